What follows belongs to an exercise in optimizing a design on an open flow for small area and a short achievable clock period; a production flow would make more cautious choices. RTL that was checked went through simulation tests only; none was proved equivalent to the original. Order is by start time. A run may have started before the one above it ended, and the first run may already hold edits. Not every run is shown, and edits may drop behaviour that the tests do not exercise. No functional check of the RTL was part of runs 2 to 4. Power is estimated from default activity; no workload was simulated.

File: design/flow/config.mk
export PLATFORM = sky130hd
export DESIGN_NAME = exec_stage
export DESIGN_NICKNAME = exec_stage
export VERILOG_FILES = /design/flow/design.v
export SDC_FILE = /design/flow/constraint.sdc
export NUM_CORES = 4
export LEC_CHECK = 0
export CAP_MARGIN = 20
export CORE_MARGIN = 2
export CORE_UTILIZATION = 40
export SETUP_SLACK_MARGIN = 0.3
export SLEW_MARGIN = 20
export TNS_END_PERCENT = 100
File: design/flow/constraint.sdc
create_clock -name core_clock -period 8.0 [get_ports {clk}]
set_input_delay 1.6000 -clock core_clock [delete_from_list [all_inputs] [get_ports {clk}]]
set_output_delay 1.6000 -clock core_clock [all_outputs]
set_load 0.01 [all_outputs]
File: design/flow/design.v
`timescale 1ns/1ps
package exec_pkg;
  typedef logic [32-1:0]         word_t;         
  typedef logic [5-1:0]   reg_addr_t;     
  typedef logic [26-1:0] inst_field_t;   
  typedef enum logic [4-1:0] {
    ADD, ADDU, SUB, SUBU,
    AND, OR, XOR, NOR,
    SLT, SLTU,
    SLL, SRL, SRA,
    LUI
  } alu_op_e;
  typedef enum logic [3-1:0] {
    NORM = 3'd0,   
    JR   = 3'd1,   
    BEQ  = 3'd2,
    BNE  = 3'd3,
    BLEZ = 3'd4,
    BLTZ = 3'd5,
    BGEZ = 3'd6,
    BGTZ = 3'd7
  } br_type_e;
  typedef enum logic [2-1:0] {
    NO_FWD = 2'd0,   
    FWD_M1 = 2'd1,   
    FWD_M2 = 2'd2,   
    FWD_WB = 2'd3    
  } fwd_sel_e;
  typedef enum logic [1:0] {
    RT = 2'd0,   
    RD = 2'd1,   
    RA = 2'd2    
  } reg_dst_e;
endpackage
`timescale 1ns/1ps
module alu_unit (
  input  exec_pkg::alu_op_e     alu_op,       
  input  logic                  alu_src_a,    
  input  logic                  alu_src_b,    
  input  exec_pkg::fwd_sel_e    fwd_a,        
  input  exec_pkg::fwd_sel_e    fwd_b,        
  input  exec_pkg::word_t       rd1,          
  input  exec_pkg::word_t       rd2,          
  input  exec_pkg::word_t       immed,        
  input  exec_pkg::word_t       pc,           
  input  exec_pkg::word_t       aluout_m1,    
  input  exec_pkg::word_t       aluout_m2,    
  input  exec_pkg::word_t       wb_data,      
  input  exec_pkg::inst_field_t inst_field,   
  output exec_pkg::word_t       src_a_fwd,    
  output exec_pkg::word_t       src_b_fwd,    
  output exec_pkg::word_t       alu_result,
  output logic                  ov            
);
  exec_pkg::word_t src_a;    
  exec_pkg::word_t src_b;    
  exec_pkg::word_t sum;
  exec_pkg::word_t diff;
  logic [4:0]      shamt;
  logic            ov_add;
  logic            ov_sub;
  logic            lt_signed;
  logic            lt_unsigned;
  function automatic exec_pkg::word_t fwd_pick(
    input exec_pkg::fwd_sel_e sel,
    input exec_pkg::word_t    reg_val,
    input exec_pkg::word_t    m1_val,
    input exec_pkg::word_t    m2_val,
    input exec_pkg::word_t    wb_val
  );
    case (sel)
      exec_pkg::FWD_M1: fwd_pick = m1_val;
      exec_pkg::FWD_M2: fwd_pick = m2_val;
      exec_pkg::FWD_WB: fwd_pick = wb_val;
      default:          fwd_pick = reg_val;   
    endcase
  endfunction
  assign src_a_fwd = fwd_pick(fwd_a, rd1, aluout_m1, aluout_m2, wb_data);
  assign src_b_fwd = fwd_pick(fwd_b, rd2, aluout_m1, aluout_m2, wb_data);
  assign src_a = alu_src_a ? (pc + 4) : src_a_fwd;   
  assign src_b = alu_src_b ? immed : src_b_fwd;
  assign shamt = inst_field[10:6];
  assign sum  = src_a + src_b;
  assign diff = src_a - src_b;
  assign ov_add = (src_a[32-1] == src_b[32-1]) & (sum[32-1] != src_a[32-1]);
  assign ov_sub = (src_a[32-1] != src_b[32-1]) & (diff[32-1] != src_a[32-1]);
  assign lt_signed   = $signed(src_a) < $signed(src_b);
  assign lt_unsigned = src_a < src_b;
  always_comb begin
    case (alu_op)
      exec_pkg::ADD,
      exec_pkg::ADDU: alu_result = sum;
      exec_pkg::SUB,
      exec_pkg::SUBU: alu_result = diff;
      exec_pkg::AND:  alu_result = src_a & src_b;
      exec_pkg::OR:   alu_result = src_a | src_b;
      exec_pkg::XOR:  alu_result = src_a ^ src_b;
      exec_pkg::NOR:  alu_result = ~(src_a | src_b);
      exec_pkg::SLT:  alu_result = exec_pkg::word_t'(lt_signed);     
      exec_pkg::SLTU: alu_result = exec_pkg::word_t'(lt_unsigned);
      exec_pkg::SLL:  alu_result = src_b << shamt;    
      exec_pkg::SRL:  alu_result = src_b >> shamt;
      exec_pkg::SRA:  alu_result = exec_pkg::word_t'($signed(src_b) >>> shamt);
      exec_pkg::LUI:  alu_result = {src_b[32/2-1:0], {(32/2){1'b0}}};
      default:        alu_result = '0;
    endcase
  end
  assign ov = ((alu_op == exec_pkg::ADD) & ov_add) |
              ((alu_op == exec_pkg::SUB) & ov_sub);
endmodule
`timescale 1ns/1ps
module branch_unit (
  input  exec_pkg::br_type_e    br_type,         
  input  logic                  jump,            
  input  exec_pkg::word_t       src_a_fwd,       
  input  exec_pkg::word_t       src_b_fwd,       
  input  exec_pkg::word_t       alu_result,      
  input  exec_pkg::word_t       pc,
  input  exec_pkg::inst_field_t inst_field,      
  output logic                  br_take,         
  output logic                  br_inst,         
  output exec_pkg::word_t       branch_target,   
  output exec_pkg::word_t       ret_addr         
);
  exec_pkg::word_t pc_plus_step;
  exec_pkg::word_t jump_target;
  logic            regs_equal;
  logic            reg_zero;
  logic            reg_neg;
  assign pc_plus_step = pc + 4;
  assign jump_target = {pc_plus_step[32-1:32-4], inst_field, 2'b00};
  assign branch_target = jump ? jump_target : alu_result;
  assign regs_equal = (src_a_fwd == src_b_fwd);
  assign reg_zero   = (src_a_fwd == '0);
  assign reg_neg    = src_a_fwd[32-1];   
  always_comb begin
    case (br_type)
      exec_pkg::NORM: br_take = 1'b0;
      exec_pkg::JR:   br_take = 1'b1;   
      exec_pkg::BEQ:  br_take = regs_equal;
      exec_pkg::BNE:  br_take = ~regs_equal;
      exec_pkg::BLEZ: br_take = reg_neg | reg_zero;
      exec_pkg::BLTZ: br_take = reg_neg;
      exec_pkg::BGEZ: br_take = ~reg_neg;
      exec_pkg::BGTZ: br_take = ~reg_neg & ~reg_zero;
      default:        br_take = 1'b0;
    endcase
  end
  assign br_inst = (br_type != exec_pkg::NORM);
  assign ret_addr = pc + 8;
endmodule
`timescale 1ns/1ps
module ex_mem_reg (
  input  logic                  clk,
  input  logic                  rst_n,
  input  logic                  run,               
  input  logic                  ien,               
  input  logic                  write_reg,         
  input  exec_pkg::reg_dst_e    reg_dst,           
  input  exec_pkg::inst_field_t inst_field,        
  input  exec_pkg::word_t       alu_result,
  input  exec_pkg::word_t       src_b_fwd,         
  input  exec_pkg::word_t       ret_addr,          
  input  logic                  br_inst,
  input  logic                  ov,
  output logic                  ien_m1,
  output logic                  write_reg_m1,
  output logic                  br_inst_m1,
  output logic                  ov_m1,
  output exec_pkg::word_t       aluout_m1,
  output exec_pkg::word_t       src_b_m1,
  output exec_pkg::reg_addr_t   reg_dst_addr_m1
);
  exec_pkg::word_t     result;          
  exec_pkg::reg_addr_t reg_dst_addr;
  logic                write_reg_ok;    
  assign result = br_inst ? ret_addr : alu_result;
  always_comb begin
    case (reg_dst)
      exec_pkg::RT: reg_dst_addr = inst_field[20:16];
      exec_pkg::RD: reg_dst_addr = inst_field[15:11];
      default:      reg_dst_addr = exec_pkg::reg_addr_t'(31);   
    endcase
  end
  assign write_reg_ok = write_reg & ~ov;   
  always_ff @(posedge clk) begin
    if (!rst_n) begin
      ien_m1          <= 1'b0;
      write_reg_m1    <= 1'b0;
      br_inst_m1      <= 1'b0;
      ov_m1           <= 1'b0;
      aluout_m1       <= '0;
      src_b_m1        <= '0;
      reg_dst_addr_m1 <= '0;
    end else if (run) begin   
      ien_m1          <= ien;
      write_reg_m1    <= write_reg_ok;
      br_inst_m1      <= br_inst;
      ov_m1           <= ov;
      aluout_m1       <= result;
      src_b_m1        <= src_b_fwd;
      reg_dst_addr_m1 <= reg_dst_addr;
    end
  end
endmodule
`timescale 1ns/1ps
module exec_stage (
  input  logic                  clk,
  input  logic                  rst_n,
  input  logic                  run,
  input  logic                  ien,
  input  logic                  write_reg,
  input  logic [3:0]            alu_op,            
  input  logic                  alu_src_a,
  input  logic                  alu_src_b,
  input  logic [1:0]            fwd_a,             
  input  logic [1:0]            fwd_b,
  input  logic [2:0]            br_type,
  input  logic                  jump,
  input  logic [1:0]            reg_dst,
  input  logic [31:0]           rd1,
  input  logic [31:0]           rd2,
  input  logic [31:0]           immed,
  input  logic [31:0]           pc,
  input  logic [25:0]           inst_field,
  input  logic [31:0]           aluout_m2,         
  input  logic [31:0]           wb_data,           
  output logic                  br_take,           
  output logic [31:0]           branch_target,     
  output logic                  ien_m1,
  output logic                  write_reg_m1,
  output logic [31:0]           aluout_m1,
  output logic [31:0]           src_b_m1,
  output logic [4:0]            reg_dst_addr_m1,
  output logic                  br_inst_m1,
  output logic                  ov_m1
);
  exec_pkg::word_t src_a_fwd;
  exec_pkg::word_t src_b_fwd;
  exec_pkg::word_t alu_result;
  exec_pkg::word_t ret_addr;
  logic            ov;
  logic            br_inst;
  alu_unit u_alu (
    .alu_op     (exec_pkg::alu_op_e'(alu_op)),
    .alu_src_a  (alu_src_a),
    .alu_src_b  (alu_src_b),
    .fwd_a      (exec_pkg::fwd_sel_e'(fwd_a)),
    .fwd_b      (exec_pkg::fwd_sel_e'(fwd_b)),
    .rd1        (rd1),
    .rd2        (rd2),
    .immed      (immed),
    .pc         (pc),
    .aluout_m1  (aluout_m1),   
    .aluout_m2  (aluout_m2),
    .wb_data    (wb_data),
    .inst_field (inst_field),
    .src_a_fwd  (src_a_fwd),
    .src_b_fwd  (src_b_fwd),
    .alu_result (alu_result),
    .ov         (ov)
  );
  branch_unit u_branch (
    .br_type       (exec_pkg::br_type_e'(br_type)),
    .jump          (jump),
    .src_a_fwd     (src_a_fwd),
    .src_b_fwd     (src_b_fwd),
    .alu_result    (alu_result),   
    .pc            (pc),
    .inst_field    (inst_field),
    .br_take       (br_take),
    .br_inst       (br_inst),
    .branch_target (branch_target),
    .ret_addr      (ret_addr)
  );
  ex_mem_reg u_m1_reg (
    .clk             (clk),
    .rst_n           (rst_n),
    .run             (run),
    .ien             (ien),
    .write_reg       (write_reg),
    .reg_dst         (exec_pkg::reg_dst_e'(reg_dst)),
    .inst_field      (inst_field),
    .alu_result      (alu_result),
    .src_b_fwd       (src_b_fwd),
    .ret_addr        (ret_addr),
    .br_inst         (br_inst),
    .ov              (ov),
    .ien_m1          (ien_m1),
    .write_reg_m1    (write_reg_m1),
    .br_inst_m1      (br_inst_m1),
    .ov_m1           (ov_m1),
    .aluout_m1       (aluout_m1),
    .src_b_m1        (src_b_m1),
    .reg_dst_addr_m1 (reg_dst_addr_m1)
  );
endmodule
File: design/flow/run.sh
#!/bin/bash
# synth_recipe.tcl (not shown) runs the flow's synth.tcl, then flattens the netlist and writes it again
# the make line also repeats each setting of config.mk as NAME=value (left out here)
make -C /OpenROAD-flow-scripts/flow DESIGN_CONFIG=/design/flow/config.mk WORK_HOME=/design/flow/orfs CLKGATE_MAP_FILE= SYNTH_SCRIPT=/design/flow/synth_recipe.tcl finish
==> summary.md, run 1 <==
| Metric | Value |
|---|---|
| Nets | `roughly 3300` |
| CP Launch Type | `input port` |
| Seq cells post-synth | `73` |
| FMAX | `between 0.1 and 0.15 GHz` |
| Clk pwr share | `0.110` |
| Async S/R FF share, synth | `0` |
| Yosys top cell area share | `0.118` |
| Core area | `around 42000 µm²` |
| Worst Hold Class | `reg -> reg` |
| Final Setup Violations | `0` |
| Final hold slack | `around 0.49 ns` |
| Seq pwr share | `0.122` |
| Root Buffer | `clkbuf_16` |
| Clk sinks | `73` |
| Initial antenna violation count | `12` |
| Static leakage | `around 11 nW` |
| Pint | `between 0.0015 and 0.002 W` |
| Most common cell after layout, fill and taps aside | `buf_4` |
| Total track usage | `0.503` |
| DR vias/cell | `6.86` |
| Pwr dens | `~140 nW/µm²` |
| Post-synth EDFFs | `0` |
| FF-to-FF Start | `u_m1_reg.aluout_m1[7]` |
| Placer Congestion | `about 1.2` |
| Status | `finished clean` |
| Cells after Synth | `between 2000 and 2500` |
| Worst-Skew Late Latency | `approximately 0.36 ns` |
| Cell Area, Synth | `17100 µm²` |
| Total nets after synthesis | `~2600` |
| Setup Crit Path Kind | `in -> out` |
| Clk pin slew, worst setup/hold paths | `approximately 0.06 ns` |
| Die area | `~45000 µm²` |
| Routed vias | `24300` |
| Layout cell share with drive strength beyond 1 | `0.304` |
| Hold Path Sink | `u_m1_reg.write_reg_m1` |
| CTS buffer count | `9` |
| DP HPWL | `approximately 94 mm` |
| Height of the chip | `~210 µm` |
| Drc violations | `0` |
| Worst vdd ir | `112 µV` |
| Worst slew margin | `0.385` |
| Final core utilization | `0.614` |
| MaxCap Viol Count | `0` |
| Unrepaired setup endpoints after global routing | `true` |
| Synth unique cells | `between 80 and 90` |
| Max Root-Sink Buffers | `2` |
| Post-synthesis sequential area ratio | `0.0853` |
| Most frequent cells in the layout | `buf_4, clkdlybuf4s50_1, nand2_1` |
| Comb power frac | `0.768` |
| Num ports | `345` |
| Final wirelength | `between 100 and 150 mm` |
| Crit path max fanout | `5` |
| CTS H-tree lvls | `3` |
| Die W | `about 210 µm` |
| DP Cell Count | `~3500` |
| Slew @ Worst Pin | `0.916 ns` |
| Syn avg cell area | `7.51 µm²` |
| Final period util | `0.971` |
| Reg2Reg Capture Point | `u_m1_reg.aluout_m1[0]` |
| Most area-hungry cell type in the Yosys netlist | `mux4_2` |
| Crit path capture type | `output pin` |
| Grt ovf | `0` |
| Hold depth | `2` |
| CTS Hold Bufs | `0` |
| Sw frac | `0.491` |
| Skew final | `0.0106 ns` |
| DR WL/cell | `32.9 µm` |
| Worst reg2reg path depth | `16` |
| First-pass GRT wire length | `roughly 160 mm` |
| Initial Util | `0.407` |
| Worst Path Required | `6.40 ns` |
| Critical Path AT | `between 6 and 7 ns` |
| Ys flop type | `dfxtp_1` |
| Number of port buffers | `between 300 and 400` |
| Row count | `between 70 and 80` |
| Drt initial violations | `4074` |
| Tmin final | `slightly below 8 ns` |
| Slew Limit Fails | `0` |
| CTS tree | `done` |
| Pin count of the biggest net entering global routing | `66` |
| Setup TNS | `0 ns` |
| Worst hold start | `u_m1_reg.write_reg_m1` |
| Sw power | `roughly 0.0017 W` |
| Routed Antenna Nets | `0` |
| Final hold vios | `0` |
| Top area cells in the synthesized netlist | `mux4_2, dfxtp_1, ha_1` |
| Non-Filler Instances | `about 3500` |
| Vias in the first global route | `approximately 23000` |
| First drt pass iteration count | `9` |
| Area grow syn2layout | `51.0%` |
| Yosys warns | `3` |
| R2R Setup Slk | `~3.4 ns` |
[power groups by stage]
| stage | clock, W | sequential, W | combinational [W] |
|---|---|---|---|
| 2_1_floorplan | 0 | 0.000427 | 0.00113 |
| 3_3_place_gp | 0 | 0.000436 | 0.00237 |
| 3_5_place_dp | 0 | 0.000437 | 0.00239 |
| 4_1_cts | 0.000387 | 0.000429 | 0.00253 |
| 5_1_grt | 0.000402 | 0.000434 | 0.00281 |
| 6_report | 0.000392 | 0.000436 | 0.00274 |
[worst max-delay path, stage by stage]
cell,delay (ns)
dlygate4sd2_1,0.25
ha_2,0.20
nand3_1,0.10
or2_4,0.29
nor3_2,0.16
buf_4,0.16
buf_4,0.13
nand3_1,0.13
xor2_2,0.23
a21oi_4,0.11
ha_4,0.31
buf_4,0.12
nand2_1,0.08
o21ai_2,0.21
nor3_2,0.08
a21oi_2,0.26
buf_4,0.17
o21ai_2,0.07
a32oi_1,0.27
mux2i_1,0.14
xnor2_1,0.26
a211oi_1,0.12
a21oi_1,0.30
buf_4,0.19
clkdlybuf4s15_2,0.22
[timing repair]
item	in CTS	in global routing
setup buffers	34	18
endpoints found under the setup margin	27	26
gates resized for setup	195	103
pin swaps	67	47
[cell type report]
class	instances	area, µm²
well taps	539	674
clock buffers	11	243
inverters	121	454
fillers	3720	16300
clock inverters	4	20.0
flip-flops and latches	73	1460
diodes	8	20.0
repair buffers	872	7430
multi-input cells	1913	15600
[Yosys cell counts, types with 30 or more instances]
| master | n |
|---|---|
| nand2_1 | 230 |
| nor2_1 | 219 |
| a21oi_1 | 174 |
| o21ai_0 | 126 |
| mux2i_1 | 124 |
| inv_1 | 117 |
| clkbuf_1 | 115 |
| ha_1 | 110 |
| xnor2_1 | 102 |
| mux4_2 | 90 |
| dfxtp_1 | 73 |
| mux2_2 | 63 |
| nand3_1 | 47 |
| nor2b_1 | 44 |
| xor2_1 | 43 |
| nor3_1 | 40 |
| buf_1 | 38 |
| o22ai_1 | 37 |
| a211oi_1 | 31 |
| o211ai_1 | 30 |
[layer usage]
| layer | GRT usage | vias to the layer above | wire length (µm) |
|---|---|---|---|
| met1 | 0.636 | 11600 | 42500 |
| met4 | 0.287 | 12 | 8970 |
| li1 | - | 9910 | - |
| met3 | 0.189 | 539 | 17900 |
| met5 | 0 | - | 83 |
| met2 | 0.733 | 2166 | 47200 |
[metrics by stage]
step | total power (W) | worst slack (ns) | area [µm²]
after CTS | 0.00335 | 0.221 | 25300
after global routing | 0.00365 | 0.149 | 25900
after global placement | 0.00281 | -0.647 | 24100
after floorplan | 0.00156 | 0.363 | 17100
final | 0.00357 | 0.234 | 25900
after detailed placement | 0.00282 | -0.653 | 24100
[cells by family (layout without fill, tap and decap cells)]
family                     after synthesis  count (layout)  synth area share
buffers and inverters                  297            1008            0.0694
AOI/OAI and AO/OA                      676             676             0.263
muxes                                  283             283             0.241
DFF                                     73              73            0.0853
adders and majority gates              112             112            0.0827
and+or+nand+nor                        697             697             0.185
other                                    0               8                 0
xor gates and xnor gates               145             145            0.0741
[sequential cells by signal, summed over array words and instances, names as in the netlist]
register / count
u_m1_reg.aluout_m1: 32
u_m1_reg.src_b_m1: 32
u_m1_reg.reg_dst_addr_m1: 5
u_m1_reg.br_inst_m1: 1
u_m1_reg.ien_m1: 1
u_m1_reg.ov_m1: 1
u_m1_reg.write_reg_m1: 1
[worst max path at each step]
stage	start	endpoint	cells past startpoint
floorplan	fwd_a[1]	branch_target[30]	18
global placement	pc[3]	branch_target[29]	23
detailed placement	pc[3]	branch_target[0]	21
CTS	wb_data[0]	branch_target[0]	19
global route	pc[2]	branch_target[31]	25
finish	pc[2]	branch_target[31]	25
==> run 2: changes to the inputs <==
==> design/flow/design.v (replaced) <==
`timescale 1ns/1ps
module exec_stage (
  input  logic                  clk,
  input  logic                  rst_n,
  input  logic                  run,
  input  logic                  ien,
  input  logic                  write_reg,
  input  logic [3:0]            alu_op,
  input  logic                  alu_src_a,
  input  logic                  alu_src_b,
  input  logic [1:0]            fwd_a,
  input  logic [1:0]            fwd_b,
  input  logic [2:0]            br_type,
  input  logic                  jump,
  input  logic [1:0]            reg_dst,
  input  logic [31:0]           rd1,
  input  logic [31:0]           rd2,
  input  logic [31:0]           immed,
  input  logic [31:0]           pc,
  input  logic [25:0]           inst_field,
  input  logic [31:0]           aluout_m2,
  input  logic [31:0]           wb_data,
  output logic                  br_take,
  output logic [31:0]           branch_target,
  output logic                  ien_m1,
  output logic                  write_reg_m1,
  output logic [31:0]           aluout_m1,
  output logic [31:0]           src_b_m1,
  output logic [4:0]            reg_dst_addr_m1,
  output logic                  br_inst_m1,
  output logic                  ov_m1
);
  logic [31:0] a_fwd, b_fwd;
  always_comb begin
    case (fwd_a)
      2'd0:    a_fwd = rd1;
      2'd1:    a_fwd = aluout_m1;
      2'd2:    a_fwd = aluout_m2;
      default: a_fwd = wb_data;
    endcase
    case (fwd_b)
      2'd0:    b_fwd = rd2;
      2'd1:    b_fwd = aluout_m1;
      2'd2:    b_fwd = aluout_m2;
      default: b_fwd = wb_data;
    endcase
  end
  logic [31:0] pc4, pc8;
  assign pc4 = pc + 32'd4;
  assign pc8 = pc + 32'd8;
  logic [31:0] opa, opb;
  assign opa = alu_src_a ? pc4 : a_fwd;
  assign opb = alu_src_b ? immed : b_fwd;
  logic op_sub;     
  assign op_sub = (alu_op[3:1] == 3'b001) | (alu_op[3:1] == 3'b100);
  logic [31:0] bx, p, g, sum;
  logic [32:0] c;   
  assign bx = opb ^ {32{op_sub}};
  assign p  = opa ^ bx;
  assign g  = opa & bx;
  assign c[0] = op_sub;
  assign {c[32], sum} = {1'b0, opa} + {1'b0, bx} + {32'd0, op_sub};
  assign c[31:1] = sum[31:1] ^ p[31:1];
  logic ov_raw, lt_s, lt_u;
  assign ov_raw = (opa[31] == bx[31]) & (sum[31] != opa[31]);
  assign lt_s   = (opa[31] == bx[31]) ? opa[31] : sum[31];
  assign lt_u   = ~c[32];
  logic        sh_left;
  logic [4:0]  sh_amt;
  logic [31:0] sh_in, sh_out, sh_rev;
  logic        sh_fill;
  assign sh_left = (alu_op == 4'd10) | (alu_op == 4'd13);
  assign sh_amt  = (alu_op == 4'd13) ? 5'd16 : inst_field[10:6];
  always_comb for (int i = 0; i < 32; i++) sh_in[i] = sh_left ? opb[31-i] : opb[i];
  assign sh_fill = (alu_op == 4'd12) & opb[31];
  logic [63:0] sh_wide;
  assign sh_wide = {{32{sh_fill}}, sh_in} >> sh_amt;
  assign sh_out  = sh_wide[31:0];
  always_comb for (int i = 0; i < 32; i++) sh_rev[i] = sh_out[31-i];
  logic [31:0] r;
  always_comb begin
    case (alu_op)
      4'd0, 4'd1, 4'd2, 4'd3: r = sum;
      4'd4:   r = opa & opb;
      4'd5:   r = opa | opb;
      4'd6:   r = opa ^ opb;
      4'd7:   r = ~(opa | opb);
      4'd8:   r = {31'd0, lt_s};
      4'd9:   r = {31'd0, lt_u};
      4'd10, 4'd13: r = sh_rev;
      4'd11, 4'd12: r = sh_out;
      default: r = 32'd0;
    endcase
  end
  logic ov;
  assign ov = ((alu_op == 4'd0) | (alu_op == 4'd2)) & ov_raw;
  logic eq, a_zero, a_neg;
  assign eq     = (a_fwd == b_fwd);
  assign a_zero = (a_fwd == 32'd0);
  assign a_neg  = a_fwd[31];
  always_comb begin
    case (br_type)
      3'd0: br_take = 1'b0;
      3'd1: br_take = 1'b1;
      3'd2: br_take = eq;
      3'd3: br_take = ~eq;
      3'd4: br_take = a_neg | a_zero;
      3'd5: br_take = a_neg;
      3'd6: br_take = ~a_neg;
      default: br_take = ~a_neg & ~a_zero;
    endcase
  end
  assign branch_target = jump ? {pc4[31:28], inst_field, 2'b00} : r;
  logic br_inst;
  assign br_inst = (br_type != 3'd0);
  logic [4:0] dst;
  always_comb begin
    case (reg_dst)
      2'd0:    dst = inst_field[20:16];
      2'd1:    dst = inst_field[15:11];
      default: dst = 5'd31;
    endcase
  end
  always_ff @(posedge clk) begin
    if (!rst_n) begin
      ien_m1          <= 1'b0;
      write_reg_m1    <= 1'b0;
      br_inst_m1      <= 1'b0;
      ov_m1           <= 1'b0;
      aluout_m1       <= '0;
      src_b_m1        <= '0;
      reg_dst_addr_m1 <= '0;
    end else if (run) begin
      ien_m1          <= ien;
      write_reg_m1    <= write_reg & ~ov;
      br_inst_m1      <= br_inst;
      ov_m1           <= ov;
      aluout_m1       <= br_inst ? pc8 : r;
      src_b_m1        <= b_fwd;
      reg_dst_addr_m1 <= dst;
    end
  end
endmodule
==> run 2 against run 1 <==
Core utilization decreased by 1.8 points. Sequential share of layout area is 0.70 points higher. Power shrank 8.0%. Count of clock-buffer cells in the layout is 2 lower. Non-clock buffer count shrank 127.
==> summary.md, run 2 <==
| Metric | Value |
|---|---|
| Drt initial violations | `between 3000 and 4000` |
| Number of port buffers | `344` |
| Worst vdd ir | `roughly 110 µV` |
| DP Cell Count | `about 3200` |
| Static leakage | `approximately 9.6 nW` |
| Die area | `slightly above 40000 µm²` |
| Setup Crit Path Kind | `in -> out` |
| Top area cells in the synthesized netlist | `mux4_2, dfxtp_1, ha_1` |
| Unrepaired setup endpoints after global routing | `true` |
| Most common library cells after synthesis | `nor2_1, a21oi_1, nand2_1, xnor2_1, clkbuf_1` |
| Final wirelength | `between 100 and 150 mm` |
| Num ports | `between 300 and 400` |
| Yosys warns | `1` |
| Initial antenna violation count | `11` |
| Crit path capture type | `output pin` |
| Vias in the first global route | `~21000` |
| Final hold slack | `approximately 0.48 ns` |
| Ys flop type | `dfxtp_1` |
| Cell Area, Synth | `roughly 16000 µm²` |
| Area grow syn2layout | `46.9%` |
| Worst-Skew Late Latency | `around 0.36 ns` |
| Status | `finished clean` |
| Fill cell count | `3508` |
| Routed vias | `~22000` |
| Critical Path AT | `~6.2 ns` |
| Top-count cell post-synth | `nor2_1` |
| Worst Hold Class | `reg -> reg` |
| CTS Hold Bufs | `0` |
| Async S/R FF share, synth | `0` |
| Drc violations | `0` |
| Tmin final | `about 8 ns` |
| Hold depth | `1` |
| Row count | `72` |
| Layout cell share with drive strength beyond 1 | `0.246` |
| Slew Limit Fails | `0` |
| Cells after Synth | `2077` |
| Non-Filler Instances | `around 3200` |
| CTS H-tree lvls | `3` |
| Nets | `3007` |
| First-pass GRT wire length | `about 140 mm` |
| Pin count of the biggest net entering global routing | `70` |
| Syn avg cell area | `around 7.5 µm²` |
| Root Buffer | `clkbuf_16` |
| Initial Util | `0.406` |
| Placer Congestion | `approximately 1.1` |
| CTS buffer count | `9` |
| Seq cells post-synth | `73` |
| Routed Antenna Nets | `0` |
| Post-synthesis sequential area ratio | `0.0932` |
| Grt ovf | `0` |
| Clk sinks | `73` |
| Most common cell after layout, fill and taps aside | `buf_4` |
| Clk pin slew, worst setup/hold paths | `0.06 ns` |
| Setup TNS | `0 ns` |
| DP HPWL | `roughly 86 mm` |
| Worst slew margin | `0.348` |
| DR vias/cell | `6.71` |
| Final Setup Violations | `0` |
| Synth unique cells | `90` |
| CTS tree | `done` |
| Crit path max fanout | `4` |
| Slew @ Worst Pin | `just under 1 ns` |
| Final period util | `0.978` |
| Skew final | `roughly 0.011 ns` |
| Largest regs | `aluout_m1 x32, src_b_m1 x32, reg_dst_addr_m1 x5` |
| MaxCap Viol Count | `0` |
| CP Launch Type | `input port` |
| Core area | `about 39000 µm²` |
| Yosys top cell area share | `0.102` |
| Worst Path Required | `6.40 ns` |
| FMAX | `around 0.13 GHz` |
| Height of the chip | `roughly 200 µm` |
| Most area-hungry cell type in the Yosys netlist | `mux4_2` |
| Total nets after synthesis | `~2400` |
| Most frequent cells in the layout | `buf_4, clkdlybuf4s50_1, nor2_1` |
| Total track usage | `0.489` |
| Pwr dens | `about 140 nW/µm²` |
| Worst reg2reg path depth | `18` |
| Max Root-Sink Buffers | `2` |
| Die W | `approximately 200 µm` |
| First drt pass iteration count | `7` |
| Final hold vios | `0` |
| Post-synth EDFFs | `0` |
| DR WL/cell | `32.3 µm` |
==> run 2: cell count changes in the layout (fill, tap and decap cells not counted), sizes merged, moves of 23 or more <==
cell and delta:
mux2 -31, xor2 +23, o21ai -27, inv -27, buf -132, nand2 -81, nor2 -56, nand3 +40
mux2i -26
==> run 2: logic make-up after synthesis <==
logic type	count (synthesis)	synth area share
fa+ha+maj	98	0.0787
mux	207	0.197
compound gates	606	0.260
xor+xnor	181	0.101
flops	73	0.0932
simple gates	655	0.205
buf+inv	257	0.0654
==> run 2: layout make-up <==
class / count / area (µm²) / area share
sequential: 73 / 1460 / 0.0634
tap: 518 / 648 / 0.0281
multi-input combinational: 1747 / 13700 / 0.594
clock buffer: 9 / 225 / 0.00978
timing repair buffer: 745 / 6520 / 0.283
antenna: 15 / 37.5 / 0.00163
inverter: 94 / 353 / 0.0153
clock inverter: 7 / 95.1 / 0.00413
==> run 2: layer usage <==
| layer | vias to the layer above | part of all wire | track usage |
|---|---|---|---|
| met5 | - | 0.00012 | 0 |
| li1 | 8986 | - | - |
| met3 | 486 | 0.12 | 0.133 |
| met1 | 10200 | 0.36 | 0.590 |
| met2 | 1816 | 0.43 | 0.752 |
| met4 | 2 | 0.090 | 0.350 |
==> run 2: report_power, final <==
part           internal, W  leakage, nW  switching, W
sequential        0.000391        0.602     0.0000461
combinational      0.00105         8.88       0.00133
clock             0.000273        0.155      0.000187
==> run 2: stage by stage <==
stage                     cell area, µm²  setup WS (ns)  utilization  power [W]
after floorplan                    15700          0.381            -    0.00150
after global placement             21900         -0.187        0.568    0.00259
after detailed placement           21900         -0.334        0.568    0.00260
after CTS                          22500          0.124        0.583    0.00310
after global routing               23000       -0.00581        0.596    0.00337
final                              23000          0.177        0.596    0.00328
==> run 2: timing repair <==
action	in CTS	in global routing
setup buffers	9	18
pin swaps	20	33
endpoints found under the setup margin	25	28
resized for setup	69	92
==> run 2: path summary, 6_finish.rpt <==
kind,slack (ns),start,end
max,0.18,pc[17],branch_target[28]
max reg2reg,3.33,aluout_m1[12],write_reg_m1
min,0.48,write_reg_m1,write_reg_m1
min reg2reg,0.48,write_reg_m1,write_reg_m1
==> run 2: critical path, stage by stage <==
cell	delay (ns)
clkdlybuf4s50_1	0.50
and4_4	0.24
nand4_1	0.16
nor3_2	0.24
nor4b_4	0.23
buf_4	0.17
buf_4	0.13
xnor2_1	0.08
a21oi_2	0.29
ha_1	0.31
a21o_1	0.20
a21o_1	0.18
a21oi_1	0.14
buf_4	0.15
o211ai_1	0.11
nor2_1	0.16
xnor2_1	0.08
a221oi_1	0.30
nand2_1	0.17
mux2_2	0.31
clkdlybuf4s50_1	0.49
==> run 3: changes to the inputs <==
--- a/design/flow/design.v
+++ b/design/flow/design.v
@@ -31,4 +31,5 @@
   output logic                  ov_m1
 );
+  localparam int ADDER = 1;   
   logic [31:0] a_fwd, b_fwd;
   always_comb begin
@@ -47,52 +48,89 @@
   end
   logic [31:0] pc4, pc8;
-  assign pc4 = pc + 32'd4;
-  assign pc8 = pc + 32'd8;
-  logic [31:0] opa, opb;
+  logic [31:3] inc;   
+  always_comb begin
+    logic [31:3] t;
+    t = {pc[30:3], 1'b1};
+    for (int d = 1; d < 29; d = d * 2)
+      for (int k = 31; k >= 3 + d; k--)
+        if (((k - 3) % (2 * d)) >= d)
+          t[k] = t[k] & t[3 + ((k - 3) / (2 * d)) * (2 * d) + d - 1];
+    inc = t;
+  end
+  assign pc8 = {pc[31:3] ^ inc, pc[2:0]};
+  assign pc4 = {pc[2] ? pc8[31:3] : pc[31:3], ~pc[2], pc[1:0]};
+  logic        op_sub;    
+  logic [31:0] opa, bx;
+  assign op_sub = (alu_op[3:1] == 3'b001) | (alu_op[3:1] == 3'b100);
   assign opa = alu_src_a ? pc4 : a_fwd;
-  assign opb = alu_src_b ? immed : b_fwd;
-  logic op_sub;     
-  assign op_sub = (alu_op[3:1] == 3'b001) | (alu_op[3:1] == 3'b100);
-  logic [31:0] bx, p, g, sum;
+  assign bx  = (alu_src_b ? immed : b_fwd) ^ {32{op_sub}};
+  logic [31:0] p, g;
   logic [32:0] c;   
-  assign bx = opb ^ {32{op_sub}};
-  assign p  = opa ^ bx;
-  assign g  = opa & bx;
-  assign c[0] = op_sub;
-  assign {c[32], sum} = {1'b0, opa} + {1'b0, bx} + {32'd0, op_sub};
-  assign c[31:1] = sum[31:1] ^ p[31:1];
-  logic ov_raw, lt_s, lt_u;
-  assign ov_raw = (opa[31] == bx[31]) & (sum[31] != opa[31]);
-  assign lt_s   = (opa[31] == bx[31]) ? opa[31] : sum[31];
-  assign lt_u   = ~c[32];
+  assign p = opa ^ bx;
+  assign g = opa & bx;
+  always_comb begin
+    logic [32:0] gg, pp;
+    gg = {g, op_sub};
+    pp = {p, 1'b0};
+    if (ADDER == 0) begin
+      for (int d = 1; d < 33; d = d * 2)
+        for (int i = 32; i >= d; i--) begin
+          gg[i] = gg[i] | (pp[i] & gg[i-d]);
+          pp[i] = pp[i] & pp[i-d];
+        end
+    end else if (ADDER == 2) begin
+      for (int l = 0; l < 6; l++)
+        for (int i = 32; i >= 0; i--)
+          if ((i >> l) & 1) begin
+            gg[i] = gg[i] | (pp[i] & gg[((i >> l) << l) - 1]);
+            pp[i] = pp[i] & pp[((i >> l) << l) - 1];
+          end
+    end else begin
+      for (int d = 1; d < 33; d = d * 2)
+        for (int i = 2*d-1; i < 33; i = i + 2*d) begin
+          gg[i] = gg[i] | (pp[i] & gg[i-d]);
+          pp[i] = pp[i] & pp[i-d];
+        end
+      for (int d = 16; d >= 1; d = d / 2)
+        for (int i = 3*d-1; i < 33; i = i + 2*d) begin
+          gg[i] = gg[i] | (pp[i] & gg[i-d]);
+          pp[i] = pp[i] & pp[i-d];
+        end
+    end
+    c = gg;
+  end
+  logic lt_s, lt_u, ov;
+  assign lt_s = p[31] ? ~c[31] : opa[31];
+  assign lt_u = ~c[32];
+  assign ov   = ((alu_op == 4'd0) | (alu_op == 4'd2)) & ~p[31] & (c[31] != opa[31]);
   logic        sh_left;
   logic [4:0]  sh_amt;
-  logic [31:0] sh_in, sh_out, sh_rev;
-  logic        sh_fill;
+  logic [31:0] sr;
   assign sh_left = (alu_op == 4'd10) | (alu_op == 4'd13);
   assign sh_amt  = (alu_op == 4'd13) ? 5'd16 : inst_field[10:6];
-  always_comb for (int i = 0; i < 32; i++) sh_in[i] = sh_left ? opb[31-i] : opb[i];
-  assign sh_fill = (alu_op == 4'd12) & opb[31];
-  logic [63:0] sh_wide;
-  assign sh_wide = {{32{sh_fill}}, sh_in} >> sh_amt;
-  assign sh_out  = sh_wide[31:0];
-  always_comb for (int i = 0; i < 32; i++) sh_rev[i] = sh_out[31-i];
+  always_comb begin
+    logic [31:0] s;
+    logic        fill;
+    fill = (alu_op == 4'd12) & bx[31];
+    for (int i = 0; i < 32; i++) s[i] = sh_left ? bx[31-i] : bx[i];
+    for (int k = 0; k < 5; k++)
+      for (int i = 0; i < 32; i++)
+        if (sh_amt[k]) s[i] = (i + (1 << k) < 32) ? s[(i + (1 << k)) % 32] : fill;
+    sr = s;
+  end
+  logic e_sum, e_xor, e_and, e_nor, e_sr, e_sl;
+  assign e_sum = (alu_op[3:2] == 2'b00);                  
+  assign e_xor = (alu_op == 4'd6) | (alu_op == 4'd5);    
+  assign e_and = (alu_op == 4'd4) | (alu_op == 4'd5);
+  assign e_nor = (alu_op == 4'd7);
+  assign e_sr  = (alu_op == 4'd11) | (alu_op == 4'd12);
+  assign e_sl  = sh_left;
   logic [31:0] r;
   always_comb begin
-    case (alu_op)
-      4'd0, 4'd1, 4'd2, 4'd3: r = sum;
-      4'd4:   r = opa & opb;
-      4'd5:   r = opa | opb;
-      4'd6:   r = opa ^ opb;
-      4'd7:   r = ~(opa | opb);
-      4'd8:   r = {31'd0, lt_s};
-      4'd9:   r = {31'd0, lt_u};
-      4'd10, 4'd13: r = sh_rev;
-      4'd11, 4'd12: r = sh_out;
-      default: r = 32'd0;
-    endcase
+    for (int i = 0; i < 32; i++)
+      r[i] = (e_sum & (p[i] ^ c[i])) | (e_xor & p[i]) | (e_and & g[i]) |
+             (e_nor & ~(p[i] | g[i])) | (e_sr & sr[i]) | (e_sl & sr[31-i]);
+    r[0] = r[0] | ((alu_op == 4'd8) & lt_s) | ((alu_op == 4'd9) & lt_u);
   end
-  logic ov;
-  assign ov = ((alu_op == 4'd0) | (alu_op == 4'd2)) & ov_raw;
   logic eq, a_zero, a_neg;
   assign eq     = (a_fwd == b_fwd);
@@ -101,11 +139,11 @@
   always_comb begin
     case (br_type)
-      3'd0: br_take = 1'b0;
-      3'd1: br_take = 1'b1;
-      3'd2: br_take = eq;
-      3'd3: br_take = ~eq;
-      3'd4: br_take = a_neg | a_zero;
-      3'd5: br_take = a_neg;
-      3'd6: br_take = ~a_neg;
+      3'd0:    br_take = 1'b0;
+      3'd1:    br_take = 1'b1;
+      3'd2:    br_take = eq;
+      3'd3:    br_take = ~eq;
+      3'd4:    br_take = a_neg | a_zero;
+      3'd5:    br_take = a_neg;
+      3'd6:    br_take = ~a_neg;
       default: br_take = ~a_neg & ~a_zero;
     endcase
==> design/flow/flow/run.sh (new file) <==
#!/bin/bash
# Own layout flow: the standard synthesis (which names the registers), then
# an area-oriented resynthesis of the same RTL that keeps those registers, then
# the standard layout steps on the resynthesized netlist. Every tool writes
# its full output to a log file in the work folder.
set -uo pipefail
W=$(pwd)
F=$W/flow
YOSYS=$FLOW_HOME/../tools/install/yosys/bin/yosys
R=$W/orfs/results/$FLOW_PLATFORM/exec_stage/base
LIB=$FLOW_HOME/platforms/$FLOW_PLATFORM/lib/sky130_fd_sc_hd__tt_025C_1v80.lib

bash standard.sh synth > $W/std_synth.log 2>&1 || exit 1
cp $R/1_2_yosys.v $W/std_netlist.v

RTLIL=$R/1_1_yosys_canonicalize.rtlil LIB=$LIB ABC_SCRIPT=$F/abc.script OUT=$W/my_netlist.v \
  $YOSYS -c $F/mysynth.tcl > $W/my_synth.log 2>&1
if python3 $F/same_regs.py $W/std_netlist.v $W/my_netlist.v > $W/same_regs.log 2>&1; then
  cp $W/my_netlist.v $R/1_2_yosys.v
  rm -f $R/1_synth.odb $R/1_synth.sdc
fi

export BUFFER_PORTS_ARGS="-buffer_cell sky130_fd_sc_hd__buf_1"
bash standard.sh "BUFFER_PORTS_ARGS=$BUFFER_PORTS_ARGS" finish > $W/layout.log 2>&1
==> design/flow/flow/abc.script (new file) <==
strash; dch -f; amap; topo
==> design/flow/flow/mysynth.tcl (new file) <==
# Custom synthesis: the standard front end and register naming, then an
# area-oriented ABC mapping. Env: RTLIL (canonicalized design), LIB, ABC_SCRIPT, OUT.
yosys -import
set lib $::env(LIB)
set du {}
foreach c {sky130_fd_sc_hd__probe_p_8 sky130_fd_sc_hd__probec_p_8 sky130_fd_sc_hd__lpflow_*} { lappend du -dont_use $c }
read_rtlil $::env(RTLIL)
hierarchy -check -top exec_stage
synth -flatten -nofsm -noshare -top exec_stage -run :fine
synth -nofsm -noshare -top exec_stage -run fine:
chformal -remove
delete t:\$print
renames -wire
opt -purge
dfflibmap -liberty $lib {*}$du
opt
setundef -zero
abc -liberty $lib {*}$du -script $::env(ABC_SCRIPT)
splitnets
opt_clean -purge
hilomap -singleton -hicell sky130_fd_sc_hd__conb_1 HI -locell sky130_fd_sc_hd__conb_1 LO
insbuf -buf sky130_fd_sc_hd__buf_4 A X
# left out here: flatten, clean up, hide names made inside functions
tee -o $::env(OUT).stat stat -liberty $lib
check -assert -mapped
write_verilog -noattr -nohex -nodec $::env(OUT)
==> design/flow/flow/same_regs.py (new file) <==
# Exit 0 only if both netlists hold the same flip-flops: same instance names,
# each of the same cell type.
import re, sys
pat = re.compile(r'^\s*(sky130_fd_sc_hd__(?:dfxtp|dfrtp|dfstp|dfbbp|dfxbp|dfrbp|dfsbp|edfxtp|sdf|dlx|dlrtp)\w*)\s+(\S+)\s*\(', re.M)
def regs(path):
    return sorted((m.group(2), m.group(1)) for m in pat.finditer(open(path).read()))
a, b = regs(sys.argv[1]), regs(sys.argv[2])
print(len(a), "registers in", sys.argv[1]); print(len(b), "registers in", sys.argv[2])
if a != b or not a:
    print("registers differ"); sys.exit(1)
print("same registers")
==> design/flow/standard.sh (new file) <==
#!/bin/bash
# synth_recipe.tcl (not shown) runs the flow's synth.tcl, then flattens the netlist and writes it again
# the make line also repeats each setting of config.mk as NAME=value (left out here)
make -C /OpenROAD-flow-scripts/flow DESIGN_CONFIG=/design/flow/config.mk WORK_HOME=/design/flow/orfs CLKGATE_MAP_FILE= SYNTH_SCRIPT=/design/flow/synth_recipe.tcl "${@:-finish}"
removed: design/flow/run.sh
==> run 3 against run 2 <==
The layout now fails its checks (negative setup slack). Fmax fell by 11%. Global-route usage shrank 4.3 points. Sequential cell count did not move. Sequential power down 4.6%. Non-clock buffer count increased by 170. Register-to-register slack worse by 1.2 ns. Synthesized area fell by 37%. Combinational power decreased by 28%. Cell count down 11%. Die area fell by 36%. Critical endpoint is now branch_target[31].
==> summary.md, run 3 <==
| Metric | Value |
|---|---|
| DP Cell Count | `2718` |
| Final hold vios | `0` |
| Area grow syn2layout | `77.4%` |
| Worst Path Required | `~6.4 ns` |
| Blocking Checks | `negative setup slack` |
| Met1 Use GR | `0.580` |
| Height of the chip | `161 µm` |
| Drt initial violations | `~2900` |
| DP HPWL | `approximately 48 mm` |
| CTS buffer count | `9` |
| Nets | `~2800` |
| Num ports | `345` |
| Clk pin slew, worst setup/hold paths | `around 0.070 ns` |
| Max Root-Sink Buffers | `2` |
| Final WS setup | `-0.742 ns` |
| CP top delay family | `simple AND/OR/NAND/NOR gates` |
| Die area | `25900 µm²` |
| Worst hold start | `ov_m1` |
| Setup TNS | `-3.69 ns` |
| Pin count of the biggest net entering global routing | `between 70 and 80` |
| Placer Congestion | `1.08` |
| Skew final | `~0.012 ns` |
| Cell Area, Synth | `9860 µm²` |
| Number of port buffers | `about 340` |
| Busiest metal layer after global routing | `met2` |
| Static leakage | `roughly 7.2 nW` |
| Reg2Reg Capture Point | `aluout_m1[0]` |
| Hold depth | `2` |
| Most common cell after layout, fill and taps aside | `buf_4` |
| Grt ovf | `0` |
| MaxCap Viol Count | `0` |
| Cells after Synth | `approximately 1600` |
| Crit path capture type | `output pin` |
| Worst Hold Class | `reg -> reg` |
| Critical Path AT | `slightly above 7 ns` |
| Met3 usage | `0.0645` |
| Final period util | `1.09` |
| Fill cell count | `2027` |
| CP Buf/Inv Count | `8` |
| Total track usage | `0.446` |
| Row count | `57` |
| Most frequent cells in the layout | `buf_4, buf_1, nor2_1` |
| First-pass GRT wire length | `a little over 90 mm` |
| FMAX | `0.114 GHz` |
| Slowest CP cell | `or4_4` |
| Yosys warns | `1` |
| Placed instance area | `between 15000 and 20000 µm²` |
| CTS H-tree lvls | `3` |
| Final wirelength | `between 60 and 70 mm` |
| Largest regs | `aluout_m1 x32, src_b_m1 x32, reg_dst_addr_m1 x5` |
| Layout cell share with drive strength beyond 1 | `0.310` |
| Initial antenna violation count | `2` |
| Setup Crit Path Kind | `in -> out` |
| CP Launch Type | `input port` |
| Slew Limit Fails | `0` |
| DR vias/cell | `~6.5` |
| Critical Path Max Stage Delay | `approximately 0.56 ns` |
| Unrepaired setup endpoints after global routing | `true` |
| Slew @ Worst Pin | `between 1 and 1.5 ns` |
| FF-to-FF Start | `aluout_m1[19]` |
| Initial Util | `0.407` |
| Routed vias | `about 18000` |
| Routed Antenna Nets | `0` |
| Root Buffer | `clkbuf_16` |
| R2R Setup Slk | `2.18 ns` |
| Global Route met2 Usage | `0.708` |
| Status | `complete, but fails checks` |
| Drc violations | `0` |
| Worst slew margin | `0.271` |
| DR WL/cell | `between 20 and 25 µm` |
| Clk sinks | `73` |
| Design area | `17500 µm²` |
| Syn avg cell area | `about 6.2 µm²` |
| Die W | `roughly 160 µm` |
| Non-Filler Instances | `2849` |
| Vias in the first global route | `16400` |
| Tmin final | `slightly below 9 ns` |
| Total nets after synthesis | `approximately 1800` |
| Pwr dens | `about 150 nW/µm²` |
| Worst reg2reg path depth | `32` |
| First drt pass iteration count | `8` |
| Worst vdd ir | `about 120 µV` |
| Crit path max fanout | `3` |
| Final Setup Violations | `9` |
| CTS tree | `done` |
| Core area | `between 20000 and 25000 µm²` |
| Worst-Skew Late Latency | `0.35 ns` |
| Hold Path Sink | `ov_m1` |
-- run 3: per-stage QoR --
stage	power, W	setup WS, ns	hold WS (ns)	util
global route	0.00269	-0.946	0.539	0.721
CTS	0.00239	-0.474	0.489	0.684
detailed placement	0.00183	-0.984	0.480	0.632
finish	0.00259	-0.742	0.489	0.722
floorplan	0.00110	-0.0356	0.502	-
global placement	0.00181	-0.788	0.474	0.632
-- run 3: worst max path at each step --
stage                   endpoint     start  slack (ns)  cells after the start
2_1_floorplan  branch_target[31]  fwd_b[0]       -0.04                     30
3_3_place_gp   branch_target[31]     pc[4]       -0.79                     36
3_5_place_dp   branch_target[31]     pc[3]       -0.98                     35
4_1_cts        branch_target[31]     pc[4]       -0.47                     34
5_1_grt        branch_target[31]     pc[3]       -0.95                     35
6_report       branch_target[31]     pc[3]       -0.74                     35
-- run 3: worst min-delay path, delay by kind of cell (launching register included) --
family	cells	cell delay, ns
DFF	1	0.31
and+or+nand+nor	2	0.13
-- run 3: what timing repair did --
action / CTS / global route
hold buffers: 0 / 0
setup buffers: 77 / 31
setup endpoints to repair: 20 / 33
resized for setup: 124 / 175
pin swaps: 43 / 44
gates cloned: 0 / 2
-- run 3: final cells by class --
cell class / instances / area, µm² / area share
clock buffer: 10 / 229 / 0.0131
antenna: 4 / 10.0 / 0.000572
multi-input combinational: 1352 / 8680 / 0.496
clock inverter: 5 / 81.3 / 0.00465
tap: 324 / 405 / 0.0232
sequential: 73 / 1460 / 0.0835
timing repair buffer: 915 / 5950 / 0.340
inverter: 166 / 683 / 0.0390
-- run 3: layer usage --
| metal | vias up | share of wire | wire [µm] |
|---|---|---|---|
| met3 | 307 | 0.12 | 7440 |
| met1 | 8461 | 0.37 | 23700 |
| li1 | 8147 | - | - |
| met5 | - | 0 | 0 |
| met2 | 1471 | 0.44 | 27800 |
| met4 | 0 | 0.071 | 4520 |
-- run 3: power breakdown --
part	switching [W]	leakage, nW	internal [W]
logic	0.000937	6.42	0.000779
clock network	0.000188	0.149	0.000272
registers	0.0000279	0.604	0.000389
==> run 4: changes to the inputs <==
==> design/flow/flow/abc.script (replaced) <==
&get -n; &st; &dch -f; &nf -R 1000 -p -F 8 -A 4; &put
==> run 4 against run 3 <==
The run now finishes clean. Cell count shrank 13%. Fmax grew 14%. Combinational power shrank 17%. Count of clock-buffer cells in the layout is the same. Critical path depth shrank 9. Largest power group unchanged. Critical path type unchanged. Core utilization shrank 14 points. First-iteration DRC count shrank 17%. Synthesized cell count shrank 1.1%. Largest cell class unchanged.
==> summary.md, run 4 <==
| Metric | Value |
|---|---|
| Final hold vios | `0` |
| First-pass GRT wire length | `~84 mm` |
| Number of port buffers | `roughly 340` |
| Fill cell count | `about 2600` |
| Setup Crit Path Kind | `in -> out` |
| Placed instance area | `13400 µm²` |
| Setup TNS | `0 ns` |
| Status | `finished clean` |
| Skew final | `between 0.01 and 0.015 ns` |
| Pint | `approximately 0.0013 W` |
| Pin count of the biggest net entering global routing | `between 70 and 80` |
| DR vias/cell | `approximately 6.2` |
| Worst slew margin | `0.259` |
| Core area | `roughly 25000 µm²` |
| Clk pin slew, worst setup/hold paths | `~0.07 ns` |
| Die area | `~26000 µm²` |
| Worst Hold Class | `reg -> reg` |
| Placer Congestion | `between 0.9 and 1` |
| Most common cell after layout, fill and taps aside | `buf_1` |
| Sw frac | `0.459` |
| Initial antenna violation count | `6` |
| CP Launch Type | `input port` |
| Unrepaired setup endpoints after global routing | `true` |
| CTS H-tree lvls | `3` |
| Initial Util | `0.403` |
| FMAX | `roughly 0.13 GHz` |
| Crit-path most repeated cell | `nand2_1` |
| Worst-Skew Late Latency | `0.36 ns` |
| Routed vias | `~15000` |
| Grt ovf | `0` |
| Height of the chip | `~160 µm` |
| Pwr dens | `163 nW/µm²` |
| Tmin final | `roughly 7.7 ns` |
| Sw power | `approximately 0.0011 W` |
| Area of the multi-input gates | `a little under 9000 µm²` |
| Design area | `14400 µm²` |
| Worst vdd ir | `91.5 µV` |
| Final period util | `0.960` |
| Yosys warns | `1` |
| Cell Area, Synth | `10100 µm²` |
| Most frequent cells in the layout | `buf_1, nand2_1, o21ai_0` |
| Nets | `roughly 2400` |
| Overall Power | `0.00235 W` |
| Critical Path AT | `a little over 6 ns` |
| MaxCap Viol Count | `0` |
| Vias in the first global route | `about 14000` |
| Die W | `between 150 and 200 µm` |
| Crit path capture type | `output pin` |
| Row count | `58` |
| DP HPWL | `45.6 mm` |
| Routed Antenna Nets | `0` |
| Slew @ Worst Pin | `approximately 1.1 ns` |
| Comb power frac | `0.605` |
| Clk pwr share | `0.216` |
| CTS tree | `done` |
| Critical Path Max Stage Delay | `roughly 0.46 ns` |
| Drc violations | `0` |
| Final WS setup | `around 0.32 ns` |
| Largest regs | `aluout_m1 x32, src_b_m1 x32, reg_dst_addr_m1 x5` |
| Syn avg cell area | `approximately 6.4 µm²` |
| Num ports | `approximately 350` |
| FF+latch area | `roughly 1500 µm²` |
| Final Setup Violations | `0` |
| DR WL/cell | `about 23 µm` |
| Max Root-Sink Buffers | `2` |
| Cells after Synth | `between 1500 and 2000` |
| Total track usage | `0.413` |
| Slew Limit Fails | `0` |
| Crit path max fanout | `6` |
| Final wirelength | `around 57 mm` |
| Worst Path Required | `6.40 ns` |
| Drt initial violations | `~2400` |
| Slowest CP cell | `a222oi_1` |
| Seq pwr share | `0.179` |
| Total nets after synthesis | `approximately 1800` |
| CTS buffer count | `9` |
| R2R Setup Slk | `between 3 and 4 ns` |
| First drt pass iteration count | `10` |
| Pre-CTS setup slack | `-0.129 ns` |
| Layout cell share with drive strength beyond 1 | `0.148` |
| Static leakage | `approximately 5.5 nW` |
| Area grow syn2layout | `43.2%` |
| Clk sinks | `between 70 and 80` |
| Root Buffer | `clkbuf_16` |
run 4: worst paths after layout:
kind | from | end | cells past startpoint
hold reg to reg | ien_m1 | ien_m1 | 2
setup reg to reg | aluout_m1[8] | write_reg_m1 | 23
setup / recovery | fwd_a[0] | branch_target[29] | 26
hold / removal | ien_m1 | ien_m1 | 2
run 4: timing repair:
action | in CTS | in global routing
hold buffers | 0 | 0
gates resized for setup | 24 | 112
setup endpoints to repair | 15 | 31
setup buffers | 5 | 23
gates cloned | 0 | 2
pin swaps | 10 | 46
run 4: final cells by class:
class	count	share of cell area
Timing Repair Buffer	563	0.220
Clock buffer	10	0.0159
Inverter	16	0.00417
Sequential cell	73	0.101
Multi-Input combinational cell	1484	0.621
Clock inverter	6	0.00798
Antenna cell	6	0.00104
Tap cell	330	0.0286
run 4: metal layers:
metal / track usage / wire [µm]
met5: 0 / 8
met3: 0.0583 / 6210
met4: 0.145 / 2360
met1: 0.566 / 23300
met2: 0.662 / 25500
run 4: power by group through the flow:
| stage | clock, W | sequential [W] | combinational (W) |
|---|---|---|---|
| 2_1_floorplan | 0 | 0.000429 | 0.000701 |
| 3_3_place_gp | 0 | 0.000425 | 0.00128 |
| 3_5_place_dp | 0 | 0.000425 | 0.00129 |
| 4_1_cts | 0.000507 | 0.000418 | 0.00131 |
| 5_1_grt | 0.000520 | 0.000421 | 0.00152 |
| 6_report | 0.000507 | 0.000419 | 0.00142 |
run 4: stage by stage:
| step | utilization | hold WS, ns | std cells |
|---|---|---|---|
| 2_1_floorplan | - | 0.494 | 1573 |
| 3_3_place_gp | 0.536 | 0.463 | 2436 |
| 3_5_place_dp | 0.536 | 0.472 | 2436 |
| 4_1_cts | 0.554 | 0.482 | 2457 |
| 5_1_grt | 0.577 | 0.539 | 2486 |
| 6_report | 0.578 | 0.482 | 2488 |
run 4: critical path: cells and delay by family:
kind / cells / cell delay, ns
XOR/XNOR: 1 / 0.14
AO/OA/AOI/OAI: 11 / 2.45
multiplexers: 1 / 0.09
AND/OR/NAND/NOR: 8 / 1.08
buffers and inverters: 5 / 0.75
==> run 5: changes to the inputs <==
--- a/design/flow/design.v
+++ b/design/flow/design.v
@@ -31,5 +31,5 @@
   output logic                  ov_m1
 );
-  localparam int ADDER = 1;   
+  localparam int ADDER = 2;   
   logic [31:0] a_fwd, b_fwd;
   always_comb begin
==> run 5 against run 4 <==
Still clean. Count of clock-buffer cells in the layout down 1. Via count up 0.48%. Die area up 0.40%. Cell count down 0.80%. Core utilization down 2.5 points. Fmax up 1.6%. Clock skew about the same. Sequential share of layout area up 0.44 points. Critical path type unchanged. Largest cell class unchanged. Largest power group unchanged. Highest routed layer is now met4.
==> summary.md, run 5 <==
| Metric | Value |
|---|---|
| Status | `finished clean` |
| Worst vdd ir | `approximately 110 µV` |
| CTS Hold Bufs | `0` |
| FF+latch area | `about 1500 µm²` |
| MaxCap Viol Count | `0` |
| Final hold vios | `0` |
| Worst slew margin | `0.315` |
| Pwr dens | `between 150 and 200 nW/µm²` |
| First drt pass iteration count | `9` |
| Crit path capture type | `output pin` |
| Critical Path Max Stage Delay | `0.46 ns` |
| Most common cell after layout, fill and taps aside | `buf_1` |
| Clk pin slew, worst setup/hold paths | `0.07 ns` |
| Hold Path Sink | `write_reg_m1` |
| Slowest CP cell | `a222oi_1` |
| Static leakage | `just over 5 nW` |
| Placer Congestion | `between 1 and 1.5` |
| CP Launch Type | `input port` |
| CP top delay family | `compound AO/OA/AOI/OAI gates` |
| Worst-Skew Late Latency | `0.36 ns` |
| Root Buffer | `clkbuf_16` |
| Crit path max fanout | `14` |
| CTS tree | `done` |
| Worst Hold Class | `reg -> reg` |
| Number of port buffers | `about 340` |
| Yosys warns | `1` |
| Setup Crit Path Kind | `in -> out` |
| Drt initial violations | `2475` |
| Fill cell count | `between 2000 and 3000` |
| Unrepaired setup endpoints after global routing | `true` |
| Reg2Reg Capture Point | `aluout_m1[20]` |
| Worst Path Required | `about 6.4 ns` |
| Hold depth | `2` |
| Skew final | `0.0129 ns` |
| Crit-path most repeated cell | `buf_4` |
| Num ports | `345` |
| Final WS setup | `0.446 ns` |
| Die area | `roughly 27000 µm²` |
| Clk sinks | `73` |
| Final Setup Violations | `0` |
| Height of the chip | `163 µm` |
| Routed vias | `between 15000 and 20000` |
| FF-to-FF Start | `aluout_m1[4]` |
| Setup TNS | `0 ns` |
| Initial Util | `0.404` |
| First-pass GRT wire length | `between 80 and 90 mm` |
| Area grow syn2layout | `36.7%` |
| Critical Path AT | `5.95 ns` |
| Worst reg2reg path depth | `26` |
| Routed Antenna Nets | `0` |
| Final period util | `0.944` |
| Final wirelength | `around 58 mm` |
| Most frequent cells in the layout | `buf_1, nand2_1, o21ai_0` |
| Nets | `~2400` |
| Syn avg cell area | `6.32 µm²` |
| Core area | `about 25000 µm²` |
| Die W | `163 µm` |
| Largest regs | `aluout_m1 x32, src_b_m1 x32, reg_dst_addr_m1 x5` |
| CTS H-tree lvls | `3` |
| Pin count of the biggest net entering global routing | `74` |
| Max Root-Sink Buffers | `2` |
| FMAX | `0.132 GHz` |
| Slew Limit Fails | `0` |
| Tmin final | `about 7.6 ns` |
| CP Buf/Inv Count | `8` |
| Layout cell share with drive strength beyond 1 | `0.122` |
| Pre-CTS setup slack | `0.107 ns` |
| Cell Area, Synth | `10100 µm²` |
| DP HPWL | `46.6 mm` |
| CTS buffer count | `9` |
| DR vias/cell | `between 6 and 7` |
| Row count | `just under 60` |
| Vias in the first global route | `14000` |
| Total nets after synthesis | `about 1800` |
| Slew @ Worst Pin | `~1 ns` |
| Initial antenna violation count | `4` |
| DR WL/cell | `approximately 23 µm` |
| Cells after Synth | `between 1500 and 2000` |
| Grt ovf | `0` |
| Area of the multi-input gates | `approximately 8900 µm²` |
| Drc violations | `0` |
| Total track usage | `0.413` |
| R2R Setup Slk | `~3.4 ns` |
| Worst hold start | `write_reg_m1` |
run 5: cell types whose count changed in the layout (fill, tap and decap cells not counted), moves of 12 or more:
| cell | previous run | this run |
|---|---|---|
| buf_4 | 203 | 165 |
| nand2_1 | 297 | 322 |
| xnor2_1 | 73 | 50 |
| o21ai_0 | 270 | 243 |
| nor2_1 | 147 | 159 |
| a21oi_1 | 165 | 186 |
run 5: metal layers:
metal	vias up	global-route usage	routed length (µm)	share of wire
li1	7138	-	-	-
met1	7108	0.549	22700	0.39
met2	1123	0.669	26000	0.45
met3	186	0.0578	6030	0.10
met4	0	0.173	2780	0.048
met5	-	0	0	0
run 5: what timing repair did:
item                                    4_1_cts  5_1_grt
setup buffers                                 0        8
resized for setup                             6       88
endpoints found under the hold margin         0        0
gates cloned                                  0        0
pin swaps                                     0        7
endpoints found under the setup margin        9       32
run 5: power by group:
group          switching (W)  leakage (nW)  internal [W]
clock network       0.000198         0.139      0.000216
registers          0.0000267         0.605      0.000391
logic               0.000873          4.45      0.000523
total                0.00110          5.19       0.00113
run 5: worst max path at each step:
stage	startpoint	to	slack, ns	cells after the start
finish	fwd_a[0]	branch_target[16]	0.45	25
global route	fwd_b[1]	branch_target[31]	0.28	27
CTS	fwd_b[1]	branch_target[22]	0.28	26
detailed placement	fwd_b[1]	branch_target[22]	0.11	26
global placement	pc[3]	branch_target[22]	0.1	24
floorplan	fwd_a[1]	branch_target[30]	0.34	18
run 5: worst reg2reg max path, stage by stage (launching register included):
cell	delay [ns]
dfxtp_1	0.37
a222oi_1	0.49
nand2_1	0.19
a221o_1	0.44
or2_0	0.25
buf_4	0.14
nand2_1	0.08
nor2_1	0.05
buf_4	0.15
nand4b_1	0.11
o311ai_2	0.13
nand3_1	0.11
o2111ai_2	0.15
buf_4	0.17
nand2_1	0.08
buf_4	0.12
o22ai_1	0.08
o21ai_0	0.16
a21oi_1	0.06
a221oi_1	0.21
o221ai_1	0.18
a21oi_2	0.21
buf_4	0.14
buf_4	0.10
mux2i_1	0.09
mux2i_1	0.17
nor2b_1	0.06
run 5: final cells by class:
| type | count | area share |
|---|---|---|
| antenna | 7 | 0.00127 |
| clock buffer | 9 | 0.0163 |
| clock inverter | 7 | 0.00425 |
| inverter | 14 | 0.00380 |
| multi-input combinational | 1512 | 0.645 |
| sequential | 73 | 0.106 |
| tap | 330 | 0.0299 |
| timing repair buffer | 516 | 0.193 |
run 5: metrics by stage:
stage	area, µm²	utilization	cells	total power, W	hold slack (ns)
floorplan	10100	-	1599	0.00113	0.494
global placement	13200	0.526	2437	0.00172	0.461
detailed placement	13200	0.526	2437	0.00172	0.478
CTS	13500	0.538	2453	0.00213	0.487
global route	13800	0.552	2464	0.00233	0.509
finish	13800	0.552	2468	0.00223	0.484
==> run 6: changes to the inputs <==
--- a/design/flow/config.mk
+++ b/design/flow/config.mk
@@ -9,4 +9,6 @@
 export CORE_MARGIN = 2
 export CORE_UTILIZATION = 40
+export CTS_BUF_LIST = sky130_fd_sc_hd__clkbuf_4 sky130_fd_sc_hd__clkbuf_8
+export GPL_TIMING_DRIVEN = 0
 export SETUP_SLACK_MARGIN = 0.3
 export SLEW_MARGIN = 20
==> run 6 against run 5 <==
First-iteration DRC count down 18%. Global-route usage decreased by 1.4 points. Critical endpoint is now branch_target[24]. Sequential cell count did not move. Cell count shrank 4.1%. Core utilization is 1.2 points lower. Still clean. Sequential share of layout area increased by 0.23 points. Combinational power fell by 7%.
==> summary.md, run 6 <==
| Metric | Value |
|---|---|
| Pin count of the biggest net entering global routing | `50` |
| Critical Path AT | `6.03 ns` |
| Most common cell after layout, fill and taps aside | `buf_1` |
| Drt initial violations | `a little over 2000` |
| Routed Antenna Nets | `0` |
| Num ports | `approximately 350` |
| CTS Hold Bufs | `0` |
| First-pass GRT wire length | `79.8 mm` |
| Hold depth | `2` |
| Final Setup Violations | `0` |
| Critical Path Max Stage Delay | `between 0.4 and 0.5 ns` |
| Final period util | `0.954` |
| Worst slew margin | `0.265` |
| Die area | `about 27000 µm²` |
| Pwr dens | `roughly 150 nW/µm²` |
| Die W | `~160 µm` |
| DR vias/cell | `around 6.3` |
| CTS H-tree lvls | `3` |
| Area grow syn2layout | `33.8%` |
| Root Buffer | `clkbuf_8` |
| Unrepaired setup endpoints after global routing | `false` |
| Worst-Skew Late Latency | `between 0.3 and 0.4 ns` |
| Overall Power | `~0.002 W` |
| Skew final | `roughly 0.015 ns` |
| DP Cell Count | `2298` |
| Reg2Reg Capture Point | `aluout_m1[22]` |
| Crit path capture type | `output pin` |
| MaxCap Viol Count | `0` |
| Cell Area, Synth | `10100 µm²` |
| Final wirelength | `approximately 56 mm` |
| Row count | `between 50 and 60` |
| CTS tree | `done` |
| Max Root-Sink Buffers | `2` |
| Non-Filler Instances | `approximately 2400` |
| Worst Path Required | `6.40 ns` |
| Final hold vios | `0` |
| Largest regs | `aluout_m1 x32, src_b_m1 x32, reg_dst_addr_m1 x5` |
| Cells after Synth | `~1600` |
| Syn avg cell area | `~6.3 µm²` |
| Sw frac | `0.510` |
| Tmin final | `between 7 and 8 ns` |
| CP top delay family | `compound AO/OA/AOI/OAI gates` |
| Pint | `0.00101 W` |
| Grt ovf | `0` |
| Clk sinks | `73` |
| FMAX | `~0.13 GHz` |
| Worst hold start | `ien_m1` |
| Total nets after synthesis | `between 1500 and 2000` |
| DP HPWL | `about 43 mm` |
| CP cell instances | `clkbuf_4 > nor2_4 > buf_4 > a222oi_1 > nand2_1 > o21ai_0 > o21ai_1 > xnor2_2 > or2_0 > nand2_1 > nand4b_1 > o311ai_4 > nand3_1 > o2111ai_4 > nand3b_1 > buf_4 > buf_4 > nand2_1 > a21oi_1 > xnor2_1 > a21oi_1 > o21ai_0 > buf_1` |
| Comb power frac | `0.632` |
| Clk pwr share | `0.165` |
| Status | `finished clean` |
| Drc violations | `0` |
| Height of the chip | `roughly 160 µm` |
| Static leakage | `4.88 nW` |
| Final hold slack | `0.498 ns` |
| Routed vias | `~15000` |
| Hold Path Sink | `ien_m1` |
| Yosys warns | `1` |
| FF-to-FF Start | `aluout_m1[1]` |
| Total track usage | `0.398` |
| CP Launch Type | `input port` |
| Slew @ Worst Pin | `about 1.1 ns` |
| Slew Limit Fails | `0` |
| Sw power | `between 0.001 and 0.0015 W` |
| Worst vdd ir | `between 80 and 90 µV` |
| Setup TNS | `0 ns` |
| Clk pin slew, worst setup/hold paths | `around 0.10 ns` |
| Placer Congestion | `0.994` |
| Slowest CP cell | `a21oi_1` |
| Seq pwr share | `0.203` |
| Vias in the first global route | `~13000` |
| Final core utilization | `0.540` |
| Worst Hold Class | `reg -> reg` |
| R2R Setup Slk | `3.39 ns` |
| Layout cell share with drive strength beyond 1 | `0.0996` |
| Most frequent cells in the layout | `buf_1, nand2_1, o21ai_0` |
| Crit path max fanout | `12` |
| Core area | `approximately 25000 µm²` |
| CTS buffer count | `9` |
| Number of port buffers | `around 340` |
| First drt pass iteration count | `10` |
| DR WL/cell | `approximately 23 µm` |
| CP Buf/Inv Count | `5` |
| Initial Util | `0.404` |
| Setup Crit Path Kind | `in -> out` |
| Initial antenna violation count | `9` |
| Nets | `2262` |
| Worst reg2reg path depth | `23` |
==> run 6: changes by cell type in the layout (fill, tap and decap cells not counted), moves of 5 or more <==
| cell | delta |
|---|---|
| xor2_2 | +8 |
| o21ai_2 | +8 |
| buf_4 | -123 |
| buf_16 | +7 |
| clkbuf_16 | -9 |
| nand2_1 | -5 |
| xor2_1 | -10 |
| buf_2 | +5 |
| o21ai_0 | -15 |
| o21ai_1 | +7 |
| clkbuf_8 | +11 |
==> run 6: per-stage QoR <==
stage,setup WS (ns),instance area (µm²)
global placement,-3.31,11800
floorplan,0.339,10100
global route,0.241,13500
CTS,0.259,13000
detailed placement,-1.29,12400
finish,0.369,13500
==> run 6: area by class of cell <==
class	instances	area, µm²
fillers	2632	11500
flip-flops and latches	73	1460
repair buffers	408	2090
multi-input cells	1517	9280
well taps	330	413
inverters	14	55.1
clock inverters	5	62.6
diodes	8	20.0
clock buffers	11	151
==> run 6: power groups by stage <==
stage                     registers [W]  logic (W)  clock network [W]
after global routing           0.000418    0.00139           0.000350
after global placement         0.000423    0.00112                  0
after detailed placement       0.000423    0.00115                  0
after CTS                      0.000415    0.00120           0.000337
after floorplan                0.000429   0.000703                  0
final                          0.000416    0.00130           0.000340
==> run 6: per-layer routing <==
layer,GRT usage,share of wire,up-vias
li1,-,-,6952
met1,0.522,0.40,6971
met2,0.635,0.45,923
met3,0.0858,0.10,132
met4,0.160,0.040,2
met5,0,0.00023,-
==> run 6: repair_timing <==
action / 4_1_cts / 5_1_grt
endpoints found under the setup margin: 32 / 32
setup buffers: 22 / 17
pin swaps: 9 / 17
cloned: 5 / 0
gates resized for setup: 59 / 106
==> run 6: worst min-delay path: cells and delay by family, from the launching register on <==
family	cells	cell delay (ns)
flops	1	0.33
simple gates	2	0.14
==> run 6: worst max-delay path by stage <==
stage | from | to | slack (ns) | cells after the start
2_1_floorplan | fwd_a[1] | branch_target[30] | 0.34 | 18
3_3_place_gp | fwd_b[1] | branch_target[31] | -3.31 | 19
3_5_place_dp | fwd_b[1] | branch_target[22] | -1.29 | 21
4_1_cts | fwd_b[0] | branch_target[22] | 0.26 | 23
5_1_grt | fwd_b[0] | branch_target[30] | 0.24 | 24
6_report | fwd_b[0] | branch_target[24] | 0.37 | 23
==> run 7: changes to the inputs <==
--- a/design/flow/design.v
+++ b/design/flow/design.v
@@ -126,11 +126,16 @@
   assign e_sr  = (alu_op == 4'd11) | (alu_op == 4'd12);
   assign e_sl  = sh_left;
-  logic [31:0] r;
+  logic [31:0] y0, x0, r;
+  logic        k_r, k_bt;
+  assign k_r  = e_sum;
+  assign k_bt = e_sum & ~jump;
   always_comb begin
     for (int i = 0; i < 32; i++)
-      r[i] = (e_sum & (p[i] ^ c[i])) | (e_xor & p[i]) | (e_and & g[i]) |
-             (e_nor & ~(p[i] | g[i])) | (e_sr & sr[i]) | (e_sl & sr[31-i]);
-    r[0] = r[0] | ((alu_op == 4'd8) & lt_s) | ((alu_op == 4'd9) & lt_u);
+      y0[i] = ((e_sum | e_xor) & p[i]) | (e_and & g[i]) |
+              (e_nor & ~(p[i] | g[i])) | (e_sr & sr[i]) | (e_sl & sr[31-i]);
+    y0[0] = y0[0] | ((alu_op == 4'd8) & lt_s) | ((alu_op == 4'd9) & lt_u);
   end
+  assign x0 = jump ? {pc4[31:28], inst_field, 2'b00} : y0;
+  assign r  = y0 ^ (c[31:0] & {32{k_r}});
   logic eq, a_zero, a_neg;
   assign eq     = (a_fwd == b_fwd);
@@ -149,5 +154,5 @@
     endcase
   end
-  assign branch_target = jump ? {pc4[31:28], inst_field, 2'b00} : r;
+  assign branch_target = x0 ^ (c[31:0] & {32{k_bt}});
   logic br_inst;
   assign br_inst = (br_type != 3'd0);
==> run 7 against run 6 <==
Still clean on timing, DRC and antenna. Clock skew is 0.0088 ns higher. Fmax is 0.50% higher. Synthesized area fell by 0.59%.
==> summary.md, run 7 <==
| Metric | Value |
|---|---|
| Cells after Synth | `1577` |
| Slowest CP cell | `a211oi_1` |
| Worst Hold Class | `reg -> reg` |
| Pin count of the biggest net entering global routing | `50` |
| CTS Hold Bufs | `0` |
| Die area | `approximately 26000 µm²` |
| Crit path max fanout | `7` |
| Slew Limit Fails | `0` |
| Tmin final | `between 7 and 8 ns` |
| Yosys warns | `1` |
| Status | `finished clean` |
| Critical Path AT | `5.99 ns` |
| Drt initial violations | `between 2000 and 2500` |
| CTS buffer count | `9` |
| Die W | `about 160 µm` |
| DP HPWL | `approximately 43 mm` |
| FMAX | `0.132 GHz` |
| Initial antenna violation count | `2` |
| Most common cell after layout, fill and taps aside | `buf_1` |
| Final hold vios | `0` |
| Worst slew margin | `0.239` |
| First drt pass iteration count | `9` |
| Pwr dens | `about 150 nW/µm²` |
| Pre-CTS setup slack | `-1.42 ns` |
| Largest regs | `aluout_m1 x32, src_b_m1 x32, reg_dst_addr_m1 x5` |
| Height of the chip | `~160 µm` |
| R2R Setup Slk | `3.38 ns` |
| Most frequent cells in the layout | `buf_1, nand2_1, o21ai_0` |
| Critical Path Max Stage Delay | `between 0.5 and 0.6 ns` |
| Fill cell count | `about 2600` |
| Clk pin slew, worst setup/hold paths | `around 0.10 ns` |
| Root Buffer | `clkbuf_8` |
| Max Root-Sink Buffers | `2` |
| Number of port buffers | `approximately 340` |
| Skew final | `0.0242 ns` |
| Layout cell share with drive strength beyond 1 | `0.113` |
| Syn avg cell area | `6.37 µm²` |
| Final Setup Violations | `0` |
| Row count | `between 50 and 60` |
| Initial Util | `0.404` |
| MaxCap Viol Count | `0` |
| Setup TNS | `0 ns` |
| Crit path capture type | `output pin` |
| Vias in the first global route | `~13000` |
| Total nets after synthesis | `between 1500 and 2000` |
| Slew @ Worst Pin | `1.14 ns` |
| Grt ovf | `0` |
| CP cell instances | `clkbuf_4 > nand3_4 > nor2_4 > nand3_4 > nor3_4 > and3_1 > xnor2_1 > a211oi_1 > nor2b_1 > nor2_1 > and2_0 > nand3_1 > o221ai_2 > nand3_1 > nand2_1 > a31oi_4 > nor2_2 > nor4_1 > nor4_1 > o31ai_1 > xor2_1 > nor2_1 > buf_1` |
| Final core utilization | `0.547` |
| Worst Path Required | `roughly 6.4 ns` |
| Area grow syn2layout | `35.5%` |
| Final WS setup | `around 0.41 ns` |
| Total track usage | `0.394` |
| DR WL/cell | `around 24 µm` |
| Num ports | `approximately 350` |
| First-pass GRT wire length | `between 70 and 80 mm` |
| Clk sinks | `between 70 and 80` |
| Drc violations | `0` |
| Routed Antenna Nets | `0` |
| CTS H-tree lvls | `3` |
| Static leakage | `slightly below 5 nW` |
| Cell Area, Synth | `about 10000 µm²` |
| Final wirelength | `55.2 mm` |
| Worst-Skew Late Latency | `about 0.40 ns` |
| DR vias/cell | `about 6.3` |
| Worst vdd ir | `76.2 µV` |
| CTS tree | `done` |
| Unrepaired setup endpoints after global routing | `true` |
| Core area | `between 20000 and 25000 µm²` |
| Routed vias | `14900` |
| Final period util | `0.949` |
| Nets | `2247` |
| Placer Congestion | `approximately 0.98` |
| Setup Crit Path Kind | `in -> out` |
| CP Launch Type | `input port` |
==> run 7: changes by cell type in the layout (fill, tap and decap cells not counted), moves of 10 or more <==
cell / before / now
a21oi_1: 186 / 168
xor2_1: 26 / 41
o21ai_1: 33 / 43
o21ai_2: 13 / 24
nand2_1: 317 / 271
nor2_1: 156 / 178
a211oi_1: 8 / 18
a221o_1: 17 / 3
a221oi_1: 19 / 9
==> run 7: area by class of cell <==
type                       count  area (µm²)  area share
multi-input combinational   1500        9310       0.684
timing repair buffer         417        2210       0.162
sequential                    73        1460       0.107
tap                          330         413      0.0303
clock buffer                  10         138      0.0101
clock inverter                 6        48.8     0.00358
inverter                       7        26.3     0.00193
antenna                        3        7.51    0.000551
==> run 7: layer usage <==
| metal | wire length (µm) | track usage |
|---|---|---|
| met5 | 0 | 0 |
| met4 | 1670 | 0.117 |
| met3 | 5920 | 0.0672 |
| met2 | 25000 | 0.629 |
| met1 | 22500 | 0.545 |
==> run 7: metrics by stage <==
stage	total power [W]	cells	hold WS, ns	instance area [µm²]
after floorplan	0.00107	1577	0.494	10100
after CTS	0.00186	2311	0.490	12900
after global routing	0.00209	2345	0.526	13600
after global placement	0.00148	2251	0.462	11800
final	0.00198	2346	0.489	13600
after detailed placement	0.00150	2278	0.476	12300
==> run 7: final timing paths <==
| kind | start | to | depth (start not counted) |
|---|---|---|---|
| max reg2reg | aluout_m1[0] | aluout_m1[30] | 25 |
| max | pc[3] | branch_target[0] | 23 |
| min reg2reg | ien_m1 | ien_m1 | 2 |
| min | ien_m1 | ien_m1 | 2 |
==> run 7: power by group <==
part / internal (W) / total [W] / switching [W]
sequential: 0.000391 / 0.000417 / 0.0000258
clock: 0.000124 / 0.000312 / 0.000188
combinational: 0.000444 / 0.00125 / 0.000810
==> run 7: timing repair <==
action	4_1_cts	5_1_grt
setup endpoints to repair	32	29
setup buffers	15	30
cloned	2	2
resized for setup	86	132
pin swaps	11	31
==> run 7: critical path, delay by kind of cell <==
kind	cells	cell delay [ns]
AND/OR/NAND/NOR	15	2.74
AO/OA/AOI/OAI	4	1.01
buffers and inverters	2	0.36
XOR/XNOR	2	0.28
==> run 8: changes to the inputs <==
--- a/design/flow/design.v
+++ b/design/flow/design.v
@@ -126,16 +126,11 @@
   assign e_sr  = (alu_op == 4'd11) | (alu_op == 4'd12);
   assign e_sl  = sh_left;
-  logic [31:0] y0, x0, r;
-  logic        k_r, k_bt;
-  assign k_r  = e_sum;
-  assign k_bt = e_sum & ~jump;
+  logic [31:0] r;
   always_comb begin
     for (int i = 0; i < 32; i++)
-      y0[i] = ((e_sum | e_xor) & p[i]) | (e_and & g[i]) |
-              (e_nor & ~(p[i] | g[i])) | (e_sr & sr[i]) | (e_sl & sr[31-i]);
-    y0[0] = y0[0] | ((alu_op == 4'd8) & lt_s) | ((alu_op == 4'd9) & lt_u);
+      r[i] = (e_sum & (p[i] ^ c[i])) | (e_xor & p[i]) | (e_and & g[i]) |
+             (e_nor & ~(p[i] | g[i])) | (e_sr & sr[i]) | (e_sl & sr[31-i]);
+    r[0] = r[0] | ((alu_op == 4'd8) & lt_s) | ((alu_op == 4'd9) & lt_u);
   end
-  assign x0 = jump ? {pc4[31:28], inst_field, 2'b00} : y0;
-  assign r  = y0 ^ (c[31:0] & {32{k_r}});
   logic eq, a_zero, a_neg;
   assign eq     = (a_fwd == b_fwd);
@@ -154,5 +149,5 @@
     endcase
   end
-  assign branch_target = x0 ^ (c[31:0] & {32{k_bt}});
+  assign branch_target = jump ? {pc4[31:28], inst_field, 2'b00} : r;
   logic br_inst;
   assign br_inst = (br_type != 3'd0);
--- a/design/flow/config.mk
+++ b/design/flow/config.mk
@@ -11,4 +11,5 @@
 export CTS_BUF_LIST = sky130_fd_sc_hd__clkbuf_4 sky130_fd_sc_hd__clkbuf_8
 export GPL_TIMING_DRIVEN = 0
+export PLACE_DENSITY = 0.9
 export SETUP_SLACK_MARGIN = 0.3
 export SLEW_MARGIN = 20
==> run 8 against run 7 <==
Combinational power is 3% higher. Die area is 0.59% higher. Setup slack worse by 0.10 ns. Global-route usage is 0.94 points lower. Core utilization is 1.5 points lower. Cell count is 0.77% higher. Count of clock-buffer cells in the layout is 1 lower. Largest cell class unchanged.
==> summary.md, run 8 <==
| Metric | Value |
|---|---|
| Die W | `163 µm` |
| Sw power | `roughly 0.0011 W` |
| Grt ovf | `0` |
| Crit path capture type | `output pin` |
| Critical Path AT | `around 6.1 ns` |
| Cells after Synth | `roughly 1600` |
| Clk pwr share | `0.151` |
| Slew Limit Fails | `0` |
| Met1 Use GR | `0.489` |
| Final hold vios | `0` |
| Pint | `around 0.00095 W` |
| Nets | `approximately 2300` |
| Final wirelength | `55.3 mm` |
| FF-to-FF Start | `aluout_m1[1]` |
| DP Cell Count | `approximately 2300` |
| Most common cell after layout, fill and taps aside | `buf_1` |
| Placer Congestion | `1.05` |
| Final Setup Violations | `0` |
| Global Route met2 Usage | `0.582` |
| Status | `finished clean` |
| Pin count of the biggest net entering global routing | `53` |
| CTS H-tree lvls | `3` |
| First drt pass iteration count | `13` |
| Root Buffer | `clkbuf_8` |
| Tmin final | `just under 8 ns` |
| Slew @ Worst Pin | `1.11 ns` |
| Largest regs | `aluout_m1 x32, src_b_m1 x32, reg_dst_addr_m1 x5` |
| Unrepaired setup endpoints after global routing | `true` |
| Worst vdd ir | `88.1 µV` |
| Initial Util | `0.404` |
| DR WL/cell | `23.4 µm` |
| Height of the chip | `between 150 and 200 µm` |
| Sw frac | `0.527` |
| Yosys warns | `1` |
| Comb power frac | `0.643` |
| Seq pwr share | `0.206` |
| Crit path max fanout | `12` |
| Row count | `just under 60` |
| DP HPWL | `between 40 and 50 mm` |
| Worst-Skew Late Latency | `between 0.3 and 0.4 ns` |
| Cell Area, Synth | `approximately 10000 µm²` |
| Pwr dens | `between 150 and 200 nW/µm²` |
| Initial antenna violation count | `6` |
| R2R Setup Slk | `3.21 ns` |
| FMAX | `0.130 GHz` |
| Final period util | `0.962` |
| Core area | `around 25000 µm²` |
| Skew final | `roughly 0.016 ns` |
| Clk pin slew, worst setup/hold paths | `between 0.1 and 0.15 ns` |
| Setup crit start | `fwd_b[0]` |
| Vias in the first global route | `roughly 14000` |
| CTS buffer count | `9` |
| Worst setup endpoint | `branch_target[30]` |
| Setup Crit Path Kind | `in -> out` |
| Routed Antenna Nets | `0` |
| MaxCap Viol Count | `0` |
| Syn avg cell area | `about 6.3 µm²` |
| Max Root-Sink Buffers | `2` |
| Drt initial violations | `slightly below 3000` |
| Drc violations | `0` |
| Met3 usage | `0.0830` |
| Worst Path Required | `about 6.4 ns` |
| First-pass GRT wire length | `slightly below 80 mm` |
| Static leakage | `roughly 4.8 nW` |
| Non-Filler Instances | `between 2000 and 2500` |
| CP Launch Type | `input port` |
| Total nets after synthesis | `1838` |
| Die area | `between 20000 and 30000 µm²` |
| DR vias/cell | `just under 7` |
| Area grow syn2layout | `31.6%` |
| Routed vias | `about 16000` |
| Num ports | `approximately 350` |
| Layout cell share with drive strength beyond 1 | `0.0892` |
| Number of port buffers | `between 300 and 400` |
| Busiest metal layer after global routing | `met2` |
| Worst reg2reg path depth | `22` |
| CTS tree | `done` |
| Most frequent cells in the layout | `buf_1, nand2_1, o21ai_0` |
| Reg2Reg Capture Point | `aluout_m1[24]` |
| Fill cell count | `about 2500` |
| Worst Hold Class | `reg -> reg` |
| Worst slew margin | `0.261` |
| Clk sinks | `73` |
| Total track usage | `0.385` |
| Setup TNS | `0 ns` |
[run 8: critical path, stage by stage]
cell       delay (ns)
clkbuf_4         0.21
nor2_4           0.36
buf_4            0.20
a222oi_1         0.10
nand2_1          0.11
o21ai_2          0.11
o21ai_0          0.43
xnor2_1          0.20
nor2b_1          0.21
nor2_2           0.18
nand2_1          0.14
nor4_4           0.37
nand3_2          0.14
o2111ai_4        0.17
nand3b_1         0.12
buf_4            0.18
nor3b_4          0.24
clkinv_1         0.09
o21ai_0          0.25
xor2_1           0.11
o21ai_1          0.18
nor2_1           0.07
a21oi_1          0.15
buf_1            0.17
[run 8: worst min path at each step]
| stage | end | cells after the start | start |
|---|---|---|---|
| 4_1_cts | ien_m1 | 2 | ien_m1 |
| 2_1_floorplan | ien_m1 | 2 | ien_m1 |
| 6_report | ien_m1 | 2 | ien_m1 |
| 3_3_place_gp | ien_m1 | 2 | ien_m1 |
| 3_5_place_dp | ien_m1 | 2 | ien_m1 |
| 5_1_grt | write_reg_m1 | 2 | write_reg_m1 |
[run 8: stage by stage]
stage	total power, W	hold WS [ns]	setup slack, ns	instance area, µm²	utilization
2_1_floorplan	0.00113	0.494	0.339	10100	-
4_1_cts	0.00188	0.490	0.263	12900	0.513
5_1_grt	0.00210	0.504	0.175	13300	0.532
6_report	0.00201	0.493	0.305	13300	0.532
3_3_place_gp	0.00152	0.464	-2.91	11800	0.472
3_5_place_dp	0.00155	0.474	-1.22	12300	0.492
[run 8: layout make-up]
| type | count | area, µm² | share of cell area |
|---|---|---|---|
| inverters | 14 | 57.6 | 0.00432 |
| multi-input cells | 1518 | 9140 | 0.687 |
| repair buffers | 408 | 2040 | 0.154 |
| well taps | 330 | 413 | 0.0310 |
| clock buffers | 9 | 124 | 0.00931 |
| flip-flops and latches | 73 | 1460 | 0.110 |
| diodes | 5 | 12.5 | 0.000940 |
| clock inverters | 7 | 58.8 | 0.00442 |
[run 8: repair_timing]
action,4_1_cts,5_1_grt
gates cloned,4,2
hold buffers,0,0
setup buffers,21,19
resized for setup,45,89
pin swaps,9,21
setup endpoints to repair,32,30
[run 8: routing by layer]
layer / routed length (µm) / share of wire / up-vias
met4: 4870 / 0.088 / 2
met1: 19700 / 0.36 / 7205
li1: - / - / 6956
met2: 23100 / 0.42 / 1455
met5: 13 / 0.00024 / -
met3: 7620 / 0.14 / 334
[run 8: power by group through the flow]
stage	logic [W]	clock network [W]	registers, W
2_1_floorplan	0.000703	0	0.000429
4_1_cts	0.00117	0.000295	0.000413
3_5_place_dp	0.00113	0	0.000421
5_1_grt	0.00137	0.000312	0.000417
6_report	0.00129	0.000304	0.000415
3_3_place_gp	0.00110	0	0.000420
==> run 9: changes to the inputs <==
--- a/design/flow/design.v
+++ b/design/flow/design.v
@@ -126,11 +126,16 @@
   assign e_sr  = (alu_op == 4'd11) | (alu_op == 4'd12);
   assign e_sl  = sh_left;
-  logic [31:0] r;
+  logic [31:0] y0, x0, r;
+  logic        k_r, k_bt;
+  assign k_r  = e_sum;
+  assign k_bt = e_sum & ~jump;
   always_comb begin
     for (int i = 0; i < 32; i++)
-      r[i] = (e_sum & (p[i] ^ c[i])) | (e_xor & p[i]) | (e_and & g[i]) |
-             (e_nor & ~(p[i] | g[i])) | (e_sr & sr[i]) | (e_sl & sr[31-i]);
-    r[0] = r[0] | ((alu_op == 4'd8) & lt_s) | ((alu_op == 4'd9) & lt_u);
+      y0[i] = ((e_sum | e_xor) & p[i]) | (e_and & g[i]) |
+              (e_nor & ~(p[i] | g[i])) | (e_sr & sr[i]) | (e_sl & sr[31-i]);
+    y0[0] = y0[0] | ((alu_op == 4'd8) & lt_s) | ((alu_op == 4'd9) & lt_u);
   end
+  assign x0 = jump ? {pc4[31:28], inst_field, 2'b00} : y0;
+  assign r  = y0 ^ (c[31:0] & {32{k_r}});
   logic eq, a_zero, a_neg;
   assign eq     = (a_fwd == b_fwd);
@@ -149,5 +154,5 @@
     endcase
   end
-  assign branch_target = jump ? {pc4[31:28], inst_field, 2'b00} : r;
+  assign branch_target = x0 ^ (c[31:0] & {32{k_bt}});
   logic br_inst;
   assign br_inst = (br_type != 3'd0);
@@ -160,22 +165,17 @@
     endcase
   end
+  logic ld, hold, ld_br, ld_alu;
+  assign ld     = rst_n & run;
+  assign hold   = rst_n & ~run;
+  assign ld_br  = ld & br_inst;
+  assign ld_alu = ld & ~br_inst;
   always_ff @(posedge clk) begin
-    if (!rst_n) begin
-      ien_m1          <= 1'b0;
-      write_reg_m1    <= 1'b0;
-      br_inst_m1      <= 1'b0;
-      ov_m1           <= 1'b0;
-      aluout_m1       <= '0;
-      src_b_m1        <= '0;
-      reg_dst_addr_m1 <= '0;
-    end else if (run) begin
-      ien_m1          <= ien;
-      write_reg_m1    <= write_reg & ~ov;
-      br_inst_m1      <= br_inst;
-      ov_m1           <= ov;
-      aluout_m1       <= br_inst ? pc8 : r;
-      src_b_m1        <= b_fwd;
-      reg_dst_addr_m1 <= dst;
-    end
+    ien_m1          <= (ld & ien)                     | (hold & ien_m1);
+    write_reg_m1    <= (ld & write_reg & ~ov)         | (hold & write_reg_m1);
+    br_inst_m1      <= ld_br                          | (hold & br_inst_m1);
+    ov_m1           <= (ld & ov)                      | (hold & ov_m1);
+    aluout_m1       <= ({32{ld_br}} & pc8) | ({32{ld_alu}} & r) | ({32{hold}} & aluout_m1);
+    src_b_m1        <= ({32{ld}} & b_fwd)             | ({32{hold}} & src_b_m1);
+    reg_dst_addr_m1 <= ({5{ld}} & dst)                | ({5{hold}} & reg_dst_addr_m1);
   end
 endmodule
==> run 9 against run 8 <==
Still clean on timing, DRC and antenna. Clock skew up 0.0026 ns. Fmax down 0.68%. Setup slack worse by 0.053 ns. Via count down 8.0%. Critical path type unchanged.
==> summary.md, run 9 <==
| Metric | Value |
|---|---|
| Critical Path AT | `6.15 ns` |
| Final Setup Violations | `0` |
| First-pass GRT wire length | `75.6 mm` |
| Slew @ Worst Pin | `1.04 ns` |
| Placed instance area | `11800 µm²` |
| Height of the chip | `between 150 and 200 µm` |
| Yosys warns | `1` |
| Row count | `57` |
| Cells after Synth | `between 1000 and 1500` |
| Slew Limit Fails | `0` |
| Final hold vios | `0` |
| Initial Util | `0.404` |
| Root Buffer | `clkbuf_8` |
| Total track usage | `0.372` |
| DP HPWL | `between 30 and 40 mm` |
| Most frequent cells in the layout | `buf_1, nand2_1, nor2_1` |
| Clk pin slew, worst setup/hold paths | `0.09 ns` |
| Final core utilization | `0.530` |
| Clk sinks | `73` |
| Pin count of the biggest net entering global routing | `53` |
| Placer Congestion | `roughly 1` |
| Hold depth | `2` |
| Crit path max fanout | `8` |
| Cell Area, Synth | `approximately 9700 µm²` |
| Final period util | `0.968` |
| Skew final | `0.0190 ns` |
| Worst Hold Class | `reg -> reg` |
| Die W | `around 160 µm` |
| Die area | `approximately 26000 µm²` |
| Num ports | `roughly 350` |
| Drc violations | `0` |
| Worst-Skew Late Latency | `roughly 0.40 ns` |
| Design area | `~13000 µm²` |
| Syn avg cell area | `6.65 µm²` |
| Worst vdd ir | `approximately 100 µV` |
| FMAX | `between 0.1 and 0.15 GHz` |
| Max Root-Sink Buffers | `2` |
| Largest regs | `aluout_m1 x32, src_b_m1 x32, reg_dst_addr_m1 x5` |
| Vias in the first global route | `roughly 13000` |
| Total nets after synthesis | `between 1500 and 2000` |
| Static leakage | `4.53 nW` |
| Final hold slack | `0.447 ns` |
| CTS tree | `done` |
| Routed vias | `approximately 15000` |
| CP Launch Type | `input port` |
| Setup TNS | `0 ns` |
| Routed Antenna Nets | `0` |
| Setup Crit Path Kind | `in -> out` |
| Worst reg2reg path depth | `18` |
| Worst slew margin | `0.308` |
| Drt initial violations | `2673` |
| Area grow syn2layout | `31.2%` |
| Pwr dens | `~150 nW/µm²` |
| Final wirelength | `just over 50 mm` |
| DR WL/cell | `23.3 µm` |
| Core area | `between 20000 and 25000 µm²` |
| Worst Path Required | `between 6 and 7 ns` |
| Most common cell after layout, fill and taps aside | `buf_1` |
| CTS H-tree lvls | `3` |
| Initial antenna violation count | `4` |
| Grt ovf | `0` |
| Number of port buffers | `around 340` |
| MaxCap Viol Count | `0` |
| CTS Hold Bufs | `0` |
| Tmin final | `7.75 ns` |
| Nets | `roughly 2100` |
| CTS buffer count | `9` |
| First drt pass iteration count | `11` |
| Layout cell share with drive strength beyond 1 | `0.0829` |
| DR vias/cell | `around 6.7` |
| Status | `finished clean` |
| Crit path capture type | `output pin` |
| Unrepaired setup endpoints after global routing | `true` |
-- run 9: worst max-delay path: stages --
cell and delay (ns):
buf_2 0.25, nor2b_4 0.30, buf_12 0.15, buf_4 0.16, a222oi_1 0.09, o21ai_0 0.56, nor2_1 0.15, o21a_1 0.28
or3_1 0.39, o221ai_1 0.28, a32oi_1 0.08, nand2_1 0.14, a31oi_4 0.06, or3_4 0.41, nand2b_1 0.13, a21o_1 0.19
nand2b_1 0.09, a21oi_2 0.14, xnor2_1 0.17, nor2_1 0.09, a21oi_1 0.22, buf_1 0.19
-- run 9: path summary, 6_finish.rpt --
check,endpoint,slack [ns],from
setup / recovery,branch_target[28],0.25,fwd_a[0]
hold reg to reg,reg_dst_addr_m1[3],0.45,reg_dst_addr_m1[3]
setup reg to reg,aluout_m1[18],3.73,aluout_m1[31]
hold / removal,reg_dst_addr_m1[3],0.45,reg_dst_addr_m1[3]
-- run 9: stage by stage --
| step | total power, W | instances | setup slack, ns |
|---|---|---|---|
| 3_3_place_gp | 0.00145 | 2132 | -2.53 |
| 6_report | 0.00194 | 2196 | 0.253 |
| 5_1_grt | 0.00203 | 2196 | 0.215 |
| 4_1_cts | 0.00183 | 2182 | 0.280 |
| 2_1_floorplan | 0.00109 | 1464 | 0.521 |
| 3_5_place_dp | 0.00147 | 2144 | -0.633 |
-- run 9: layout make-up --
| cell class | count | area [µm²] |
|---|---|---|
| Timing Repair Buffer | 385 | 1870 |
| Fill cell | 2350 | 11300 |
| Clock inverter | 6 | 72.6 |
| Antenna cell | 3 | 7.51 |
| Inverter | 10 | 37.5 |
| Clock buffer | 10 | 138 |
| Tap cell | 324 | 405 |
| Sequential cell | 73 | 1460 |
| Multi-Input combinational cell | 1385 | 8770 |
-- run 9: power breakdown --
part	leakage [nW]	switching [W]	internal [W]
sequential	0.602	0.0000263	0.000391
clock	0.104	0.000185	0.000157
combinational	3.83	0.000773	0.000412
-- run 9: metal layers --
layer	GRT usage	wire (µm)	vias to the layer above
met5	0	11	-
met4	0.229	3270	2
met3	0.0878	6900	279
met2	0.575	22100	1288
met1	0.469	18900	6670
li1	-	-	6437
-- run 9: timing repair --
item                                    4_1_cts  5_1_grt
pin swaps                                     6       10
setup buffers                                18       11
endpoints found under the setup margin       32       32
cloned                                        4        0
resized for setup                            26       82
==> run 10: changes to the inputs <==
--- a/design/flow/design.v
+++ b/design/flow/design.v
@@ -33,18 +33,15 @@
   localparam int ADDER = 2;   
   logic [31:0] a_fwd, b_fwd;
+  logic [3:0]  sa, sb;
   always_comb begin
-    case (fwd_a)
-      2'd0:    a_fwd = rd1;
-      2'd1:    a_fwd = aluout_m1;
-      2'd2:    a_fwd = aluout_m2;
-      default: a_fwd = wb_data;
-    endcase
-    case (fwd_b)
-      2'd0:    b_fwd = rd2;
-      2'd1:    b_fwd = aluout_m1;
-      2'd2:    b_fwd = aluout_m2;
-      default: b_fwd = wb_data;
-    endcase
+    for (int k = 0; k < 4; k++) begin
+      sa[k] = (fwd_a == k[1:0]);
+      sb[k] = (fwd_b == k[1:0]);
+    end
   end
+  assign a_fwd = ({32{sa[0]}} & rd1) | ({32{sa[1]}} & aluout_m1) |
+                 ({32{sa[2]}} & aluout_m2) | ({32{sa[3]}} & wb_data);
+  assign b_fwd = ({32{sb[0]}} & rd2) | ({32{sb[1]}} & aluout_m1) |
+                 ({32{sb[2]}} & aluout_m2) | ({32{sb[3]}} & wb_data);
   logic [31:0] pc4, pc8;
   logic [31:3] inc;   
==> run 10 against run 9 <==
Routed wire length is 8.5% higher. First-iteration DRC count up 27%. Non-clock buffer count is 49 higher. Setup slack worse by 0.071 ns. Clock power decreased by 6.1%. Sequential power about the same. Die area is 1.6% lower. Register-to-register slack got worse by 0.54 ns. Sequential cell count stayed put. Core utilization up 4.0 points.
==> summary.md, run 10 <==
| Metric | Value |
|---|---|
| CP Launch Type | `input port` |
| Placed instance area | `between 10000 and 15000 µm²` |
| CP top delay family | `simple AND/OR/NAND/NOR gates` |
| Static leakage | `4.88 nW` |
| MaxCap Viol Count | `0` |
| CP Buf/Inv Count | `2` |
| Worst-Skew Late Latency | `around 0.4 ns` |
| DP HPWL | `roughly 38 mm` |
| Metal3 WL | `between 9 and 10 mm` |
| Nets | `between 2000 and 2500` |
| Final period util | `0.977` |
| Initial antenna violation count | `10` |
| Slew @ Worst Pin | `1.21 ns` |
| CTS H-tree lvls | `3` |
| Design area | `around 13000 µm²` |
| Final hold vios | `0` |
| CTS tree | `done` |
| Yosys warns | `1` |
| Worst Path Required | `6.40 ns` |
| Pwr dens | `150 nW/µm²` |
| Setup TNS | `0 ns` |
| Initial Util | `0.408` |
| Clk pin slew, worst setup/hold paths | `approximately 0.080 ns` |
| Area grow syn2layout | `39.7%` |
| Slowest CP cell | `or4_4` |
| Cells after Synth | `1477` |
| Most common cell after layout, fill and taps aside | `buf_1` |
| Routed Antenna Nets | `0` |
| First drt pass iteration count | `13` |
| Critical Path Max Stage Delay | `about 0.48 ns` |
| Critical Path AT | `6.22 ns` |
| Die W | `around 160 µm` |
| Total track usage | `0.410` |
| Number of port buffers | `344` |
| First-pass GRT wire length | `between 70 and 80 mm` |
| FMAX | `between 0.1 and 0.15 GHz` |
| Unrepaired setup endpoints after global routing | `true` |
| Non-Filler Instances | `approximately 2300` |
| Total nets after synthesis | `1716` |
| Status | `finished clean` |
| Layout cell share with drive strength beyond 1 | `0.135` |
| Cell Area, Synth | `9570 µm²` |
| Final wirelength | `55.6 mm` |
| Met2 wire len | `around 23 mm` |
| DR WL/cell | `around 25 µm` |
| DP Cell Count | `2154` |
| Worst vdd ir | `between 90 and 100 µV` |
| Skew final | `between 0.015 and 0.02 ns` |
| Clk sinks | `73` |
| Drt initial violations | `around 3400` |
| Max Root-Sink Buffers | `2` |
| Drc violations | `0` |
| Final Setup Violations | `0` |
| Setup Crit Path Kind | `in -> out` |
| Worst slew margin | `0.189` |
| Most frequent cells in the layout | `buf_1, nand2_1, a21oi_1` |
| Crit path max fanout | `4` |
| Final hold slack | `0.449 ns` |
| Placer Congestion | `about 0.99` |
| Final core utilization | `0.569` |
| Row count | `56` |
| Pin count of the biggest net entering global routing | `48` |
| Root Buffer | `clkbuf_8` |
| Syn avg cell area | `about 6.5 µm²` |
| CTS Hold Bufs | `0` |
| DRT met1 WL | `19.0 mm` |
| Height of the chip | `around 160 µm` |
| Crit path capture type | `output pin` |
| Tmin final | `slightly below 8 ns` |
| Max Used Layer | `met5` |
| Slew Limit Fails | `0` |
| Largest regs | `aluout_m1 x32, src_b_m1 x32, reg_dst_addr_m1 x5` |
| DR vias/cell | `6.86` |
| Routed vias | `15500` |
| Vias in the first global route | `approximately 13000` |
| CTS buffer count | `9` |
| Worst Hold Class | `reg -> reg` |
| Num ports | `~350` |
| Core area | `between 20000 and 25000 µm²` |
| Grt ovf | `0` |
| Die area | `about 25000 µm²` |
==> run 10: layout make-up <==
class | instances | area [µm²]
sequential | 73 | 1460
antenna | 6 | 15.0
clock buffer | 10 | 131
multi-input combinational | 1403 | 8930
inverter | 7 | 26.3
clock inverter | 6 | 68.8
timing repair buffer | 434 | 2320
fill | 2159 | 10100
tap | 319 | 399
==> run 10: timing repair <==
| item | CTS | global route |
|---|---|---|
| setup endpoints to repair | 27 | 32 |
| gates cloned | 6 | 0 |
| setup buffers | 21 | 55 |
| pin swaps | 17 | 36 |
| gates resized for setup | 59 | 118 |
==> run 10: power by group <==
part           switching (W)  internal [W]  total, W
sequential         0.0000266      0.000389  0.000416
combinational       0.000814      0.000454   0.00127
clock               0.000173      0.000149  0.000321
==> run 10: worst paths after layout <==
kind	start	end	slack, ns	depth (start not counted)
worst max-delay path	pc[3]	branch_target[0]	0.18	25
worst min-delay path	reg_dst_addr_m1[3]	reg_dst_addr_m1[3]	0.45	2
worst min register to register	reg_dst_addr_m1[3]	reg_dst_addr_m1[3]	0.45	2
worst max register to register	aluout_m1[18]	aluout_m1[0]	3.19	22
==> run 10: layer usage <==
metal	vias up	GRT usage
li1	6580	-
met1	7000	0.475
met2	1471	0.586
met3	420	0.216
met4	10	0.259
met5	-	0.0497
==> run 10: per-stage QoR <==
step	power, W	worst slack, ns
3_5_place_dp	0.00144	-1.57
3_3_place_gp	0.00141	-1.85
5_1_grt	0.00209	0.0665
2_1_floorplan	0.00106	0.352
4_1_cts	0.00181	0.198
6_report	0.00201	0.181
==> run 10: worst min-delay path, cell delays in order, from the launching register on <==
cell and delay (ns):
dfxtp_1 0.32, nand2_1 0.05, nand2_1 0.04
==> run 11: changes to the inputs <==
--- a/design/flow/design.v
+++ b/design/flow/design.v
@@ -33,15 +33,18 @@
   localparam int ADDER = 2;   
   logic [31:0] a_fwd, b_fwd;
-  logic [3:0]  sa, sb;
   always_comb begin
-    for (int k = 0; k < 4; k++) begin
-      sa[k] = (fwd_a == k[1:0]);
-      sb[k] = (fwd_b == k[1:0]);
-    end
+    case (fwd_a)
+      2'd0:    a_fwd = rd1;
+      2'd1:    a_fwd = aluout_m1;
+      2'd2:    a_fwd = aluout_m2;
+      default: a_fwd = wb_data;
+    endcase
+    case (fwd_b)
+      2'd0:    b_fwd = rd2;
+      2'd1:    b_fwd = aluout_m1;
+      2'd2:    b_fwd = aluout_m2;
+      default: b_fwd = wb_data;
+    endcase
   end
-  assign a_fwd = ({32{sa[0]}} & rd1) | ({32{sa[1]}} & aluout_m1) |
-                 ({32{sa[2]}} & aluout_m2) | ({32{sa[3]}} & wb_data);
-  assign b_fwd = ({32{sb[0]}} & rd2) | ({32{sb[1]}} & aluout_m1) |
-                 ({32{sb[2]}} & aluout_m2) | ({32{sb[3]}} & wb_data);
   logic [31:0] pc4, pc8;
   logic [31:3] inc;   
@@ -131,8 +134,9 @@
       y0[i] = ((e_sum | e_xor) & p[i]) | (e_and & g[i]) |
               (e_nor & ~(p[i] | g[i])) | (e_sr & sr[i]) | (e_sl & sr[31-i]);
-    y0[0] = y0[0] | ((alu_op == 4'd8) & lt_s) | ((alu_op == 4'd9) & lt_u);
   end
   assign x0 = jump ? {pc4[31:28], inst_field, 2'b00} : y0;
-  assign r  = y0 ^ (c[31:0] & {32{k_r}});
+  logic slt;
+  assign slt = ((alu_op == 4'd8) & lt_s) | ((alu_op == 4'd9) & lt_u);
+  assign r   = (y0 ^ (c[31:0] & {32{k_r}})) | {31'd0, slt};
   logic eq, a_zero, a_neg;
   assign eq     = (a_fwd == b_fwd);
@@ -151,5 +155,5 @@
     endcase
   end
-  assign branch_target = x0 ^ (c[31:0] & {32{k_bt}});
+  assign branch_target = (x0 ^ (c[31:0] & {32{k_bt}})) | {31'd0, slt & ~jump};
   logic br_inst;
   assign br_inst = (br_type != 3'd0);
==> run 11 against run 10 <==
Clock power grew 15%. Power is essentially flat. Sequential power is essentially flat. Via count shrank 2.8%. Global-route usage shrank 2.7 points. Die area grew 1.6%. Still clean.
==> summary.md, run 11 <==
| Metric | Value |
|---|---|
| Status | `finished clean` |
| R2R Setup Slk | `3.28 ns` |
| DR WL/cell | `24.3 µm` |
| Cell Area, Synth | `just under 10000 µm²` |
| Overall Power | `roughly 0.0020 W` |
| CP Buf/Inv Count | `4` |
| Num ports | `345` |
| DP HPWL | `between 30 and 40 mm` |
| Final hold vios | `0` |
| Cells after Synth | `1466` |
| Yosys warns | `1` |
| Crit path max fanout | `8` |
| Area grow syn2layout | `33.9%` |
| FMAX | `between 0.1 and 0.15 GHz` |
| Root Buffer | `clkbuf_8` |
| Static leakage | `4.65 nW` |
| Total track usage | `0.384` |
| Worst Hold Class | `reg -> reg` |
| Initial Util | `0.404` |
| Pin count of the biggest net entering global routing | `between 60 and 70` |
| Die W | `about 160 µm` |
| CTS Hold Bufs | `0` |
| Worst Path Required | `roughly 6.4 ns` |
| Worst-Skew Late Latency | `about 0.4 ns` |
| Core area | `24100 µm²` |
| Number of port buffers | `roughly 340` |
| Nets | `~2100` |
| CTS H-tree lvls | `3` |
| CP Launch Type | `input port` |
| Placed instance area | `between 10000 and 15000 µm²` |
| Placer Congestion | `between 1 and 1.5` |
| CTS buffer count | `9` |
| Worst slew margin | `0.244` |
| Final WS setup | `0.228 ns` |
| Final wirelength | `between 50 and 60 mm` |
| Drt initial violations | `between 3000 and 4000` |
| Slowest CP cell | `o21ai_0` |
| Total nets after synthesis | `between 1500 and 2000` |
| Skew final | `approximately 0.014 ns` |
| Worst vdd ir | `87.4 µV` |
| Initial antenna violation count | `7` |
| Slew Limit Fails | `0` |
| Most common cell after layout, fill and taps aside | `buf_1` |
| Syn avg cell area | `~6.6 µm²` |
| Pwr dens | `about 150 nW/µm²` |
| Final period util | `0.972` |
| Final Setup Violations | `0` |
| Setup Crit Path Kind | `in -> out` |
| Die area | `about 26000 µm²` |
| CP cell instances | `buf_2 > nor2b_4 > buf_4 > a222oi_1 > o21ai_0 > nor2_1 > a211oi_1 > or2_0 > and2_0 > nand3_1 > or3_4 > o21ai_4 > nand3_4 > nand2_2 > nand2_1 > clkinv_1 > nand2_1 > a21oi_2 > xor2_2 > o21ai_0 > buf_1` |
| Routed vias | `between 15000 and 20000` |
| Most frequent cells in the layout | `buf_1, nand2_1, nor2_1` |
| First-pass GRT wire length | `between 70 and 80 mm` |
| MaxCap Viol Count | `0` |
| Row count | `57` |
| Grt ovf | `0` |
| Largest regs | `aluout_m1 x32, src_b_m1 x32, reg_dst_addr_m1 x5` |
| Tmin final | `roughly 7.8 ns` |
| Clk pin slew, worst setup/hold paths | `around 0.090 ns` |
| Height of the chip | `approximately 160 µm` |
| Vias in the first global route | `13400` |
| Design area | `roughly 13000 µm²` |
| Drc violations | `0` |
| Pre-CTS setup slack | `-2.04 ns` |
| Clk sinks | `between 70 and 80` |
| CP top delay family | `simple AND/OR/NAND/NOR gates` |
| Critical Path AT | `6.17 ns` |
| Layout cell share with drive strength beyond 1 | `0.101` |
| Routed Antenna Nets | `0` |
| Max Root-Sink Buffers | `2` |
| First drt pass iteration count | `11` |
| Slew @ Worst Pin | `1.13 ns` |
| Unrepaired setup endpoints after global routing | `true` |
| Critical Path Max Stage Delay | `0.74 ns` |
| DR vias/cell | `6.80` |
| Crit path capture type | `output pin` |
| CTS tree | `done` |
| Fill cell count | `around 2300` |
-- run 11: metal layers --
metal	GRT usage	part of all wire
met3	0.102	0.14
met4	0.244	0.075
met2	0.584	0.42
met5	0	0.00019
met1	0.481	0.36
-- run 11: per-stage QoR --
| step | TNS, ns | hold slack [ns] | util | instances |
|---|---|---|---|---|
| after floorplan | 0 | 0.463 | - | 1466 |
| after global placement | -93.98 | 0.425 | 0.474 | 2134 |
| after detailed placement | -32.11 | 0.435 | 0.492 | 2150 |
| after CTS | 0 | 0.448 | 0.517 | 2188 |
| after global routing | 0 | 0.473 | 0.540 | 2211 |
| final | 0 | 0.449 | 0.540 | 2213 |
-- run 11: worst min-delay path, stage by stage (launching register included) --
cell	delay, ns
dfxtp_1	0.32
nand2_1	0.05
nand2_1	0.04
-- run 11: cell type report --
type                            instances  area, µm²  area share
Timing Repair Buffer                  398       2000       0.153
Antenna cell                            4       10.0    0.000768
Inverter                                5       18.8     0.00144
Clock inverter                          6       90.1     0.00692
Clock buffer                           10        138      0.0106
Sequential cell                        73       1460       0.112
Multi-Input combinational cell       1393       8910       0.684
Tap cell                              324        405      0.0311
-- run 11: final timing paths --
| kind | end | start | cells after the start |
|---|---|---|---|
| min | reg_dst_addr_m1[1] | reg_dst_addr_m1[1] | 2 |
| max reg2reg | aluout_m1[25] | aluout_m1[1] | 22 |
| max | branch_target[25] | fwd_a[0] | 21 |
| min reg2reg | reg_dst_addr_m1[1] | reg_dst_addr_m1[1] | 2 |
-- run 11: timing repair --
action / in CTS / in global routing
setup buffers: 18 / 19
endpoints found under the setup margin: 36 / 31
pin swaps: 4 / 21
gates cloned: 4 / 2
gates resized for setup: 57 / 89
-- run 11: power breakdown --
group	leakage [nW]	switching (W)	internal, W
registers	0.602	0.0000262	0.000391
clock network	0.113	0.000183	0.000186
logic	3.94	0.000794	0.000426
total	4.65	0.00100	0.00100

[port drivers added, routing unchanged]
Ports are ideal in the flow. The routed layouts listed here were re-timed in OpenROAD. Step 1 assumes that a clkbuf_16 drives the clock port and a buf_2 every other input. Step 2 also shifts input and output timing later by t, the mid clock arrival at the registers, as if the neighbouring blocks saw the same clock. a / b / c = ideal ports / drivers / drivers and shift; a / b = the first two.
run | shift t [ns] | setup slack, ns | worst hold slack (ns) | pins driven straight from the clock port
run 1 | 0.408 | 0.234 / 0.214 / 0.214 | 0.488 / 0.488 / 0.488 | 1
run 2 | 0.405 | 0.177 / 0.152 / 0.152 | 0.477 / 0.477 / 0.477 | 1
run 3 | 0.391 | -0.742 / -0.794 / -0.794 | 0.489 / 0.489 / 0.489 | 1
run 4 | 0.402 | 0.323 / 0.249 / 0.249 | 0.482 / 0.482 / 0.482 | 1
run 5 | 0.400 | 0.446 / 0.413 / 0.413 | 0.484 / 0.484 / 0.484 | 1
run 6 | 0.419 | 0.369 / 0.333 / 0.333 | 0.498 / 0.498 / 0.498 | 1
run 7 | 0.437 | 0.407 / 0.236 / 0.236 | 0.489 / 0.489 / 0.489 | 1
run 8 | 0.422 | 0.305 / 0.278 / 0.278 | 0.493 / 0.493 / 0.493 | 1
run 9 | 0.429 | 0.253 / 0.222 / 0.222 | 0.447 / 0.447 / 0.447 | 1
run 10 | 0.444 | 0.181 / 0.083 / 0.083 | 0.449 / 0.449 / 0.449 | 1
run 11 | 0.434 | 0.228 / 0.060 / 0.060 | 0.449 / 0.449 / 0.449 | 1
The setup slack of run 7, which loses most, moves by -0.171 ns with the drivers and by -0.171 ns with both steps.
